This is an optimization exercise on Yosys and OpenROAD, whose aim is small area, a short achievable clock period and few clock cycles per item, not a production implementation.
Where RTL was checked, it was by simulation tests only, not by an equivalence proof against the original.
Runs are listed by start time; runs that overlapped did not see each other's results, and the first one shown may already differ from the original design.
Some runs may be left out. An edit can pass the tests and still lose a function that they never use.
Only the layout flow was run in runs 1 and 2; the RTL was not checked for function there.
No activity file was given, so power comes from the tool's default toggle rates.

$ cat flow/constraint.sdc
create_clock -name core_clock -period 14.0 [get_ports {clk}]
set_input_delay 2.8000 -clock core_clock [delete_from_list [all_inputs] [get_ports {clk}]]
set_output_delay 2.8000 -clock core_clock [all_outputs]
set_load 0.01 [all_outputs]
$ cat flow/run.sh
#!/bin/bash
# synth_recipe.tcl (not shown) runs the flow's synth.tcl, then flattens the netlist and writes it again
# the make line also repeats each setting of config.mk as NAME=value (left out here)
make -C /OpenROAD-flow-scripts/flow DESIGN_CONFIG=/design/flow/config.mk WORK_HOME=/design/flow/orfs CLKGATE_MAP_FILE= SYNTH_SCRIPT=/design/flow/synth_recipe.tcl finish
$ cat flow/config.mk
export PLATFORM = sky130hd
export DESIGN_NAME = fixed_point_alu_core
export DESIGN_NICKNAME = fixed_point_alu_core
export VERILOG_FILES = /design/flow/design.v
export SDC_FILE = /design/flow/constraint.sdc
export NUM_CORES = 4
export LEC_CHECK = 0
export CAP_MARGIN = 20
export CORE_MARGIN = 2
export CORE_UTILIZATION = 40
export SLEW_MARGIN = 20
$ cat flow/design.v
`default_nettype none
package fpa_pkg;
  localparam int unsigned DataW        = 32;
  localparam int unsigned FracBitsDflt = 8;
  typedef enum logic [3:0] {
    ACT_ADD      = 4'd0,
    ACT_SUB      = 4'd1,
    ACT_MUL      = 4'd2,
    ACT_DIV      = 4'd3,
    ACT_MIN      = 4'd4,
    ACT_MAX      = 4'd5,
    ACT_INC      = 4'd6,
    ACT_DEC      = 4'd7,
    ACT_FROM_INT = 4'd8,
    ACT_TO_INT   = 4'd9
  } action_t;
  typedef struct packed {
    logic [3:0]        action;
    logic signed [31:0] operand_a;
    logic signed [31:0] operand_b;
  } in_item_t;
  typedef struct packed {
    logic signed [31:0] result;
    logic              a_less;
    logic              a_equal;
    logic              a_greater;
    logic              overflow;
    logic              div_by_zero;
  } out_item_t;
  typedef struct packed {
    logic       vld;
    logic       is_div;
    logic       neg;
    logic       dz;
  } div_ctl_t;
endpackage
`default_nettype wire
`default_nettype none
module fixed_point_alu_core #(
  parameter int unsigned FRAC_BITS = fpa_pkg::FracBitsDflt
) (
  input  wire logic               clk,
  input  wire logic               rst_n,
  input  wire logic               in_valid,
  output logic                    in_ready,
  input  wire fpa_pkg::in_item_t  in_data,
  output logic                    out_valid,
  input  wire logic               out_ready,
  output fpa_pkg::out_item_t      out_data
);
  logic        s_vld, k_vld;
  logic [3:0]  act_r;
  logic [31:0] a_r, b_r;
  logic        e_r;           
  logic [33:0] r_r;           
  logic [5:0]  cnt;
  logic [2:0]  cmp_r;
  logic        ovf_r;         
  logic        neg_r;         
  wire is_mul  = act_r == 4'd2;
  wire is_div  = act_r == 4'd3;
  wire b_zero  = b_r == 32'd0;
  wire mul_last = cnt == 6'd15;
  wire div_abs  = cnt == 6'd0;
  wire div_fin  = cnt == 6'd35;
  wire lt = $signed(a_r) < $signed(b_r);
  wire eq = a_r == b_r;
  wire gt = !lt && !eq;
  wire [2:0] cmp_now = {lt, eq, gt};
  wire bneg = a_r[1] & ~(a_r[0] & e_r);
  wire bone = a_r[0] ^ e_r;
  wire btwo = (a_r[1] & ~a_r[0] & ~e_r) | (~a_r[1] & a_r[0] & e_r);
  wire [32:0] rsh = {r_r[31:0], a_r[31]};    
  logic [33:0] opa, opb;
  logic        inv, cin;
  always_comb begin
    opa = '0; opb = '0; inv = 1'b0; cin = 1'b0;
    unique case (act_r)
      4'd0: begin opa = {{2{a_r[31]}}, a_r}; opb = {{2{b_r[31]}}, b_r}; end
      4'd1: begin opa = {{2{a_r[31]}}, a_r}; opb = {{2{b_r[31]}}, b_r}; inv = 1'b1; cin = 1'b1; end
      4'd2: begin
        opa = r_r;
        opb = bone ? {{2{b_r[31]}}, b_r} : btwo ? {b_r[31], b_r, 1'b0} : 34'd0;
        inv = bneg; cin = bneg;
      end
      4'd3: begin
        if (div_abs) begin
          opb = {{2{a_r[31]}}, a_r}; inv = a_r[31]; cin = a_r[31];
        end else if (div_fin) begin
          opb = {2'b00, a_r}; inv = neg_r; cin = e_r ^ neg_r;
        end else begin
          opa = {1'b0, rsh};
          opb = {{2{b_r[31]}}, b_r}; inv = ~b_r[31]; cin = ~b_r[31];
        end
      end
      4'd6: begin opa = {{2{a_r[31]}}, a_r}; cin = 1'b1; end
      4'd7: begin opa = {{2{a_r[31]}}, a_r}; inv = 1'b1; end
      default: ;
    endcase
  end
  wire [33:0] sum = opa + (opb ^ {34{inv}}) + {33'd0, cin};
  wire        sat_ovf = !((sum[33:31] == 3'b000) || (sum[33:31] == 3'b111));
  wire [31:0] sat_val = sat_ovf ? (sum[33] ? 32'h8000_0000 : 32'h7fff_ffff) : sum[31:0];
  wire        mul_ovf = !((sum[33:9] == '0) || (sum[33:9] == '1));
  wire [31:0] mul_val = mul_ovf ? (sum[33] ? 32'h8000_0000 : 32'h7fff_ffff)
                                : {sum[9:0], a_r[31:10]};
  wire        fi_ovf = !((a_r[31:23] == '0) || (a_r[31:23] == '1));
  wire [31:0] fi_val = fi_ovf ? (a_r[31] ? 32'h8000_0000 : 32'h7fff_ffff) : {a_r[23:0], 8'd0};
  fpa_pkg::out_item_t res;
  always_comb begin
    res = '0;
    {res.a_less, res.a_equal, res.a_greater} = (is_mul || is_div) ? cmp_r : cmp_now;
    unique case (act_r)
      4'd0, 4'd1, 4'd6, 4'd7: begin res.result = sat_val; res.overflow = sat_ovf; end
      4'd2: begin res.result = mul_val; res.overflow = mul_ovf; end
      4'd3: begin
        if (b_zero) begin
          res.div_by_zero = 1'b1;
          {res.a_less, res.a_equal, res.a_greater} = cmp_now;
        end else if (ovf_r) begin
          res.result = neg_r ? 32'h8000_0000 : 32'h7fff_ffff; res.overflow = 1'b1;
        end else begin
          res.result = sat_val; res.overflow = sat_ovf;
        end
      end
      4'd4: res.result = gt ? b_r : a_r;
      4'd5: res.result = gt ? a_r : b_r;
      4'd8: begin res.result = fi_val; res.overflow = fi_ovf; end
      4'd9: res.result = {{8{a_r[31]}}, a_r[31:8]};
      default: ;
    endcase
  end
  wire s_done = s_vld && (is_mul ? mul_last : (is_div && !b_zero) ? div_fin : 1'b1);
  wire move   = s_done && !k_vld;
  assign in_ready = !k_vld && (!s_vld || s_done);
  wire accept = in_valid && in_ready;
  wire in_neg = in_data.operand_a[31] ^ in_data.operand_b[31];
  always_ff @(posedge clk) begin
    if (!rst_n) begin
      s_vld <= 1'b0;
    end else if (accept) begin
      s_vld <= 1'b1;
    end else if (move) begin
      s_vld <= 1'b0;
    end
  end
  always_ff @(posedge clk) begin
    if (accept) begin
      act_r <= in_data.action;
      a_r   <= in_data.operand_a;
      b_r   <= in_data.operand_b;
      e_r   <= 1'b0;
      r_r   <= {26'd0, in_neg ? 8'd127 : 8'd128};
      cnt   <= '0;
      neg_r <= in_neg;
      ovf_r <= 1'b0;
    end else if (s_vld && !s_done) begin
      cnt <= cnt + 6'd1;
      if (cnt == 6'd0) cmp_r <= cmp_now;
      if (is_mul) begin
        r_r <= {{2{sum[33]}}, sum[33:2]};
        a_r <= {sum[1:0], a_r[31:2]};
        e_r <= a_r[1];
      end else if (div_abs) begin
        r_r <= {27'd0, sum[31:25]};
        a_r <= {sum[24:0], 7'd0};
        e_r <= 1'b0;
      end else begin
        r_r <= sum[33] ? {1'b0, rsh} : sum;
        {a_r, e_r} <= {a_r[30:0], e_r, ~sum[33]};
        if (cnt == 6'd1) ovf_r <= ~sum[33];
      end
    end
  end
  fpa_pkg::out_item_t k_data;
  wire o_free = !out_valid || out_ready;
  always_ff @(posedge clk) begin
    if (!rst_n) begin
      out_valid <= 1'b0;
      k_vld     <= 1'b0;
    end else begin
      if (o_free) out_valid <= move || k_vld;
      if (move && !o_free) k_vld <= 1'b1;
      else if (o_free) k_vld <= 1'b0;
    end
  end
  always_ff @(posedge clk) begin
    if (o_free) out_data <= k_vld ? k_data : res;
    if (move && !o_free) k_data <= res;
  end
endmodule
`default_nettype wire
==> impl_metrics.json, run 1 <==
{
  "status": "timing/DRC/antenna clean",
  "antenna_found_initial": 1,
  "hold_end": "s_vld",
  "p_int_mw": 1.191,
  "first_pass_iters": 10,
  "cts.htree.levels": 4,
  "min_from": "s_vld",
  "crit-reg2reg-launch": "act_r[2]",
  "syn-num-nets": 1858,
  "maxSlewViolCount": 0,
  "synth.distinct_cells": 74,
  "insertedDiodeCount": 0,
  "overflow": 0,
  "wl_um": 65110,
  "cts_tree": "built",
  "cp_slowest_cell": "a31oi_4",
  "maxCapViolations": 0,
  "drtAntennaViolNets": 0,
  "fmax_ghz": 0.1217,
  "syn_area_per_cell_um2": 8.554,
  "globalplace.congestion": 0.9833,
  "drtIter0Drc": 2613,
  "crit_chain": "nor2_1, nand3_1, a2111o_1, nand3b_1, buf_4, xnor2_1, fa_1, a211oi_1, o21ai_1, a32oi_1, a21bo_2, o21ai_0, xnor2_4, buf_4, nand4_1, or4_4, a31oi_4, o2111ai_1, mux2_2",
  "setup_viol": 0,
  "clock-skew-final_ps": 14.85,
  "async_flop_share_pct": 0,
  "cts_resized": 0,
  "powerDensity_nw_per_um2": 117.6,
  "ctsHoldBuffers": 0,
  "num_rows": 70,
  "yosys-top-cells-area": "edfxtp_1 (32%), ha_1 (5.8%), o21ai_0 (5.4%)",
  "critPathTopFamily": "compound AO/OA/AOI/OAI gates",
  "hold_violations": 0,
  "hold_class": "reg2reg",
  "post-place-ws_ps": 6016,
  "synth_top_area_share_pct": 31.51,
  "synth_area_um2": 14680,
  "vdd_ir_drop_max_mv": 0.08951,
  "clockPowerShare_pct": 25.5,
  "post_drt_wl_per_cell_um": 29.21,
  "crit_arrival_ps": 8450,
  "setup_tns_ps": 0,
  "io_buffers": 110,
  "regToRegEndpoint": "out_data[14]",
  "fillers": 3580,
  "root_buffer": "clkbuf_16",
  "worstHoldPathCells": 2,
  "p_switching_mw": 0.7861,
  "syn_to_final_growth_pct": 14.56,
  "place_hpwl_um": 46330,
  "ys.flop_type": "edfxtp_1",
  "numCtsBuffers": 17,
  "grt_max_degree": 67,
  "reg2regPathDepth": 19,
  "grt_pass1_vias": 14026,
  "regToRegSetupSlack_ps": 5780,
  "grt_pass1_wl_um": 95310,
  "start_util_pct": 40.38,
  "startpoint_type": "register",
  "ys_ff_latch": 191,
  "critPathMaxFanout": 51,
  "path_common_cell": "buf_4",
  "path_class": "reg2reg",
  "dieWidth_um": 195.6,
  "leakagePower_nw": 6.434,
  "cts_buffer_depth": 2,
  "ios": 111,
  "layout_setup_ws_ps": 5784,
  "clock_sinks": 191,
  "yosysWarnings": 1,
  "relSlewSlack_pct": 19.98,
  "synth_cells": 1716,
  "rsz0062_at_grt": "no",
  "cp_num_buf_inv": 2,
  "fin_crit_sh_pct": 58.68,
  "clock_latency_ps": 470,
  "synth_edf_count": 154,
  "yosysTopAreaCell": "edfxtp_1",
  "path_clk_slew_ps": 80,
  "die_area_um2": 38240,
  "min_period_ps": 8216,
  "grt_usage_pct": 33.91,
  "die_h_um": 195.6,
  "path_depth": 19,
  "core-area_um2": 36350,
  "vias_per_cell": 6.729,
  "cts_setup_buffers": 0,
  "drive_gt1_share_pct": 8.518,
  "num_vias": 14998,
  "endpoint_kind": "register",
  "drc_errors": 0,
  "slowest_delay_ps": 660,
  "power.share.switching_pct": 39.76,
  "worstMarginPinSlew_ps": 1196,
  "pwr-share-seq_pct": 39.2,
  "required_ps": 14230,
  "ys_seq_area_share_pct": 36.55,
  "final_nets": 1890,
  "p_comb_share_pct": 35.3
}
==> kinds of logic after synthesis <==
| group | Yosys count | synth area share [%] |
|---|---|---|
| multiplexers | 54 | 3.955 |
| AO/OA/AOI/OAI | 559 | 26.37 |
| flip-flops | 191 | 36.55 |
| XOR/XNOR | 70 | 4.322 |
| buffers and inverters | 252 | 6.564 |
| AND/OR/NAND/NOR | 520 | 16.17 |
| adder cells (fa/ha/maj) | 70 | 6.069 |
==> Yosys cell counts (16+ instances only) <==
cell type,count
mux2i_1,22
a222oi_1,59
a21o_1,16
xor2_1,24
mux2_2,32
a221oi_1,31
nor3_1,37
a211oi_1,22
dfxtp_1,37
inv_1,106
o21ai_0,159
edfxtp_1,154
buf_1,16
ha_1,68
clkbuf_1,122
o211ai_1,28
nand4_1,33
o221ai_1,28
nand3_1,26
nor4_1,20
a21oi_1,112
a31oi_1,20
xnor2_1,44
nor2_1,150
nand2_1,185
==> cell usage in the layout, fill, tap and decap left out, types with 6 or more instances in the layout <==
master / n
o2111ai_1: 7
clkdlybuf4s50_1: 110
nand2_1: 185
a31oi_1: 20
dfxtp_1: 37
xnor2_1: 43
nor4_1: 20
a221o_1: 9
inv_1: 105
nand3_1: 26
o21ai_0: 159
o2111ai_2: 10
nand4_1: 33
a211oi_1: 22
nand3b_1: 6
or2_2: 7
a22oi_1: 6
o221ai_1: 28
mux2i_1: 21
ha_1: 68
edfxtp_1: 154
a21o_1: 16
mux2_2: 32
a222oi_1: 59
xor2_1: 24
and2_1: 10
buf_4: 48
a21oi_1: 111
o21a_1: 8
a221oi_1: 31
and3_1: 9
nor2b_1: 10
nor3_1: 35
o211ai_1: 28
clkbuf_16: 17
nor2_1: 149
==> through the flow <==
stage                     power, mW  instance area (µm²)  utilization (%)  cells  hold WS (ps)
after floorplan               1.130                14680                -   1716         457.3
after global placement        1.447                16210            44.61   2197         479.4
after detailed placement      1.451                16210            44.61   2197         484.6
after CTS                     1.953                16810            46.24   2229         497.0
after global routing          2.040                16810            46.26   2229         516.2
final                         1.977                16810            46.26   2229         500.8
==> power groups by stage <==
| stage | combinational, mW | clock, mW | sequential (mW) |
|---|---|---|---|
| after global placement | 0.665 | 0 | 0.781 |
| after global routing | 0.737 | 0.531 | 0.773 |
| after detailed placement | 0.671 | 0 | 0.780 |
| after floorplan | 0.390 | 0 | 0.740 |
| final | 0.698 | 0.504 | 0.774 |
| after CTS | 0.674 | 0.511 | 0.768 |
==> flip-flops by register name, indices dropped and copies added, names as in the netlist <==
name and count:
k_data 37, out_data 37, act_r 4, cnt 6, neg_r 1, k_vld 1
cmp_r 3, s_vld 1, out_valid 1, a_r 32, r_r 34, b_r 32
ovf_r 1, e_r 1
==> how the worst max path moves through the flow <==
stage / start / end / slack [ps]
after global routing: act_r[2] / out_data[14] / 5560
after CTS: act_r[2] / out_data[14] / 5970
final: act_r[2] / out_data[14] / 5780
after detailed placement: act_r[3] / out_data[14] / 6020
after floorplan: out_ready / k_data[0] / 6880
after global placement: act_r[2] / out_data[13] / 6080
==> worst reg2reg max path: stages (launching register included) <==
cell and delay (ps):
edfxtp_1 550, nor2_1 570, nand3_1 560, a2111o_1 490, nand3b_1 100, buf_4 500
xnor2_1 220, fa_1 510, a211oi_1 350, o21ai_1 340, a32oi_1 310, a21bo_2 240
o21ai_0 470, xnor2_4 160, buf_4 590, nand4_1 170, or4_4 590, a31oi_4 660
o2111ai_1 280, mux2_2 320
==> layer usage <==
layer  track usage (%)  part of all wire, %
met3             7.582                   11
met2             49.92                   42
met4             19.08                  6.0
met5                 0                0.014
met1             45.97                   41
==> area by class of cell <==
cell class	count	area (µm²)	share of cell area [%]
timing repair buffer	158	1461	8.691
clock inverter	15	166.4	0.9897
sequential	191	5365	31.91
clock buffer	17	425.4	2.530
multi-input combinational	1273	8407	50.00
tap	468	585.6	3.482
inverter	107	404.1	2.403
==> run 2: changes to the inputs <==
==> flow/design.v (replaced) <==
`default_nettype none
package fpa_pkg;
  localparam int unsigned DataW        = 32;
  localparam int unsigned FracBitsDflt = 8;
  typedef enum logic [3:0] {
    ACT_ADD      = 4'd0,
    ACT_SUB      = 4'd1,
    ACT_MUL      = 4'd2,
    ACT_DIV      = 4'd3,
    ACT_MIN      = 4'd4,
    ACT_MAX      = 4'd5,
    ACT_INC      = 4'd6,
    ACT_DEC      = 4'd7,
    ACT_FROM_INT = 4'd8,
    ACT_TO_INT   = 4'd9
  } action_t;
  typedef struct packed {
    logic [3:0]        action;
    logic signed [31:0] operand_a;
    logic signed [31:0] operand_b;
  } in_item_t;
  typedef struct packed {
    logic signed [31:0] result;
    logic              a_less;
    logic              a_equal;
    logic              a_greater;
    logic              overflow;
    logic              div_by_zero;
  } out_item_t;
  typedef struct packed {
    logic       vld;
    logic       is_div;
    logic       neg;
    logic       dz;
  } div_ctl_t;
endpackage
`default_nettype wire
`default_nettype none
module fixed_point_alu_core #(
  parameter int unsigned FRAC_BITS = fpa_pkg::FracBitsDflt
) (
  input  wire logic               clk,
  input  wire logic               rst_n,
  input  wire logic               in_valid,
  output logic                    in_ready,
  input  wire fpa_pkg::in_item_t  in_data,
  output logic                    out_valid,
  input  wire logic               out_ready,
  output fpa_pkg::out_item_t      out_data
);
  logic        s_vld, done_r, k_vld;
  logic        op_sum, op_dz, op_min, op_max, op_fi, op_ti;
  logic        m_it, m_fin, d_abs, d_it, d_fin;
  logic        sub_b, sub_inv, sub_cin;   
  logic [31:0] a_r, b_r;
  logic        e_r;           
  logic [33:0] r_r;           
  logic [5:0]  cnt;
  logic [2:0]  cmp_r;
  logic        ovf_r;         
  logic        neg_r;         
  logic        na_r;          
  logic [5:0]  lza_r, lzb_r;  
  logic        b0_neg, b0_one, b0_two, b1_neg, b1_one, b1_two;    
  wire lt = $signed(a_r) < $signed(b_r);
  wire eq = a_r == b_r;
  wire gt = !lt && !eq;
  wire [2:0] cmp_now = {lt, eq, gt};
  wire [35:0] bx  = {{4{b_r[31]}}, b_r};
  wire [35:0] bx2 = {{3{b_r[31]}}, b_r, 1'b0};
  wire        div_inv = ~(r_r[33] ^ b_r[31]);    
  wire [35:0] opa = {{2{r_r[33]}}, r_r};
  logic [35:0] opb, opc;
  logic        cin0, cin1;
  always_comb begin
    opb = (({36{(op_sum & sub_b) | d_it | (m_it & b0_one)}} & bx)
        |  ({36{m_it & b0_two}} & bx2))
        ^ {36{(op_sum & sub_inv) | (m_it & b0_neg) | (d_it & div_inv)}};
    cin0 = (op_sum & sub_cin) | (m_it & b0_neg) | (d_it & div_inv) | (d_abs & na_r)
         | (d_fin & (e_r ^ neg_r));
    opc = (({36{m_it & b1_one}} & {bx[33:0], 2'b00})
        |  ({36{m_it & b1_two}} & {bx2[33:0], 2'b00}))
        ^ {36{m_it & b1_neg}};
    cin1 = m_it & b1_neg;
  end
  wire [35:0] cs_s = opa ^ opb ^ opc;
  wire [35:0] cs_c = (opa & opb) | (opa & opc) | (opb & opc);
  wire [36:0] sum37 = {cs_s, cin1} + {cs_c[34:0], cin0, cin1};
  wire [35:0] sum = sum37[36:1];
  wire sat_ovf = !((sum[35:31] == 5'b00000) || (sum[35:31] == 5'b11111));
  wire        mul_ovf = !((r_r[33:7] == '0) || (r_r[33:7] == '1));
  wire        fi_ovf  = !((a_r[31:23] == '0) || (a_r[31:23] == '1));
  wire [31:0] alt = ({32{op_min}} & (gt ? b_r : a_r))
                  | ({32{op_max}} & (gt ? a_r : b_r))
                  | ({32{op_fi}}  & {a_r[23:0], 8'd0})
                  | ({32{op_ti}}  & {{8{a_r[31]}}, a_r[31:8]})
                  | ({32{m_fin}}  & {r_r[7:0], a_r[31:8]});
  wire alt_ovf = (op_fi & fi_ovf) | (m_fin & mul_ovf) | (d_fin & ovf_r);
  wire alt_sgn = (op_fi & a_r[31]) | (m_fin & r_r[33]) | (d_fin & neg_r);
  wire use_sat = op_sum | (d_fin & ~ovf_r);
  wire long_op = m_fin | d_fin;
  logic [37:0] res, k_data, o_r;
  always_comb begin
    res[37:6] = use_sat ? sum[31:0] : alt;
    res[5:3]  = long_op ? cmp_r : cmp_now;
    res[2]    = use_sat ? sat_ovf : alt_ovf;
    res[1]    = op_dz;
    res[0]    = use_sat ? sum[35] : alt_sgn;
  end
  function automatic logic [5:0] lzc32(input logic [31:0] v);
    lzc32 = 6'd32;
    for (int i = 0; i < 32; i++) if (v[i]) lzc32 = 6'(31 - i);
  endfunction
  wire signed [7:0] kq = 8'sd24 + $signed({2'b00, lza_r}) - $signed({7'd0, na_r})
                       - $signed({2'b00, lzb_r});
  logic [1:0] jsel;    
  always_comb begin
    if (kq >= 8'sd24)      jsel = 2'd3;
    else if (kq >= 8'sd16) jsel = 2'd2;
    else if (kq >= 8'sd8)  jsel = 2'd1;
    else                   jsel = 2'd0;
  end
  wire [66:0] vx = {26'd0, sum[31:0], 9'd0};
  logic [66:0] vsh;
  always_comb begin
    unique case (jsel)
      2'd0: vsh = vx;
      2'd1: vsh = vx << 8;
      2'd2: vsh = vx << 16;
      default: vsh = vx << 24;
    endcase
  end
  wire s_done = s_vld && done_r;
  wire move   = s_done && !k_vld;
  assign in_ready = !k_vld && (!s_vld || done_r);
  wire accept = in_valid && in_ready;
  wire [3:0]  in_act = in_data.action;
  wire [31:0] in_a = in_data.operand_a;
  wire [31:0] in_b = in_data.operand_b;
  wire in_neg  = in_a[31] ^ in_b[31];
  wire in_bz   = in_b == 32'd0;
  wire in_mul  = in_act == 4'd2;
  wire in_div  = in_act == 4'd3 && !in_bz;
  always_ff @(posedge clk) begin
    if (!rst_n) begin
      s_vld <= 1'b0;
    end else if (accept) begin
      s_vld <= 1'b1;
    end else if (move) begin
      s_vld <= 1'b0;
    end
  end
  function automatic logic [2:0] booth(input logic [2:0] x);   
    booth = {x[2] & ~(x[1] & x[0]), x[1] ^ x[0],
             (x[2] & ~x[1] & ~x[0]) | (~x[2] & x[1] & x[0])};
  endfunction
  always_ff @(posedge clk) begin
    if (accept) begin
      done_r  <= !(in_mul || in_div);
      op_sum  <= in_act == 4'd0 || in_act == 4'd1 || in_act == 4'd6 || in_act == 4'd7;
      sub_b   <= in_act == 4'd0 || in_act == 4'd1;
      sub_inv <= in_act == 4'd1 || in_act == 4'd7;
      sub_cin <= in_act == 4'd1 || in_act == 4'd6;
      m_it    <= in_mul;
      m_fin   <= 1'b0;
      d_abs   <= in_div;
      d_it    <= 1'b0;
      d_fin   <= 1'b0;
      op_dz   <= in_act == 4'd3 && in_bz;
      op_min  <= in_act == 4'd4;
      op_max  <= in_act == 4'd5;
      op_fi   <= in_act == 4'd8;
      op_ti   <= in_act == 4'd9;
      a_r     <= in_a;
      b_r     <= in_b;
      e_r     <= 1'b0;
      r_r     <= in_mul ? {26'd0, in_neg ? 8'd127 : 8'd128}
               : {{2{in_a[31] & ~in_div}}, in_a ^ {32{in_a[31] & in_div}}};
      cnt     <= '0;
      neg_r   <= in_neg;
      na_r    <= in_a[31];
      ovf_r   <= 1'b0;
      lza_r   <= lzc32(in_a ^ {32{in_a[31]}});
      lzb_r   <= lzc32(in_b ^ {32{in_b[31]}});
      {b0_neg, b0_one, b0_two} <= booth({in_a[1:0], 1'b0});
      {b1_neg, b1_one, b1_two} <= booth(in_a[3:1]);
    end else if (s_vld && !done_r) begin
      cnt <= cnt + 6'd1;
      if (cnt == 6'd0) cmp_r <= cmp_now;
      if (m_it) begin
        r_r <= {{2{sum[35]}}, sum[35:4]};
        a_r <= {sum[3:0], a_r[31:4]};
        e_r <= a_r[3];
        {b0_neg, b0_one, b0_two} <= booth(a_r[5:3]);
        {b1_neg, b1_one, b1_two} <= booth(a_r[7:5]);
        if (cnt == 6'd7) begin
          m_it <= 1'b0; m_fin <= 1'b1; done_r <= 1'b1;
        end
      end
      if (d_abs) begin
        {r_r, a_r, e_r} <= vsh;
        cnt   <= {2'b00, jsel, 3'b001};
        d_abs <= 1'b0;
        d_it  <= 1'b1;
      end
      if (d_it) begin
        {a_r, e_r} <= {a_r[30:0], e_r, ~sum[35]};
        if (cnt == 6'd1) ovf_r <= ~sum[35];
        if (cnt == 6'd34) begin
          r_r  <= {2'b00, a_r[30:0], e_r} ^ {34{neg_r}};
          d_it <= 1'b0; d_fin <= 1'b1; done_r <= 1'b1;
        end else begin
          r_r  <= {sum[32:0], a_r[31]};
        end
      end
    end
  end
  wire o_free = !out_valid || out_ready;
  always_ff @(posedge clk) begin
    if (!rst_n) begin
      out_valid <= 1'b0;
      k_vld     <= 1'b0;
    end else begin
      if (o_free) out_valid <= move || k_vld;
      if (move && !o_free) k_vld <= 1'b1;
      else if (o_free) k_vld <= 1'b0;
    end
  end
  always_ff @(posedge clk) begin
    if (o_free) o_r <= k_vld ? k_data : res;
    if (move && !o_free) k_data <= res;
  end
  always_comb begin
    out_data.result      = o_r[2] ? {o_r[0], {31{~o_r[0]}}} : o_r[37:6];
    out_data.a_less      = o_r[5];
    out_data.a_equal     = o_r[4];
    out_data.a_greater   = o_r[3];
    out_data.overflow    = o_r[2];
    out_data.div_by_zero = o_r[1];
  end
endmodule
`default_nettype wire
--- a/flow/config.mk
+++ b/flow/config.mk
@@ -9,3 +9,4 @@
 export CORE_MARGIN = 2
-export CORE_UTILIZATION = 40
+export CORE_UTILIZATION = 35
+export PLACE_DENSITY = 0.45
 export SLEW_MARGIN = 20
==> run 2 against run 1 <==
Sequential share of layout area fell by 1.8 points. Hold slack got worse by 42 ps. Worst setup slack improved by 1600 ps. Cell count rose by 29%. Critical path depth rose by 1. Routed wire length rose by 25%. Final area rose by 29%. Core utilization fell by 5.7 points. Via count rose by 18%. First-iteration DRC count fell by 12%. Largest cell class unchanged.
==> impl_metrics.json, run 2 <==
{
  "status": "timing/DRC/antenna clean",
  "drt-met1-wl_um": 35000,
  "yosysMostFrequentCell": "edfxtp_1",
  "cts_resized": 0,
  "clock_sinks": 223,
  "path_class": "reg2reg",
  "io_buffers": 110,
  "maxCapViolations": 0,
  "clock-skew-final_ps": 15.60,
  "post_drt_wl_per_cell_um": 28.37,
  "insertedDiodeCount": 0,
  "ios": 111,
  "syn_area_per_cell_um2": 8.964,
  "ctsHoldBuffers": 0,
  "yosysWarnings": 1,
  "maxSlewViolCount": 0,
  "first_pass_iters": 9,
  "synth_edf_count": 209,
  "yosys-top-cells-area": "edfxtp_1 (33%), ha_1 (5.5%), a21oi_1 (4.3%)",
  "grt_pass1_vias": 16691,
  "final_common_cell": "edfxtp_1",
  "core-area_um2": 53710,
  "wl_met3_um": 6471,
  "grt_usage_pct": 28.54,
  "fillers": 5395,
  "drtIter0Drc": 2305,
  "rsz0062_at_grt": "no",
  "yosysTopAreaCell": "edfxtp_1",
  "synth_area_um2": 18960,
  "final_cell_mix": "edfxtp_1 (209), nand2_1 (181), a21oi_1 (162)",
  "met2_length_um": 36300,
  "drtAntennaViolNets": 0,
  "antenna_found_initial": 0,
  "vias_per_cell": 6.175,
  "fmax_ghz": 0.1514,
  "cts.htree.levels": 1,
  "startpoint_type": "register",
  "fin_crit_sh_pct": 47.17,
  "num_rows": 85,
  "grt_pass1_wl_um": 118200,
  "num_vias": 17705,
  "start_util_pct": 35.30,
  "top_layer_used": "met4",
  "critPathMaxFanout": 33,
  "globalplace.congestion": 0.9522,
  "drive_gt1_share_pct": 8.383,
  "synth_cells": 2115,
  "final_nets": 2343,
  "grt_max_degree": 96,
  "cts_setup_buffers": 0,
  "cts_buffer_depth": 3,
  "root_buffer": "clkbuf_16",
  "synth.distinct_cells": 80,
  "ys_seq_area_share_pct": 34.58,
  "hold_class": "reg2reg",
  "path_clk_slew_ps": 60,
  "hold_violations": 0,
  "place_hpwl_um": 59880,
  "relSlewSlack_pct": 16.98,
  "cts_tree": "built",
  "drc_errors": 0,
  "top_regs": "k_data: 38 flops, o_r: 38 flops, r_r: 34 flops",
  "overflow": 0,
  "required_ps": 14350,
  "setup_viol": 0,
  "ys.flop_type": "edfxtp_1",
  "dieWidth_um": 236.7,
  "clock_latency_ps": 610,
  "syn_to_final_growth_pct": 14.86,
  "syn-num-nets": 2310,
  "numCtsBuffers": 30,
  "endpoint_kind": "register",
  "die_area_um2": 56040,
  "synth_common_cells": "edfxtp_1 (209), nand2_1 (183), a21oi_1 (163)",
  "ys_ff_latch": 223,
  "setup_tns_ps": 0,
  "crit_arrival_ps": 6950,
  "min_period_ps": 6604,
  "wl_um": 81350,
  "worstMarginPinSlew_ps": 1241,
  "synth_top_area_share_pct": 33.10,
  "die_h_um": 236.7,
  "async_flop_share_pct": 0
}
[run 2: logic make-up after synthesis]
kind of cell	synth area share [%]
compound gates	25.92
xor+xnor	8.263
fa+ha+maj	9.702
buf+inv	5.814
flops	34.58
mux	2.475
simple gates	13.24
[run 2: per-stage QoR]
step                      cells  hold slack (ps)  cell area [µm²]  setup slack (ps)  util [%]
final                      2867            458.6            21770              7397     40.54
after global routing       2867            463.1            21770              7133     40.54
after CTS                  2867            459.1            21760              7563     40.52
after detailed placement   2812            456.8            20760              7589     38.66
after global placement     2812            454.2            20740              7631     38.62
after floorplan            2115            422.2            18960              6978         -
[run 2: cell type report]
type	count	area, µm²	area share (%)
Clock inverter	20	232.7	1.069
Multi-Input combinational cell	1606	11370	52.20
Tap cell	696	870.8	3.999
Sequential cell	223	6559	30.12
Inverter	121	456.7	2.097
Clock buffer	35	769.5	3.534
Timing Repair Buffer	166	1520	6.982
[run 2: routing by layer]
layer	track usage [%]	up-vias
met4	10.91	0
met2	44.45	913
li1	-	7950
met3	4.057	181
met1	40.10	8661
met5	0	-
[run 2: path summary, 6_finish.rpt]
kind | start | to | slack [ps] | depth (start not counted)
min reg2reg | op_dz | k_data[1] | 460 | 0
max reg2reg | b_r[31] | o_r[0] | 7400 | 20
min | op_dz | k_data[1] | 460 | 0
max | b_r[31] | o_r[0] | 7400 | 20
[run 2: worst max-delay path, stage by stage (launching register included)]
cell	delay (ps)
edfxtp_1	540
xnor2_1	270
a22oi_1	170
nand2_2	100
buf_4	480
xor2_1	170
fa_1	520
inv_1	40
ha_1	300
inv_1	70
a311oi_1	280
o21a_1	210
o2111ai_2	180
a211oi_1	630
o21ai_1	100
and2b_1	250
o31ai_1	430
a21oi_1	160
xnor2_1	730
mux2i_1	320
mux2_2	360
Power of run 2 is not shown: the default activity estimate is doubtful for this run.
==> run 3: changes to the inputs <==
--- a/flow/design.v
+++ b/flow/design.v
@@ -53,3 +53,2 @@
   logic        m_it, m_fin, d_abs, d_it, d_fin;
-  logic        sub_b, sub_inv, sub_cin;   
   logic [31:0] a_r, b_r;
@@ -63,4 +62,5 @@
   logic [5:0]  lza_r, lzb_r;  
-  logic        b0_neg, b0_one, b0_two, b1_neg, b1_one, b1_two;    
-  wire lt = $signed(a_r) < $signed(b_r);
+  wire signed [31:0] a_s = a_r;
+  wire signed [31:0] b_s = b_r;
+  wire lt = a_s < b_s;
   wire eq = a_r == b_r;
@@ -70,17 +70,9 @@
   wire [35:0] bx2 = {{3{b_r[31]}}, b_r, 1'b0};
-  wire        div_inv = ~(r_r[33] ^ b_r[31]);    
+  logic        c_selb, c_sel2b, c_inv0, c_cin0, c_selb1, c_sel2b1, c_inv1;
   wire [35:0] opa = {{2{r_r[33]}}, r_r};
-  logic [35:0] opb, opc;
-  logic        cin0, cin1;
-  always_comb begin
-    opb = (({36{(op_sum & sub_b) | d_it | (m_it & b0_one)}} & bx)
-        |  ({36{m_it & b0_two}} & bx2))
-        ^ {36{(op_sum & sub_inv) | (m_it & b0_neg) | (d_it & div_inv)}};
-    cin0 = (op_sum & sub_cin) | (m_it & b0_neg) | (d_it & div_inv) | (d_abs & na_r)
-         | (d_fin & (e_r ^ neg_r));
-    opc = (({36{m_it & b1_one}} & {bx[33:0], 2'b00})
-        |  ({36{m_it & b1_two}} & {bx2[33:0], 2'b00}))
-        ^ {36{m_it & b1_neg}};
-    cin1 = m_it & b1_neg;
-  end
+  wire [35:0] opb = ((bx & {36{c_selb}}) | (bx2 & {36{c_sel2b}})) ^ {36{c_inv0}};
+  wire [35:0] opc = (({bx[33:0], 2'b00} & {36{c_selb1}}) | ({bx2[33:0], 2'b00} & {36{c_sel2b1}}))
+                  ^ {36{c_inv1}};
+  wire        cin0 = c_cin0;
+  wire        cin1 = c_inv1;
   wire [35:0] cs_s = opa ^ opb ^ opc;
@@ -113,10 +105,10 @@
   endfunction
-  wire signed [7:0] kq = 8'sd24 + $signed({2'b00, lza_r}) - $signed({7'd0, na_r})
-                       - $signed({2'b00, lzb_r});
-  logic [1:0] jsel;    
-  always_comb begin
-    if (kq >= 8'sd24)      jsel = 2'd3;
-    else if (kq >= 8'sd16) jsel = 2'd2;
-    else if (kq >= 8'sd8)  jsel = 2'd1;
-    else                   jsel = 2'd0;
+  wire [7:0] kq = 8'd88 + {2'b00, lza_r} - {7'd0, na_r} - {2'b00, lzb_r};   
+  logic [2:0] jsel;    
+  always_comb begin
+    if (kq >= 8'd96)      jsel = 3'd4;
+    else if (kq >= 8'd88) jsel = 3'd3;
+    else if (kq >= 8'd80) jsel = 3'd2;
+    else if (kq >= 8'd72) jsel = 3'd1;
+    else                  jsel = 3'd0;
   end
@@ -126,6 +118,7 @@
     unique case (jsel)
-      2'd0: vsh = vx;
-      2'd1: vsh = vx << 8;
-      2'd2: vsh = vx << 16;
-      default: vsh = vx << 24;
+      3'd0: vsh = vx;
+      3'd1: vsh = vx << 8;
+      3'd2: vsh = vx << 16;
+      3'd3: vsh = vx << 24;
+      default: vsh = vx << 32;
     endcase
@@ -160,5 +153,13 @@
       op_sum  <= in_act == 4'd0 || in_act == 4'd1 || in_act == 4'd6 || in_act == 4'd7;
-      sub_b   <= in_act == 4'd0 || in_act == 4'd1;
-      sub_inv <= in_act == 4'd1 || in_act == 4'd7;
-      sub_cin <= in_act == 4'd1 || in_act == 4'd6;
+      if (in_mul) begin
+        {c_inv0, c_selb, c_sel2b} <= booth({in_a[1:0], 1'b0});
+        c_cin0 <= in_a[1];
+        {c_inv1, c_selb1, c_sel2b1} <= booth(in_a[3:1]);
+      end else begin
+        c_selb  <= in_act == 4'd0 || in_act == 4'd1;
+        c_sel2b <= 1'b0;
+        c_inv0  <= in_act == 4'd1 || in_act == 4'd7;
+        c_cin0  <= in_act == 4'd1 || in_act == 4'd6 || (in_div && in_a[31]);
+        {c_inv1, c_selb1, c_sel2b1} <= 3'b000;
+      end
       m_it    <= in_mul;
@@ -184,4 +185,2 @@
       lzb_r   <= lzc32(in_b ^ {32{in_b[31]}});
-      {b0_neg, b0_one, b0_two} <= booth({in_a[1:0], 1'b0});
-      {b1_neg, b1_one, b1_two} <= booth(in_a[3:1]);
     end else if (s_vld && !done_r) begin
@@ -193,4 +192,5 @@
         e_r <= a_r[3];
-        {b0_neg, b0_one, b0_two} <= booth(a_r[5:3]);
-        {b1_neg, b1_one, b1_two} <= booth(a_r[7:5]);
+        {c_inv0, c_selb, c_sel2b} <= booth(a_r[5:3]);
+        c_cin0 <= booth(a_r[5:3]) >> 2;
+        {c_inv1, c_selb1, c_sel2b1} <= booth(a_r[7:5]);
         if (cnt == 6'd7) begin
@@ -201,5 +201,8 @@
         {r_r, a_r, e_r} <= vsh;
-        cnt   <= {2'b00, jsel, 3'b001};
+        cnt   <= {jsel, 3'b001};
         d_abs <= 1'b0;
         d_it  <= 1'b1;
+        c_selb <= 1'b1;
+        c_inv0 <= ~b_r[31];     
+        c_cin0 <= ~b_r[31];
       end
@@ -210,2 +213,5 @@
           r_r  <= {2'b00, a_r[30:0], e_r} ^ {34{neg_r}};
+          c_selb <= 1'b0;
+          c_inv0 <= 1'b0;
+          c_cin0 <= ~sum[35] ^ neg_r;
           d_it <= 1'b0; d_fin <= 1'b1; done_r <= 1'b1;
@@ -213,2 +219,4 @@
           r_r  <= {sum[32:0], a_r[31]};
+          c_inv0 <= ~(sum[35] ^ b_r[31]);    
+          c_cin0 <= ~(sum[35] ^ b_r[31]);
         end
==> run 3 against run 2 <==
Still clean. Fmax grew 11%. Routed wire length grew 1.6%. Synthesized area grew 1.4%. Synthesized cell count grew 4.9%. Flip-flop and latch count shrank 2. Register-to-register slack gained 660 ps. Worst setup slack gained 660 ps. Critical path depth is the same. Highest routed layer unchanged.
==> impl_metrics.json, run 3 <==
{
  "ys.flop_type": "edfxtp_1",
  "relSlewSlack_pct": 16.81,
  "place_hpwl_um": 59650,
  "synth_top_area_share_pct": 32.34,
  "cts_setup_buffers": 0,
  "final_common_cell": "nand2_1",
  "yosysWarnings": 1,
  "root_buffer": "clkbuf_16",
  "ys_ff_latch": 221,
  "rsz0062_at_grt": "no",
  "syn_to_final_growth_pct": 14.10,
  "cts_buffer_depth": 3,
  "hold_end": "k_data[1]",
  "grt_pass1_vias": 17144,
  "maxSlewViolCount": 0,
  "regToRegEndpoint": "r_r[16]",
  "reg2regPathDepth": 20,
  "vias_per_cell": 6.155,
  "final_cell_mix": "nand2_1 (226), edfxtp_1 (207), nor2_1 (182)",
  "drtIter0Drc": 2332,
  "drtAntennaViolNets": 0,
  "synth_common_cells": "nand2_1 (228), edfxtp_1 (207), nor2_1 (183)",
  "async_flop_share_pct": 0,
  "die_h_um": 238.3,
  "hold_violations": 0,
  "min_period_ps": 5945,
  "numCtsBuffers": 28,
  "fmax_ghz": 0.1682,
  "regToRegSetupSlack_ps": 8060,
  "cts.htree.levels": 1,
  "dieWidth_um": 238.3,
  "core-area_um2": 54030,
  "grt_usage_pct": 28.57,
  "clock-skew-final_ps": 15.76,
  "syn_area_per_cell_um2": 8.665,
  "path_clk_slew_ps": 60,
  "min_from": "op_dz",
  "endpoint_kind": "register",
  "crit_arrival_ps": 6250,
  "post_drt_wl_per_cell_um": 28.00,
  "synth_area_um2": 19220,
  "hold_class": "reg2reg",
  "globalplace.congestion": 0.9509,
  "io_buffers": 110,
  "status": "timing/DRC/antenna clean",
  "yosysMostFrequentCell": "nand2_1",
  "yosysTopAreaCell": "edfxtp_1",
  "worstMarginPinSlew_ps": 1239,
  "grt_max_degree": 69,
  "post-place-ws_ps": 7613,
  "drc_errors": 0,
  "layout_setup_ws_ps": 8055,
  "antenna_found_initial": 1,
  "yosys-top-cells-area": "edfxtp_1 (32%), xnor2_1 (5.7%), ha_1 (5.5%)",
  "drive_gt1_share_pct": 6.915,
  "num_vias": 18170,
  "start_util_pct": 35.57,
  "worstHoldPathCells": 0,
  "path_class": "reg2reg",
  "grt_pass1_wl_um": 119600,
  "cts_resized": 0,
  "postLayoutCoreUtil_pct": 40.59,
  "fin_crit_sh_pct": 42.46,
  "cts_tree": "built",
  "first_pass_iters": 7,
  "top_regs": "k_data: 38 flops, o_r: 38 flops, r_r: 34 flops",
  "ys_seq_area_share_pct": 33.80,
  "overflow": 0,
  "syn-num-nets": 2413,
  "final_nets": 2430,
  "maxCapViolations": 0,
  "ios": 111,
  "synth.distinct_cells": 79,
  "wl_um": 82660,
  "required_ps": 14310,
  "clock_latency_ps": 580,
  "startpoint_type": "register",
  "clock_sinks": 221,
  "ctsHoldBuffers": 0,
  "setup_tns_ps": 0,
  "synth_edf_count": 207,
  "insertedDiodeCount": 0,
  "die_area_um2": 56800,
  "crit-reg2reg-launch": "c_inv1",
  "critPathMaxFanout": 38,
  "setup_viol": 0,
  "synth_cells": 2218,
  "num_rows": 85
}
==> run 3: cell count changes in the layout (fill, tap and decap cells not counted), moves of 9 or more <==
cell,previous run,this run
nor2_1,131,182
nand2_1,181,226
xnor2_1,90,122
xor2_1,84,52
mux2_2,39,10
o31ai_1,11,36
a221o_1,17,37
a221oi_1,45,62
a22oi_1,89,78
a222oi_1,30,20
a21o_1,41,32
a21oi_1,162,153
==> run 3: metal layers <==
metal / GRT usage [%] / routed length [µm] / vias up / share of wire, %
met2: 42.45 / 34750 / 927 / 42
li1: - / - / 8252 / -
met3: 5.773 / 7487 / 197 / 9.1
met5: 0 / 0 / - / 0
met4: 13.24 / 4345 / 0 / 5.3
met1: 39.83 / 36080 / 8794 / 44
==> run 3: worst max path at each step <==
stage                            from   endpoint  depth (start not counted)
after CTS                      c_inv1    r_r[24]                         20
after detailed placement  in_data[31]     r_r[2]                         11
final                          c_inv1    r_r[16]                         20
after global placement    in_data[31]     r_r[5]                         11
after floorplan             out_ready  k_data[0]                          2
after global routing           c_inv1     r_r[8]                         20
==> run 3: critical path: stages, from the launching register on <==
cell and delay, ps:
edfxtp_1 320, buf_4 560, inv_1 220, fa_1 570, inv_1 50, ha_1 320, a21o_1 200, a21oi_1 280
o21bai_1 150, a21oi_1 160, buf_4 170, nor4_1 80, or3_4 390, o21ai_1 190, a21oi_1 90, nand2b_1 180
a221o_1 370, xnor2_2 820, o211ai_1 250, o211ai_1 140, o221ai_1 140
==> run 3: area by class of cell <==
| type | count | area [µm²] |
|---|---|---|
| Sequential cell | 221 | 6499 |
| Clock buffer | 32 | 737.0 |
| Inverter | 121 | 456.7 |
| Timing Repair Buffer | 170 | 1541 |
| Clock inverter | 19 | 173.9 |
| Tap cell | 696 | 870.8 |
| Multi-Input combinational cell | 1693 | 11650 |
| Fill cell | 5502 | 32100 |
==> run 3: per-stage QoR <==
step / hold WS (ps) / area (µm²) / std cells
after global placement: 473.5 / 21010 / 2901
final: 478.7 / 21930 / 2952
after CTS: 483.4 / 21930 / 2952
after global routing: 509.4 / 21930 / 2952
after floorplan: 422.2 / 19220 / 2218
after detailed placement: 463.4 / 21020 / 2901
==> run 3: cell families (layout without fill, tap and decap cells) <==
kind of cell,after synthesis,in the layout,synth area share (%)
AO/OA/AOI/OAI,730,730,26.01
AND/OR/NAND/NOR,638,638,15.00
buffers and inverters,304,342,6.074
flip-flops,221,221,33.80
XOR/XNOR,187,187,8.717
adder cells (fa/ha/maj),123,123,9.531
multiplexers,15,15,0.8658
Testbench counts for the RTL of run 3, summed over its fixed seeds: cycles 56,403, items 16,000.
Power of run 3 is not shown: the default activity estimate is doubtful for this run.
==> run 4: changes to the inputs <==
--- a/flow/design.v
+++ b/flow/design.v
@@ -70,7 +70,11 @@
   wire [35:0] bx2 = {{3{b_r[31]}}, b_r, 1'b0};
-  logic        c_selb, c_sel2b, c_inv0, c_cin0, c_selb1, c_sel2b1, c_inv1;
+  logic [4:0]  c0, c1;
+  logic        c_cin0;
   wire [35:0] opa = {{2{r_r[33]}}, r_r};
-  wire [35:0] opb = ((bx & {36{c_selb}}) | (bx2 & {36{c_sel2b}})) ^ {36{c_inv0}};
-  wire [35:0] opc = (({bx[33:0], 2'b00} & {36{c_selb1}}) | ({bx2[33:0], 2'b00} & {36{c_sel2b1}}))
-                  ^ {36{c_inv1}};
+  wire [35:0] opb = (bx & {36{c0[4]}}) | (~bx & {36{c0[3]}}) | (bx2 & {36{c0[2]}})
+                  | (~bx2 & {36{c0[1]}}) | {36{c0[0]}};
+  wire [35:0] opc = ({bx[33:0], 2'b00} & {36{c1[4]}}) | ({~bx[33:0], 2'b11} & {36{c1[3]}})
+                  | ({bx2[33:0], 2'b00} & {36{c1[2]}}) | ({~bx2[33:0], 2'b11} & {36{c1[1]}})
+                  | {36{c1[0]}};
+  wire        c_inv1 = c1[3] | c1[1] | c1[0];
   wire        cin0 = c_cin0;
@@ -101,5 +105,7 @@
   end
-  function automatic logic [5:0] lzc32(input logic [31:0] v);
-    lzc32 = 6'd32;
-    for (int i = 0; i < 32; i++) if (v[i]) lzc32 = 6'(31 - i);
+  function automatic logic [5:0] lzs32(input logic [31:0] v);
+    logic [30:0] d;
+    d = v[31:1] ^ v[30:0];
+    lzs32 = 6'd32;
+    for (int i = 0; i < 31; i++) if (d[i]) lzs32 = 6'(31 - i);
   endfunction
@@ -114,3 +120,3 @@
   end
-  wire [66:0] vx = {26'd0, sum[31:0], 9'd0};
+  wire [66:0] vx = {26'd0, r_r[31:0], 9'd0};
   logic [66:0] vsh;
@@ -136,2 +142,3 @@
   wire in_div  = in_act == 4'd3 && !in_bz;
+  wire in_sum  = in_act == 4'd0 || in_act == 4'd1 || in_act == 4'd6 || in_act == 4'd7;
   always_ff @(posedge clk) begin
@@ -145,2 +152,5 @@
   end
+  function automatic logic [4:0] sel1h(input logic [2:0] d);
+    sel1h = {d[1] & ~d[2], d[1] & d[2], d[0] & ~d[2], d[0] & d[2], d[2] & ~d[1] & ~d[0]};
+  endfunction
   function automatic logic [2:0] booth(input logic [2:0] x);   
@@ -152,13 +162,11 @@
       done_r  <= !(in_mul || in_div);
-      op_sum  <= in_act == 4'd0 || in_act == 4'd1 || in_act == 4'd6 || in_act == 4'd7;
+      op_sum  <= in_sum;
       if (in_mul) begin
-        {c_inv0, c_selb, c_sel2b} <= booth({in_a[1:0], 1'b0});
+        c0     <= sel1h(booth({in_a[1:0], 1'b0}));
         c_cin0 <= in_a[1];
-        {c_inv1, c_selb1, c_sel2b1} <= booth(in_a[3:1]);
+        c1     <= sel1h(booth(in_a[3:1]));
       end else begin
-        c_selb  <= in_act == 4'd0 || in_act == 4'd1;
-        c_sel2b <= 1'b0;
-        c_inv0  <= in_act == 4'd1 || in_act == 4'd7;
-        c_cin0  <= in_act == 4'd1 || in_act == 4'd6 || (in_div && in_a[31]);
-        {c_inv1, c_selb1, c_sel2b1} <= 3'b000;
+        c0     <= sel1h({in_act == 4'd1 || in_act == 4'd7, in_act == 4'd0 || in_act == 4'd1, 1'b0});
+        c_cin0 <= in_act == 4'd1 || in_act == 4'd6;
+        c1     <= 5'd0;
       end
@@ -177,4 +185,5 @@
       e_r     <= 1'b0;
-      r_r     <= in_mul ? {26'd0, in_neg ? 8'd127 : 8'd128}
-               : {{2{in_a[31] & ~in_div}}, in_a ^ {32{in_a[31] & in_div}}};
+      r_r     <= in_sum ? {{2{in_a[31]}}, in_a}
+               : in_mul ? {26'd0, in_neg ? 8'd127 : 8'd128}
+               : {2'b00, in_a[31] ? 32'(-in_a) : in_a};
       cnt     <= '0;
@@ -183,4 +192,4 @@
       ovf_r   <= 1'b0;
-      lza_r   <= lzc32(in_a ^ {32{in_a[31]}});
-      lzb_r   <= lzc32(in_b ^ {32{in_b[31]}});
+      lza_r   <= lzs32(in_a);
+      lzb_r   <= lzs32(in_b);
     end else if (s_vld && !done_r) begin
@@ -192,5 +201,5 @@
         e_r <= a_r[3];
-        {c_inv0, c_selb, c_sel2b} <= booth(a_r[5:3]);
+        c0     <= sel1h(booth(a_r[5:3]));
         c_cin0 <= booth(a_r[5:3]) >> 2;
-        {c_inv1, c_selb1, c_sel2b1} <= booth(a_r[7:5]);
+        c1     <= sel1h(booth(a_r[7:5]));
         if (cnt == 6'd7) begin
@@ -204,4 +213,3 @@
         d_it  <= 1'b1;
-        c_selb <= 1'b1;
-        c_inv0 <= ~b_r[31];     
+        c0     <= sel1h({~b_r[31], 2'b10});    
         c_cin0 <= ~b_r[31];
@@ -213,4 +221,3 @@
           r_r  <= {2'b00, a_r[30:0], e_r} ^ {34{neg_r}};
-          c_selb <= 1'b0;
-          c_inv0 <= 1'b0;
+          c0     <= 5'd0;
           c_cin0 <= ~sum[35] ^ neg_r;
@@ -219,3 +226,3 @@
           r_r  <= {sum[32:0], a_r[31]};
-          c_inv0 <= ~(sum[35] ^ b_r[31]);    
+          c0     <= sel1h({~(sum[35] ^ b_r[31]), 2'b10});    
           c_cin0 <= ~(sum[35] ^ b_r[31]);
--- a/flow/config.mk
+++ b/flow/config.mk
@@ -10,2 +10,5 @@
 export CORE_UTILIZATION = 35
+export CTS_BUF_LIST = sky130_fd_sc_hd__clkbuf_16
+export CTS_CLUSTER_DIAMETER = 100
+export CTS_CLUSTER_SIZE = 30
 export PLACE_DENSITY = 0.45
==> run 4 against run 3 <==
Die area increased by 8.1%. Clock skew increased by 9.8 ps. Global-route usage decreased by 0.45 points. Critical endpoint is now r_r[29]. Final area increased by 5.2%. Sequential share of layout area decreased by 0.94 points. Via count increased by 4.3%. Cell count increased by 4.0%. Register-to-register slack improved by 500 ps. Synthesized cell count increased by 3.7%.
==> impl_metrics.json, run 4 <==
{
  "status": "timing/DRC/antenna clean",
  "critPathLaunch": "in_data[33]",
  "setup_viol": 0,
  "pwr-share-seq_pct": 24.1,
  "rsz0062_at_grt": "no",
  "ys.flop_type": "edfxtp_1",
  "critPathMaxFanout": 7,
  "hold_class": "reg2reg",
  "endpoint_kind": "register",
  "post-place-ws_ps": 7877,
  "final_common_cell": "edfxtp_1",
  "cts_setup_buffers": 0,
  "worstMarginPinSlew_ps": 1205,
  "clock_sinks": 225,
  "place_hpwl_um": 65750,
  "wl_met3_um": 7327,
  "maxSlewViolCount": 0,
  "drc_errors": 0,
  "startpoint_type": "input port",
  "fin_crit_sh_pct": 39.92,
  "reg2regPathDepth": 11,
  "insertedDiodeCount": 0,
  "postLayoutCoreUtil_pct": 39.16,
  "path_class": "in2reg",
  "power.share.switching_pct": 54.28,
  "top_regs": "k_data: 38 flops, o_r: 38 flops, r_r: 34 flops",
  "yosysWarnings": 1,
  "path_clk_slew_ps": 100,
  "holdWs_ps": 468.1,
  "ctsHoldBuffers": 0,
  "crit_arrival_ps": 5880,
  "post_drt_wl_per_cell_um": 28.43,
  "core-area_um2": 58910,
  "overflow": 0,
  "vias_per_cell": 6.169,
  "vdd_ir_drop_max_mv": 0.1413,
  "die_area_um2": 61380,
  "grt_max_degree": 84,
  "hold_violations": 0,
  "synth_common_cells": "edfxtp_1 (211), inv_1 (175), nor2_1 (170)",
  "synth_top_area_share_pct": 30.47,
  "die_h_um": 247.8,
  "regToRegSetupSlack_ps": 8560,
  "fmax_ghz": 0.1789,
  "antenna_found_initial": 3,
  "grt_pass1_vias": 18001,
  "maxCapViolations": 0,
  "syn_area_per_cell_um2": 9.045,
  "drtIter0Drc": 2135,
  "numCtsBuffers": 15,
  "setup_tns_ps": 0,
  "drt-met1-wl_um": 39180,
  "p_switching_mw": 2.904,
  "syn-num-nets": 2544,
  "async_flop_share_pct": 0,
  "cts_resized": 0,
  "globalplace.congestion": 0.9526,
  "synth_area_um2": 20790,
  "clock-skew-final_ps": 25.59,
  "p_comb_share_pct": 66.2,
  "yosysMostFrequentCell": "edfxtp_1",
  "first_pass_iters": 9,
  "root_buffer": "clkbuf_16",
  "ios": 111,
  "layout_setup_ws_ps": 8411,
  "required_ps": 14290,
  "num_rows": 89,
  "leakagePower_nw": 8.972,
  "cts_buffer_depth": 3,
  "final_nets": 2535,
  "synth_cells": 2299,
  "powerDensity_nw_per_um2": 231.9,
  "wl_um": 87320,
  "dieWidth_um": 247.8,
  "io_buffers": 110,
  "grt_pass1_wl_um": 126400,
  "drtAntennaViolNets": 0,
  "ys_ff_latch": 225,
  "cts_tree": "built",
  "clockPowerShare_pct": 9.6,
  "relSlewSlack_pct": 19.65,
  "drive_gt1_share_pct": 6.223,
  "clock_latency_ps": 540,
  "yosys-top-cells-area": "edfxtp_1 (30%), ha_1 (8.1%), mux2i_1 (6.9%)",
  "crit_path_end": "r_r[29]",
  "ys_seq_area_share_pct": 31.82,
  "met2_length_um": 36980,
  "synth_edf_count": 211,
  "regToRegEndpoint": "o_r[29]",
  "num_vias": 18944,
  "min_period_ps": 5589,
  "final_cell_mix": "edfxtp_1 (211), inv_1 (175), nor2_1 (168)",
  "yosysTopAreaCell": "edfxtp_1",
  "syn_to_final_growth_pct": 10.92,
  "p_int_mw": 2.446,
  "grt_usage_pct": 28.12,
  "synth.distinct_cells": 89,
  "cts.htree.levels": 1,
  "top_layer_used": "met5",
  "crit-reg2reg-launch": "b_r[31]",
  "start_util_pct": 35.30
}
run 4: final cells by class:
| cell class | count | area [µm²] |
|---|---|---|
| inverter | 176 | 663.1 |
| fill | 5919 | 35840 |
| clock buffer | 15 | 375.4 |
| multi-input combinational | 1712 | 12830 |
| timing repair buffer | 160 | 1476 |
| tap | 773 | 967.2 |
| sequential | 225 | 6618 |
| clock inverter | 10 | 132.6 |
run 4: kinds of logic after synthesis:
| logic type | after synthesis | share of synthesized area [%] |
|---|---|---|
| simple gates | 613 | 14.91 |
| buf+inv | 362 | 6.745 |
| fa+ha+maj | 173 | 11.82 |
| xor+xnor | 118 | 5.006 |
| mux | 157 | 7.714 |
| flops | 225 | 31.82 |
| compound gates | 651 | 21.99 |
run 4: metrics by stage:
step / cell area [µm²] / instances / total power [mW]
2_1_floorplan: 20790 / 2299 / 3.185
5_1_grt: 23070 / 3071 / 5.607
6_report: 23070 / 3071 / 5.350
3_3_place_gp: 22560 / 3046 / 4.715
4_1_cts: 23070 / 3071 / 5.250
3_5_place_dp: 22560 / 3046 / 4.717
run 4: worst min-delay path by stage:
stage	from	end	slack, ps	cells past startpoint
2_1_floorplan	op_dz	k_data[1]	420	0
3_3_place_gp	op_dz	k_data[1]	450	0
3_5_place_dp	op_dz	k_data[1]	440	0
4_1_cts	op_dz	k_data[1]	470	0
5_1_grt	op_dz	k_data[1]	480	0
6_report	op_dz	k_data[1]	470	0
run 4: critical path: stages:
cell and delay (ps):
clkdlybuf4s50_1 580, inv_1 240, ha_1 160, nor2b_1 210, and3_1 270, and3_1 190, and2_1 170, and3_1 180
and2_1 250, and4_1 250, nor2_1 60, xnor2_1 180, a221o_1 340
run 4: per-layer routing:
layer / track usage (%) / vias up
li1: - / 8499
met1: 40.71 / 9332
met2: 41.83 / 950
met3: 4.044 / 159
met4: 11.39 / 4
met5: 0 / -
run 4: power by group through the flow:
stage / registers, mW / clock network (mW) / logic, mW
2_1_floorplan: 1.09 / 0 / 2.09
3_3_place_gp: 1.29 / 0 / 3.43
3_5_place_dp: 1.29 / 0 / 3.43
4_1_cts: 1.27 / 0.528 / 3.45
5_1_grt: 1.28 / 0.548 / 3.78
6_report: 1.29 / 0.515 / 3.54
Testbench counts for the RTL of run 4, summed over its fixed seeds: cycles 56,403, items 16,000.
==> run 5: changes to the inputs <==
--- a/flow/design.v
+++ b/flow/design.v
@@ -70,11 +70,7 @@
   wire [35:0] bx2 = {{3{b_r[31]}}, b_r, 1'b0};
-  logic [4:0]  c0, c1;
-  logic        c_cin0;
+  logic        c_selb, c_sel2b, c_inv0, c_cin0, c_selb1, c_sel2b1, c_inv1;
   wire [35:0] opa = {{2{r_r[33]}}, r_r};
-  wire [35:0] opb = (bx & {36{c0[4]}}) | (~bx & {36{c0[3]}}) | (bx2 & {36{c0[2]}})
-                  | (~bx2 & {36{c0[1]}}) | {36{c0[0]}};
-  wire [35:0] opc = ({bx[33:0], 2'b00} & {36{c1[4]}}) | ({~bx[33:0], 2'b11} & {36{c1[3]}})
-                  | ({bx2[33:0], 2'b00} & {36{c1[2]}}) | ({~bx2[33:0], 2'b11} & {36{c1[1]}})
-                  | {36{c1[0]}};
-  wire        c_inv1 = c1[3] | c1[1] | c1[0];
+  wire [35:0] opb = ((bx & {36{c_selb}}) | (bx2 & {36{c_sel2b}})) ^ {36{c_inv0}};
+  wire [35:0] opc = (({bx[33:0], 2'b00} & {36{c_selb1}}) | ({bx2[33:0], 2'b00} & {36{c_sel2b1}}))
+                  ^ {36{c_inv1}};
   wire        cin0 = c_cin0;
@@ -120,3 +116,3 @@
   end
-  wire [66:0] vx = {26'd0, r_r[31:0], 9'd0};
+  wire [66:0] vx = {26'd0, sum[31:0], 9'd0};
   logic [66:0] vsh;
@@ -152,5 +148,2 @@
   end
-  function automatic logic [4:0] sel1h(input logic [2:0] d);
-    sel1h = {d[1] & ~d[2], d[1] & d[2], d[0] & ~d[2], d[0] & d[2], d[2] & ~d[1] & ~d[0]};
-  endfunction
   function automatic logic [2:0] booth(input logic [2:0] x);   
@@ -164,9 +157,11 @@
       if (in_mul) begin
-        c0     <= sel1h(booth({in_a[1:0], 1'b0}));
+        {c_inv0, c_selb, c_sel2b} <= booth({in_a[1:0], 1'b0});
         c_cin0 <= in_a[1];
-        c1     <= sel1h(booth(in_a[3:1]));
+        {c_inv1, c_selb1, c_sel2b1} <= booth(in_a[3:1]);
       end else begin
-        c0     <= sel1h({in_act == 4'd1 || in_act == 4'd7, in_act == 4'd0 || in_act == 4'd1, 1'b0});
-        c_cin0 <= in_act == 4'd1 || in_act == 4'd6;
-        c1     <= 5'd0;
+        c_selb  <= in_act == 4'd0 || in_act == 4'd1;
+        c_sel2b <= 1'b0;
+        c_inv0  <= in_act == 4'd1 || in_act == 4'd7;
+        c_cin0  <= in_act == 4'd1 || in_act == 4'd6 || (in_div && in_a[31]);
+        {c_inv1, c_selb1, c_sel2b1} <= 3'b000;
       end
@@ -187,3 +182,3 @@
                : in_mul ? {26'd0, in_neg ? 8'd127 : 8'd128}
-               : {2'b00, in_a[31] ? 32'(-in_a) : in_a};
+               : {2'b00, in_a ^ {32{in_a[31]}}};
       cnt     <= '0;
@@ -201,5 +196,5 @@
         e_r <= a_r[3];
-        c0     <= sel1h(booth(a_r[5:3]));
+        {c_inv0, c_selb, c_sel2b} <= booth(a_r[5:3]);
         c_cin0 <= booth(a_r[5:3]) >> 2;
-        c1     <= sel1h(booth(a_r[7:5]));
+        {c_inv1, c_selb1, c_sel2b1} <= booth(a_r[7:5]);
         if (cnt == 6'd7) begin
@@ -213,3 +208,4 @@
         d_it  <= 1'b1;
-        c0     <= sel1h({~b_r[31], 2'b10});    
+        c_selb <= 1'b1;
+        c_inv0 <= ~b_r[31];     
         c_cin0 <= ~b_r[31];
@@ -221,3 +217,4 @@
           r_r  <= {2'b00, a_r[30:0], e_r} ^ {34{neg_r}};
-          c0     <= 5'd0;
+          c_selb <= 1'b0;
+          c_inv0 <= 1'b0;
           c_cin0 <= ~sum[35] ^ neg_r;
@@ -226,3 +223,3 @@
           r_r  <= {sum[32:0], a_r[31]};
-          c0     <= sel1h({~(sum[35] ^ b_r[31]), 2'b10});    
+          c_inv0 <= ~(sum[35] ^ b_r[31]);    
           c_cin0 <= ~(sum[35] ^ b_r[31]);
==> run 5 against run 4 <==
Clock skew grew 17 ps. Hold slack gained 25 ps. Non-clock buffer count grew 20. Critical path depth grew 2. Count of clock-buffer cells in the layout is the same.
==> impl_metrics.json, run 5 <==
{
  "required_ps": 14260,
  "synth_edf_count": 207,
  "io_buffers": 110,
  "maxSlewViolCount": 0,
  "met3_usage_pct": 4.883,
  "ios": 111,
  "clock_sinks": 221,
  "fillers": 5701,
  "grt_usage_pct": 28.60,
  "synth.distinct_cells": 76,
  "use_met1_pct": 38.29,
  "wl_um": 86230,
  "slowest_delay_ps": 710,
  "endpoint_kind": "register",
  "yosys-top-cells-area": "edfxtp_1 (31%), ha_1 (6.5%), xnor2_1 (6.2%)",
  "yosysWarnings": 1,
  "synth_cells": 2210,
  "regToRegSetupSlack_ps": 8220,
  "relSlewSlack_pct": 23.91,
  "cts_buffer_depth": 3,
  "final_cell_mix": "edfxtp_1 (207), a21oi_1 (175), nand2_1 (160)",
  "syn-num-nets": 2423,
  "core-area_um2": 56060,
  "path_clk_slew_ps": 110,
  "fin_crit_sh_pct": 41.31,
  "cts_tree": "built",
  "cp_slowest_cell": "o31ai_1",
  "grt_pass1_vias": 17794,
  "drtAntennaViolNets": 0,
  "overflow": 0,
  "worstHoldPathCells": 0,
  "vias_per_cell": 6.178,
  "hold_class": "reg2reg",
  "clock-skew-final_ps": 42.70,
  "die_area_um2": 58330,
  "yosysMostFrequentCell": "edfxtp_1",
  "globalplace.congestion": 0.9608,
  "synth_area_um2": 19750,
  "crit-reg2reg-launch": "c_selb1",
  "worstMarginPinSlew_ps": 1133,
  "hold_end": "k_data[1]",
  "min_from": "op_dz",
  "yosysTopAreaCell": "edfxtp_1",
  "num_rows": 87,
  "setup_tns_ps": 0,
  "post_drt_wl_per_cell_um": 28.76,
  "antenna_found_initial": 0,
  "root_buffer": "clkbuf_16",
  "cp_num_buf_inv": 1,
  "ys_seq_area_share_pct": 32.90,
  "status": "timing/DRC/antenna clean",
  "ys.flop_type": "edfxtp_1",
  "drc_errors": 0,
  "numCtsBuffers": 14,
  "crit_chain": "buf_4, a22oi_1, xnor2_1, fa_1, ha_1, o211ai_1, o211ai_1, a41oi_1, o21a_1, o31ai_1, a31oi_1, xor2_2, o221ai_1, o211ai_1, a21oi_1",
  "path_common_cell": "o211ai_1",
  "rsz0062_at_grt": "no",
  "synth_common_cells": "edfxtp_1 (207), a21oi_1 (175), nand2_1 (162)",
  "final_nets": 2446,
  "syn_to_final_growth_pct": 12.21,
  "start_util_pct": 35.22,
  "grt_max_degree": 69,
  "top_regs": "k_data: 38 flops, o_r: 38 flops, r_r: 34 flops",
  "critPathTopFamily": "compound AO/OA/AOI/OAI gates",
  "hold_violations": 0,
  "ys_ff_latch": 221,
  "ctsHoldBuffers": 0,
  "path_class": "reg2reg",
  "die_h_um": 241.5,
  "regToRegEndpoint": "r_r[10]",
  "min_period_ps": 5783,
  "dieWidth_um": 241.5,
  "drive_gt1_share_pct": 8.746,
  "final_common_cell": "edfxtp_1",
  "startpoint_type": "register",
  "maxCapViolations": 0,
  "async_flop_share_pct": 0,
  "synth_top_area_share_pct": 31.48,
  "critPathMaxFanout": 33,
  "grt_pass1_wl_um": 124200,
  "cts_resized": 0,
  "first_pass_iters": 8,
  "fmax_ghz": 0.1729,
  "drtIter0Drc": 2254,
  "clock_latency_ps": 540,
  "cts.htree.levels": 1,
  "grt-busiest-layer": "met2",
  "reg2regPathDepth": 15,
  "num_vias": 18521,
  "syn_area_per_cell_um2": 8.935,
  "crit_arrival_ps": 6040,
  "cts_setup_buffers": 0,
  "place_hpwl_um": 64240,
  "grtUsageMet2_pct": 44.73,
  "setup_viol": 0
}
## run 5: cell families (layout without fill, tap and decap cells)
group | Yosys count | after routing | share of synthesized area, %
mux | 52 | 52 | 2.959
other cells | 0 | 1 | 0
compound gates | 743 | 743 | 26.19
fa+ha+maj | 141 | 141 | 10.42
flops | 221 | 221 | 32.90
buf+inv | 324 | 355 | 6.476
xor+xnor | 185 | 185 | 8.206
simple gates | 544 | 544 | 12.86
## run 5: how the worst max path moves through the flow
| stage | start | end | slack (ps) | cells after the start |
|---|---|---|---|---|
| floorplan | out_ready | k_data[0] | 6980 | 2 |
| global placement | in_valid | r_r[12] | 7840 | 8 |
| detailed placement | in_valid | r_r[20] | 7810 | 7 |
| CTS | c_inv1 | r_r[10] | 8080 | 15 |
| global route | c_inv1 | r_r[10] | 8130 | 15 |
| finish | c_selb1 | r_r[10] | 8220 | 15 |
## run 5: cell type report
type | count | area, µm² | share of cell area, %
antenna | 1 | 2.502 | 0.01129
inverter | 151 | 569.3 | 2.569
tap | 756 | 945.9 | 4.269
timing repair buffer | 180 | 1627 | 7.341
clock inverter | 9 | 100.1 | 0.4517
sequential | 221 | 6499 | 29.33
clock buffer | 15 | 375.4 | 1.694
multi-input combinational | 1665 | 12040 | 54.33
## run 5: stage by stage
step	utilization (%)	cells	hold WS (ps)	setup slack, ps	cell area, µm²
after floorplan	-	2210	422.2	6978	19750
after global placement	38.65	2973	454.9	7840	21660
after detailed placement	38.66	2973	462.7	7813	21670
after CTS	39.51	2997	491.3	8078	22150
after global routing	39.52	2997	512.1	8135	22160
final	39.52	2998	493.1	8217	22160
## run 5: layer usage
metal,share of wire (%),up-vias
met5,0,-
met4,5.3,0
met3,8.7,196
met2,44,1018
met1,42,9041
li1,-,8266
## run 5: worst reg2reg max path, delay by kind of cell (launching register included)
| family | cells | cell delay [ps] |
|---|---|---|
| buf+inv | 1 | 380 |
| flops | 1 | 400 |
| xor+xnor | 2 | 860 |
| compound gates | 10 | 3020 |
| fa+ha+maj | 2 | 840 |
Testbench counts for the RTL of run 5, summed over its fixed seeds: cycles 56,403, items 16,000.
Power of run 5 is not shown: default switching activity piles up to over one toggle a cycle in this logic, so the estimate is an artifact.
==> run 6: changes to the inputs <==
==> flow/design.v: back to that of run 4 <==
==> flow/flow/run.sh (new file) <==
#!/bin/bash
# The standard layout with two changes to how it is made:
#  - sky130_fd_sc_hd__a222oi_1 is added to the platform's don't-use cells (its pins are hard to
#    reach and leave the detailed router with met1 spacing violations it cannot clear), for
#    synthesis and every later step;
#  - the port buffers are buf_2 cells instead of the cell buffer_ports picks by default.
#    Every port still gets its own buffer.
# Registers, their names and cell types are the standard synthesis's.
set -euo pipefail
PLATFORM_DONT_USE="sky130_fd_sc_hd__probe_p_8 sky130_fd_sc_hd__probec_p_8 sky130_fd_sc_hd__lpflow_bleeder_1 sky130_fd_sc_hd__lpflow_clkbufkapwr_1 sky130_fd_sc_hd__lpflow_clkbufkapwr_16 sky130_fd_sc_hd__lpflow_clkbufkapwr_2 sky130_fd_sc_hd__lpflow_clkbufkapwr_4 sky130_fd_sc_hd__lpflow_clkbufkapwr_8 sky130_fd_sc_hd__lpflow_clkinvkapwr_1 sky130_fd_sc_hd__lpflow_clkinvkapwr_16 sky130_fd_sc_hd__lpflow_clkinvkapwr_2 sky130_fd_sc_hd__lpflow_clkinvkapwr_4 sky130_fd_sc_hd__lpflow_clkinvkapwr_8 sky130_fd_sc_hd__lpflow_decapkapwr_12 sky130_fd_sc_hd__lpflow_decapkapwr_3 sky130_fd_sc_hd__lpflow_decapkapwr_4 sky130_fd_sc_hd__lpflow_decapkapwr_6 sky130_fd_sc_hd__lpflow_decapkapwr_8 sky130_fd_sc_hd__lpflow_inputiso0n_1 sky130_fd_sc_hd__lpflow_inputiso0p_1 sky130_fd_sc_hd__lpflow_inputiso1n_1 sky130_fd_sc_hd__lpflow_inputiso1p_1 sky130_fd_sc_hd__lpflow_inputisolatch_1 sky130_fd_sc_hd__lpflow_isobufsrc_1 sky130_fd_sc_hd__lpflow_isobufsrc_16 sky130_fd_sc_hd__lpflow_isobufsrc_2 sky130_fd_sc_hd__lpflow_isobufsrc_4 sky130_fd_sc_hd__lpflow_isobufsrc_8 sky130_fd_sc_hd__lpflow_isobufsrckapwr_16 sky130_fd_sc_hd__lpflow_lsbuf_lh_hl_isowell_tap_1 sky130_fd_sc_hd__lpflow_lsbuf_lh_hl_isowell_tap_2 sky130_fd_sc_hd__lpflow_lsbuf_lh_hl_isowell_tap_4 sky130_fd_sc_hd__lpflow_lsbuf_lh_isowell_4 sky130_fd_sc_hd__lpflow_lsbuf_lh_isowell_tap_1 sky130_fd_sc_hd__lpflow_lsbuf_lh_isowell_tap_2 sky130_fd_sc_hd__lpflow_lsbuf_lh_isowell_tap_4 "
export BUFFER_PORTS_ARGS="-buffer_cell sky130_fd_sc_hd__buf_2"
bash standard.sh "DONT_USE_CELLS=$PLATFORM_DONT_USE sky130_fd_sc_hd__a222oi_1" finish > standard.log 2>&1
==> flow/standard.sh (new file) <==
#!/bin/bash
# synth_recipe.tcl (not shown) runs the flow's synth.tcl, then flattens the netlist and writes it again
# the make line also repeats each setting of config.mk as NAME=value (left out here)
make -C /OpenROAD-flow-scripts/flow DESIGN_CONFIG=/design/flow/config.mk WORK_HOME=/design/flow/orfs CLKGATE_MAP_FILE= SYNTH_SCRIPT=/design/flow/synth_recipe.tcl "${@:-finish}"
--- a/flow/config.mk
+++ b/flow/config.mk
@@ -10,5 +10,2 @@
 export CORE_UTILIZATION = 35
-export CTS_BUF_LIST = sky130_fd_sc_hd__clkbuf_16
-export CTS_CLUSTER_DIAMETER = 100
-export CTS_CLUSTER_SIZE = 30
 export PLACE_DENSITY = 0.45
removed: flow/run.sh
==> run 6 against run 5 <==
Still clean on timing, DRC and antenna. Die area is 5.9% higher. Synthesized area up 6.0%. Synthesized cell count is 5.2% higher. Fmax increased by 7.6%. Sequential share of layout area down 0.85 points. Final area grew 4.9%. Register-to-register slack better by 410 ps. Count of clock-buffer cells in the layout rose by 18. Critical path depth is 1 lower. Via count is 3.0% higher.
==> impl_metrics.json, run 6 <==
{
  "status": "timing/DRC/antenna clean",
  "crit_arrival_ps": 5680,
  "cts_buffer_depth": 3,
  "synth_comb_area_leader": "compound AO/OA/AOI/OAI gates",
  "num_vias": 19068,
  "synth_compound_area_share_pct": 22.38,
  "crit_path_end": "r_r[21]",
  "syn_to_final_growth_pct": 11.03,
  "root_buffer": "clkbuf_16",
  "globalplace.congestion": 0.9481,
  "synthAdderAreaFrac_pct": 11.74,
  "grt_max_degree": 91,
  "power_mw": 5.568,
  "rsz0062_at_grt": "no",
  "fin_crit_sh_pct": 38.38,
  "num_rows": 89,
  "synth_area_um2": 20930,
  "fin_area_um2": 23240,
  "syn_area_per_cell_um2": 8.998,
  "vias_per_cell": 6.076,
  "grt_pass1_vias": 18440,
  "path_clk_slew_ps": 60,
  "min_period_ps": 5373,
  "startpoint_type": "register",
  "maxSlewViolCount": 0,
  "endpoint_kind": "register",
  "setup_viol": 0,
  "synth_edf_count": 211,
  "wl_um": 88990,
  "yosysMostFrequentCell": "edfxtp_1",
  "hold_violations": 0,
  "crit-reg2reg-launch": "c0[0]",
  "die_area_um2": 61770,
  "clock-skew-final_ps": 18.46,
  "path_common_cell": "nor2_1",
  "yosys-top-cells-area": "edfxtp_1 (30%), ha_1 (8.0%), mux2i_1 (6.8%)",
  "relSlewSlack_pct": 24.08,
  "final_nets": 2586,
  "place_hpwl_um": 66840,
  "ys_seq_area_share_pct": 31.61,
  "ys.flop_type": "edfxtp_1",
  "final_common_cell": "edfxtp_1",
  "cp_slowest_cell": "edfxtp_1",
  "slowest_delay_ps": 1090,
  "reg2regPathDepth": 14,
  "vdd_ir_drop_max_mv": 0.2266,
  "synth_cells": 2326,
  "post_drt_wl_per_cell_um": 28.36,
  "ctsHoldBuffers": 0,
  "async_flop_share_pct": 0,
  "powerDensity_nw_per_um2": 239.6,
  "fillers": 6059,
  "cts_resized": 0,
  "start_util_pct": 35.46,
  "ios": 111,
  "fmax_ghz": 0.1861,
  "synthSimpleGateAreaFrac_pct": 15.03,
  "path_class": "reg2reg",
  "grt_usage_pct": 27.93,
  "layout_setup_ws_ps": 8627,
  "grt_pass1_wl_um": 129100,
  "final_cell_mix": "edfxtp_1 (211), nand2_1 (174), inv_1 (174)",
  "top_regs": "k_data: 38 flops, o_r: 38 flops, r_r: 34 flops",
  "first_pass_iters": 5,
  "setup_tns_ps": 0,
  "antenna_found_initial": 3,
  "numCtsBuffers": 29,
  "synthXorXnorAreaFrac_pct": 4.974,
  "postLayoutCoreUtil_pct": 39.37,
  "required_ps": 14300,
  "maxCapViolations": 0,
  "critPathMaxFanout": 32,
  "cts_setup_buffers": 0,
  "drc_errors": 0,
  "critPathLaunch": "c0[0]",
  "io_buffers": 110,
  "yosysTopAreaCell": "edfxtp_1",
  "worstMarginPinSlew_ps": 1139,
  "cts_tree": "built",
  "syn-num-nets": 2571,
  "clock_latency_ps": 590,
  "core-area_um2": 59020,
  "crit_chain": "nor2_1, nand2_1, fa_1, ha_1, o21ai_0, o211ai_2, a21boi_1, o21ba_2, o21ai_1, a211oi_1, xor2_1, nor2_1, a221oi_1, o221ai_1",
  "drtAntennaViolNets": 0,
  "yosysWarnings": 1,
  "muxShareOfSynthArea_pct": 7.574,
  "regToRegEndpoint": "r_r[21]",
  "cts.htree.levels": 1,
  "ys_ff_latch": 225,
  "dieWidth_um": 248.5,
  "die_h_um": 248.5,
  "drtIter0Drc": 2195,
  "hold_class": "reg2reg",
  "post-place-ws_ps": 8304,
  "synth_common_cells": "edfxtp_1 (211), inv_1 (175), nand2_1 (175)",
  "regToRegSetupSlack_ps": 8630,
  "overflow": 0,
  "drive_gt1_share_pct": 12.48,
  "synth.distinct_cells": 87,
  "clock_sinks": 225,
  "leakagePower_nw": 9.346,
  "synth_top_area_share_pct": 30.27,
  "placed_cell_area_um2": 22220
}
==> run 6: cell count changes after synthesis, sizes merged, moves of 16 or more <==
| cell | before | now |
|---|---|---|
| clkbuf | 144 | 163 |
| a22o | 5 | 33 |
| a22oi | 85 | 39 |
| a222oi | 16 | 0 |
| mux2i | 7 | 143 |
| inv | 151 | 175 |
| a221o | 27 | 10 |
| nand3 | 44 | 25 |
| nand3b | 2 | 61 |
| ha | 102 | 134 |
| a221oi | 59 | 78 |
| mux2 | 45 | 13 |
| xnor2 | 139 | 72 |
==> run 6: worst max-delay path: cells and delay by family (launching register included) <==
kind                     cells  cell delay, ps
AO/OA/AOI/OAI                8            1990
XOR/XNOR                     1             830
AND/OR/NAND/NOR              3             410
flip-flops                   1            1090
adder cells (fa/ha/maj)      2             740
==> run 6: how the worst min path moves through the flow <==
stage / start / endpoint / slack, ps / cells past startpoint
after floorplan: op_dz / k_data[1] / 420 / 0
after global placement: op_dz / k_data[1] / 450 / 0
after detailed placement: op_dz / k_data[1] / 450 / 0
after CTS: op_dz / k_data[1] / 460 / 0
after global routing: op_dz / k_data[1] / 490 / 0
final: op_dz / k_data[1] / 470 / 0
==> run 6: where the power goes <==
part           total [mW]  internal (mW)  switching (mW)
clock               0.790          0.470           0.320
combinational        3.47           1.16            2.31
sequential           1.31          0.980           0.326
==> run 6: cell type report <==
| class | instances | area (µm²) | area share, % |
|---|---|---|---|
| diodes | 2 | 5.005 | 0.02154 |
| clock buffers | 33 | 740.7 | 3.187 |
| clock inverters | 20 | 239.0 | 1.028 |
| inverters | 175 | 659.4 | 2.837 |
| multi-input cells | 1742 | 12980 | 55.86 |
| flip-flops and latches | 225 | 6618 | 28.48 |
| well taps | 773 | 967.2 | 4.162 |
| repair buffers | 168 | 1030 | 4.431 |
==> run 6: metal layers <==
| metal | up-vias | routed length, µm | track usage [%] |
|---|---|---|---|
| li1 | 8607 | - | - |
| met1 | 9403 | 38870 | 38.53 |
| met2 | 882 | 38180 | 41.85 |
| met3 | 176 | 7793 | 5.873 |
| met4 | 0 | 4143 | 12.59 |
| met5 | - | 0 | 0 |
==> run 6: cells by family (layout without fill, tap and decap cells) <==
family / after synthesis / after routing
muxes: 156 / 156
other: 0 / 2
and+or+nand+nor: 627 / 627
AOI/OAI and AO/OA: 668 / 668
buffers and inverters: 359 / 396
adders and majority gates: 173 / 173
xor gates and xnor gates: 118 / 118
DFF: 225 / 225
==> run 6: stage by stage <==
| stage | cells | hold WS [ps] |
|---|---|---|
| after CTS | 3135 | 461.6 |
| after detailed placement | 3082 | 448.2 |
| after global placement | 3080 | 452.2 |
| after floorplan | 2326 | 422.2 |
| after global routing | 3136 | 494.4 |
| final | 3138 | 465.5 |
Testbench counts for the RTL of run 6, summed over its fixed seeds: cycles 56,403, items 16,000.
==> run 7: changes to the inputs <==
--- a/flow/design.v
+++ b/flow/design.v
@@ -70,3 +70,3 @@
   wire [35:0] bx2 = {{3{b_r[31]}}, b_r, 1'b0};
-  logic [4:0]  c0, c1;
+  logic [4:1]  c0, c1;
   logic        c_cin0;
@@ -74,7 +74,6 @@
   wire [35:0] opb = (bx & {36{c0[4]}}) | (~bx & {36{c0[3]}}) | (bx2 & {36{c0[2]}})
-                  | (~bx2 & {36{c0[1]}}) | {36{c0[0]}};
+                  | (~bx2 & {36{c0[1]}});
   wire [35:0] opc = ({bx[33:0], 2'b00} & {36{c1[4]}}) | ({~bx[33:0], 2'b11} & {36{c1[3]}})
-                  | ({bx2[33:0], 2'b00} & {36{c1[2]}}) | ({~bx2[33:0], 2'b11} & {36{c1[1]}})
-                  | {36{c1[0]}};
-  wire        c_inv1 = c1[3] | c1[1] | c1[0];
+                  | ({bx2[33:0], 2'b00} & {36{c1[2]}}) | ({~bx2[33:0], 2'b11} & {36{c1[1]}});
+  wire        c_inv1 = c1[3] | c1[1];
   wire        cin0 = c_cin0;
@@ -152,4 +151,4 @@
   end
-  function automatic logic [4:0] sel1h(input logic [2:0] d);
-    sel1h = {d[1] & ~d[2], d[1] & d[2], d[0] & ~d[2], d[0] & d[2], d[2] & ~d[1] & ~d[0]};
+  function automatic logic [4:1] sel1h(input logic [2:0] d);
+    sel1h = {d[1] & ~d[2], d[1] & d[2], d[0] & ~d[2], d[0] & d[2]};
   endfunction
@@ -168,5 +167,5 @@
       end else begin
-        c0     <= sel1h({in_act == 4'd1 || in_act == 4'd7, in_act == 4'd0 || in_act == 4'd1, 1'b0});
+        c0     <= {in_act == 4'd0 || in_act == 4'd7, in_act == 4'd1 || in_act == 4'd7, 2'b00};
         c_cin0 <= in_act == 4'd1 || in_act == 4'd6;
-        c1     <= 5'd0;
+        c1     <= 4'd0;
       end
@@ -221,3 +220,3 @@
           r_r  <= {2'b00, a_r[30:0], e_r} ^ {34{neg_r}};
-          c0     <= 5'd0;
+          c0     <= 4'd0;
           c_cin0 <= ~sum[35] ^ neg_r;
==> run 7 against run 6 <==
Core utilization is 0.51 points lower. Routed wire length decreased by 0.17%. Worst setup slack worse by 410 ps. Count of clock-buffer cells in the layout grew 2. Global-route usage increased by 0.54 points. Clock skew rose by 8.3 ps. Hold slack improved by 47 ps. Synthesized cell count grew 1.4%. Die area shrank 0.62%. Flip-flop and latch count fell by 2. Sequential share of layout area increased by 0.17 points. Critical endpoint is now k_data[2]. Largest cell class unchanged.
==> impl_metrics.json, run 7 <==
{
  "maxCapViolations": 0,
  "slowest_delay_ps": 980,
  "ios": 111,
  "cts.htree.levels": 1,
  "yosysMostFrequentCell": "nand2_1",
  "ys.flop_type": "edfxtp_1",
  "status": "timing/DRC/antenna clean",
  "path_class": "reg2reg",
  "wl_um": 88840,
  "rsz0062_at_grt": "no",
  "cp_slowest_cell": "nor3b_1",
  "path_common_cell": "nor2_1",
  "final_common_cell": "nand2_1",
  "yosysTopAreaCell": "edfxtp_1",
  "crit_arrival_ps": 6100,
  "drtAntennaViolNets": 0,
  "die_area_um2": 61390,
  "critPathTopFamily": "simple AND/OR/NAND/NOR gates",
  "cts_setup_buffers": 0,
  "yosys-top-cells-area": "edfxtp_1 (30%), ha_1 (8.1%), mux2i_1 (6.1%)",
  "num_vias": 19407,
  "path_clk_slew_ps": 70,
  "dpl.cell_count": 3082,
  "required_ps": 14310,
  "synth_top_area_share_pct": 30.18,
  "die_h_um": 247.8,
  "num_rows": 89,
  "synth_cells": 2359,
  "top_regs": "k_data: 38 flops, o_r: 38 flops, r_r: 34 flops",
  "drtIter0Drc": 2533,
  "yosysWarnings": 1,
  "final_nets": 2584,
  "globalplace.congestion": 0.9941,
  "grt_usage_pct": 28.48,
  "grt_pass1_vias": 18241,
  "overflow": 0,
  "min_period_ps": 5785,
  "antenna_found_initial": 3,
  "syn_to_final_growth_pct": 10.07,
  "cp_num_buf_inv": 2,
  "cts_tree": "built",
  "drc_errors": 0,
  "ys_seq_area_share_pct": 31.52,
  "setup_tns_ps": 0,
  "stdcell_count": 3133,
  "async_flop_share_pct": 0,
  "ys_ff_latch": 223,
  "grt_pass1_wl_um": 127800,
  "cts_resized": 0,
  "hold_class": "reg2reg",
  "synth_common_cells": "nand2_1 (216), edfxtp_1 (209), nor2_1 (190)",
  "endpoint_kind": "register",
  "root_buffer": "clkbuf_16",
  "relSlewSlack_pct": 17.08,
  "syn-num-nets": 2604,
  "crit_chain": "buf_4, nor2_1, inv_1, fa_1, ha_1, o211ai_1, a2111oi_0, nor2_1, o41ai_2, o2111ai_1, nand3_1, nor3b_1, and4b_1, nor3_1",
  "critPathMaxFanout": 35,
  "clock_sinks": 223,
  "fmax_ghz": 0.1729,
  "numCtsBuffers": 28,
  "post_drt_wl_per_cell_um": 28.36,
  "vias_per_cell": 6.194,
  "maxSlewViolCount": 0,
  "drive_gt1_share_pct": 11.53,
  "grt_max_degree": 72,
  "start_util_pct": 35.31,
  "clock-skew-final_ps": 26.79,
  "final_cell_mix": "nand2_1 (215), edfxtp_1 (209), nor2_1 (189)",
  "clock_latency_ps": 590,
  "holdWs_ps": 512.1,
  "place_hpwl_um": 66390,
  "startpoint_type": "register",
  "fin_crit_sh_pct": 41.32,
  "first_pass_iters": 7,
  "synth.distinct_cells": 85,
  "syn_area_per_cell_um2": 8.816,
  "synth_edf_count": 209,
  "cts_buffer_depth": 3,
  "io_buffers": 110,
  "dieWidth_um": 247.8,
  "hold_violations": 0,
  "synth_area_um2": 20800,
  "core-area_um2": 58910,
  "ctsHoldBuffers": 0,
  "worstMarginPinSlew_ps": 1241,
  "setup_viol": 0
}
[run 7: cell count changes after synthesis, moves of 12 or more]
cell,delta
nand3_1,+22
a221o_1,+21
mux2i_1,-15
nor2_1,+20
clkbuf_1,+13
o221ai_1,-15
a22oi_1,-27
nand3b_1,-60
o31ai_1,+35
o21ai_1,-12
o21ai_0,-19
nand2_1,+41
[run 7: area by class of cell]
| cell class | instances | area, µm² |
|---|---|---|
| fill | 5972 | 36020 |
| multi-input combinational | 1756 | 12840 |
| sequential | 223 | 6559 |
| tap | 773 | 967.2 |
| timing repair buffer | 155 | 892.1 |
| clock buffer | 35 | 758.2 |
| inverter | 175 | 659.4 |
| clock inverter | 15 | 210.2 |
| antenna | 1 | 2.502 |
[run 7: logic make-up after synthesis]
family,count (synthesis),share of synthesized area (%)
DFF,223,31.52
xor gates and xnor gates,108,4.548
adders and majority gates,173,11.82
AOI/OAI and AO/OA,682,23.47
buffers and inverters,380,7.135
and+or+nand+nor,656,14.85
muxes,137,6.654
[run 7: per-layer routing]
layer / share of wire (%) / vias up / track usage [%]
met4: 5.2 / 4 / 13.23
met3: 8.6 / 234 / 4.174
met5: 0.026 / - / 0
li1: - / 8671 / -
met1: 44 / 9488 / 40.15
met2: 43 / 1010 / 42.79
[run 7: worst reg2reg max path: stages, from the launching register on]
cell	delay (ps)
edfxtp_1	410
buf_4	280
nor2_1	340
inv_1	140
fa_1	470
ha_1	370
o211ai_1	160
a2111oi_0	560
nor2_1	230
o41ai_2	770
o2111ai_1	250
nand3_1	110
nor3b_1	990
and4b_1	380
nor3_1	70
[run 7: through the flow]
stage          util (%)  cell area [µm²]  worst slack, ps
2_1_floorplan         -            20800             6978
3_3_place_gp      37.14            21880             7543
3_5_place_dp      37.19            21910             8150
4_1_cts           38.84            22880             8231
5_1_grt           38.86            22890             8109
6_report          38.86            22890             8215
[run 7: worst paths after layout]
kind / endpoint / slack (ps) / cells past startpoint / startpoint
hold / removal: ovf_r / 510 / 2 / ovf_r
setup / recovery: k_data[2] / 8210 / 14 / c1[1]
setup reg to reg: k_data[2] / 8210 / 14 / c1[1]
hold reg to reg: ovf_r / 510 / 2 / ovf_r
Testbench counts for the RTL of run 7, summed over its fixed seeds: cycles 56,403, items 16,000.
Power of run 7 is not shown: the default activity estimate is doubtful for this run.

[port drivers added, routing unchanged]
How much do the figures lean on ideal ports? The routed layouts below were timed once more, with nothing changed but the port constraints.
Step 1 (the two cells are an assumption about what drives the block):
set clk [get_ports {clk}]
set_driving_cell -lib_cell sky130_fd_sc_hd__clkbuf_16 $clk
set_driving_cell -lib_cell sky130_fd_sc_hd__buf_2 [delete_from_list [all_inputs] $clk]
Step 2 moves the port delays by t, midway between the first and last clock arrival at a register: inputs arrive t later, outputs are due t later. That takes back most of the time a late clock gives input paths.
Three values: no drivers, after step 1, after step 2; two values: the first two.
run	t (ns)	setup WS [ns]	worst setup path after step 2	latest minus earliest clock arrival (ns)	pins driven straight from the clock port
run 1	0.512	5.784 / 5.784 / 5.784	register to register	0.015 / 0.015	1
run 2	0.660	7.397 / 7.397 / 7.397	register to register	0.016 / 0.016	1
run 3	0.628	8.055 / 8.055 / 7.494	input to register	0.016 / 0.016	1
run 4	0.588	8.411 / 8.450 / 7.862	input to register	0.025 / 0.026	1
run 5	0.580	8.217 / 8.217 / 7.790	input to register	0.042 / 0.043	1
run 6	0.651	8.627 / 8.627 / 8.251	input to register	0.019 / 0.019	1
run 7	0.641	8.215 / 8.215 / 8.009	input to register	0.027 / 0.027	1
After both steps every run listed still meets setup and hold. The setup slack of run 3, which loses most, moves by 0.000 ns with the drivers and by -0.561 ns with both steps.
